Source: an optimization exercise on an open RTL-to-GDS flow (aim: small area, a short achievable clock period and few clock cycles per item). Production flows keep margins and buffers that such runs may drop. Function was checked by simulation only, so behaviour that the tests miss may differ from the original. Runs are listed by start time; runs that overlapped did not see each other's results, and the first one shown may already differ from the original design. Some runs may be left out. An edit can pass the tests and still lose a function that they never use. Power is estimated from default activity; no workload was simulated.

$ cat design.v
package sfp_pkg;
    localparam int DIM_W    = 13;
    localparam int POS_X_W  = 12;
    localparam int POS_Y_W  = 18;
    localparam int STATUS_W = 3;
    localparam int HGT_W    = 19;
    localparam logic OP_PLACE = 1'b0;
    localparam logic OP_CLEAR = 1'b1;
    localparam logic [STATUS_W-1:0] ST_OLD_SHELF = 3'd0;
    localparam logic [STATUS_W-1:0] ST_NEW_SHELF = 3'd1;
    localparam logic [STATUS_W-1:0] ST_TOO_WIDE  = 3'd2;
    localparam logic [STATUS_W-1:0] ST_FULL      = 3'd3;
    localparam logic [STATUS_W-1:0] ST_CLEARED   = 3'd4;
    typedef struct packed {
        logic [DIM_W-1:0] used;
        logic [DIM_W-1:0] height;
    } shelf_t;
    typedef struct packed {
        logic [POS_X_W-1:0]  pos_x;
        logic [POS_Y_W-1:0]  pos_y;
        logic [STATUS_W-1:0] status;
        logic [HGT_W-1:0]    sheet_height;
    } result_t;
    typedef struct packed {
        logic    valid;
        result_t res;
    } push_t;
endpackage
module sfp_ram #(
    parameter int WIDTH  = 26,
    parameter int DEPTH  = 64,
    parameter int ADDR_W = (DEPTH > 1) ? $clog2(DEPTH) : 1
) (
    input  logic              clk,
    input  logic              we,
    input  logic [ADDR_W-1:0] waddr,
    input  logic [WIDTH-1:0]  wdata,
    input  logic              re,
    input  logic [ADDR_W-1:0] raddr,
    output logic [WIDTH-1:0]  rdata
);
    logic [WIDTH-1:0] mem_reg [DEPTH];
    logic [WIDTH-1:0] rdata_reg;
    always_ff @(posedge clk)
    begin
        if (we)
        begin
            mem_reg[waddr] <= wdata;
        end
        if (re)
        begin
            rdata_reg <= mem_reg[raddr];
        end
    end
    assign rdata = rdata_reg;
endmodule
module sfp_ctrl #(
    parameter int MAX_SHELVES = 64,
    parameter int MAX_DIM     = 4096,
    parameter int IDX_W       = (MAX_SHELVES > 1) ? $clog2(MAX_SHELVES) : 1
) (
    input  logic                      clk,
    input  logic                      rst_n,
    input  logic                      in_valid,
    output logic                      in_ready,
    input  logic                      in_op,
    input  logic [sfp_pkg::DIM_W-1:0] in_rect_width,
    input  logic [sfp_pkg::DIM_W-1:0] in_rect_height,
    input  logic                      cfg_wr_en,
    input  logic [sfp_pkg::DIM_W-1:0] cfg_wr_data,
    output logic                      ram_re,
    output logic [IDX_W-1:0]          ram_raddr,
    input  sfp_pkg::shelf_t           ram_rdata,
    output logic                      ram_we,
    output logic [IDX_W-1:0]          ram_waddr,
    output sfp_pkg::shelf_t           ram_wdata,
    output sfp_pkg::push_t            push,
    input  logic                      slot_free
);
    localparam int CNT_W = $clog2(MAX_SHELVES + 1);
    localparam int DW    = sfp_pkg::DIM_W;
    localparam int YW    = sfp_pkg::POS_Y_W;
    localparam int HW    = sfp_pkg::HGT_W;
    typedef enum logic [1:0] {S_IDLE, S_SCAN, S_PUSH} state_t;
    state_t                state_reg,       state_next;
    logic [DW-1:0]         sheet_width_reg, sheet_width_next;
    logic [CNT_W-1:0]      count_reg,       count_next;
    logic [HW-1:0]         total_reg,       total_next;
    logic [DW-1:0]         w_reg,           w_next;
    logic [DW-1:0]         h_reg,           h_next;
    logic [CNT_W-1:0]      rd_idx_reg,      rd_idx_next;
    logic                  chk_valid_reg,   chk_valid_next;
    logic [IDX_W-1:0]      chk_idx_reg,     chk_idx_next;
    logic [YW-1:0]         y_reg,           y_next;
    sfp_pkg::result_t      res_reg,         res_next;
    logic [DW-1:0]         eff_width;
    logic                  too_wide;
    logic                  issue;
    logic [DW:0]           used_sum;
    logic                  fit;
    always_comb
    begin
        if (32'(sheet_width_reg) > MAX_DIM)
        begin
            eff_width = DW'(MAX_DIM);
        end
        else
        begin
            eff_width = sheet_width_reg;
        end
    end
    assign too_wide = (in_rect_width == '0) || (in_rect_width > eff_width)
                      || (32'(in_rect_height) > MAX_DIM);
    assign issue    = rd_idx_reg < count_reg;
    assign used_sum = {1'b0, ram_rdata.used} + {1'b0, w_reg};
    assign fit      = chk_valid_reg && (ram_rdata.height >= h_reg)
                      && (used_sum <= {1'b0, eff_width});
    assign in_ready = (state_reg == S_IDLE);
    assign ram_re      = (state_reg == S_SCAN) && issue;
    assign ram_raddr   = rd_idx_reg[IDX_W-1:0];
    assign push.valid  = (state_reg == S_PUSH);
    assign push.res    = res_reg;
    always_comb
    begin
        state_next       = state_reg;
        sheet_width_next = cfg_wr_en ? cfg_wr_data : sheet_width_reg;
        count_next       = count_reg;
        total_next       = total_reg;
        w_next           = w_reg;
        h_next           = h_reg;
        rd_idx_next      = rd_idx_reg;
        chk_valid_next   = chk_valid_reg;
        chk_idx_next     = chk_idx_reg;
        y_next           = y_reg;
        res_next         = res_reg;
        ram_we           = 1'b0;
        ram_waddr        = chk_idx_reg;
        ram_wdata        = '0;
        case (state_reg)
            S_IDLE:
            begin
                if (in_valid)
                begin
                    w_next         = in_rect_width;
                    h_next         = in_rect_height;
                    rd_idx_next    = '0;
                    chk_valid_next = 1'b0;
                    y_next         = '0;
                    if (in_op == sfp_pkg::OP_CLEAR)
                    begin
                        count_next = '0;
                        total_next = '0;
                        res_next.pos_x = '0;
                        res_next.pos_y = '0;
                        res_next.status = sfp_pkg::ST_CLEARED;
                        res_next.sheet_height = '0;
                        state_next = S_PUSH;
                    end
                    else if (too_wide)
                    begin
                        res_next.pos_x = '0;
                        res_next.pos_y = '0;
                        res_next.status = sfp_pkg::ST_TOO_WIDE;
                        res_next.sheet_height = total_reg;
                        state_next = S_PUSH;
                    end
                    else
                    begin
                        state_next = S_SCAN;
                    end
                end
            end
            S_SCAN:
            begin
                chk_valid_next = issue;
                chk_idx_next   = rd_idx_reg[IDX_W-1:0];
                if (issue)
                begin
                    rd_idx_next = rd_idx_reg + CNT_W'(1);
                end
                if (fit)
                begin
                    ram_we     = 1'b1;
                    ram_waddr  = chk_idx_reg;
                    ram_wdata.used = used_sum[DW-1:0];
                    ram_wdata.height = ram_rdata.height;
                    res_next.pos_x = ram_rdata.used[sfp_pkg::POS_X_W-1:0];
                    res_next.pos_y = y_reg;
                    res_next.status = sfp_pkg::ST_OLD_SHELF;
                    res_next.sheet_height = total_reg;
                    state_next = S_PUSH;
                end
                else
                begin
                    if (chk_valid_reg)
                    begin
                        y_next = y_reg + YW'(ram_rdata.height);
                    end
                    if (!issue)
                    begin
                        if (count_reg == CNT_W'(MAX_SHELVES))
                        begin
                            res_next.pos_x = '0;
                            res_next.pos_y = '0;
                            res_next.status = sfp_pkg::ST_FULL;
                            res_next.sheet_height = total_reg;
                        end
                        else
                        begin
                            ram_we     = 1'b1;
                            ram_waddr  = count_reg[IDX_W-1:0];
                            ram_wdata.used = w_reg;
                            ram_wdata.height = h_reg;
                            count_next = count_reg + CNT_W'(1);
                            total_next = total_reg + HW'(h_reg);
                            res_next.pos_x = '0;
                            res_next.pos_y = total_reg[YW-1:0];
                            res_next.status = sfp_pkg::ST_NEW_SHELF;
                            res_next.sheet_height = total_reg + HW'(h_reg);
                        end
                        state_next = S_PUSH;
                    end
                end
            end
            S_PUSH:
            begin
                if (slot_free)
                begin
                    state_next = S_IDLE;
                end
            end
            default:
            begin
                state_next = S_IDLE;
            end
        endcase
    end
    always_ff @(posedge clk or negedge rst_n)
    begin
        if (!rst_n)
        begin
            state_reg       <= S_IDLE;
            sheet_width_reg <= DW'(1024);
            count_reg       <= '0;
            total_reg       <= '0;
            w_reg           <= '0;
            h_reg           <= '0;
            rd_idx_reg      <= '0;
            chk_valid_reg   <= 1'b0;
            chk_idx_reg     <= '0;
            y_reg           <= '0;
            res_reg         <= '0;
        end
        else
        begin
            state_reg       <= state_next;
            sheet_width_reg <= sheet_width_next;
            count_reg       <= count_next;
            total_reg       <= total_next;
            w_reg           <= w_next;
            h_reg           <= h_next;
            rd_idx_reg      <= rd_idx_next;
            chk_valid_reg   <= chk_valid_next;
            chk_idx_reg     <= chk_idx_next;
            y_reg           <= y_next;
            res_reg         <= res_next;
        end
    end
endmodule
module sfp_out_stage (
    input  logic                 clk,
    input  logic                 rst_n,
    input  sfp_pkg::push_t       push,
    output logic                 slot_free,
    output logic                 out_valid,
    input  logic                 out_ready,
    output logic [sfp_pkg::POS_X_W-1:0]  out_pos_x,
    output logic [sfp_pkg::POS_Y_W-1:0]  out_pos_y,
    output logic [sfp_pkg::STATUS_W-1:0] out_status,
    output logic [sfp_pkg::HGT_W-1:0]    out_sheet_height
);
    logic                     valid_reg;
    logic                     valid_next;
    sfp_pkg::result_t         data_reg;
    sfp_pkg::result_t         data_next;
    assign slot_free = !valid_reg || out_ready;
    always_comb
    begin
        valid_next = valid_reg;
        data_next  = data_reg;
        if (push.valid && slot_free)
        begin
            valid_next = 1'b1;
            data_next  = push.res;
        end
        else if (out_ready)
        begin
            valid_next = 1'b0;
        end
    end
    always_ff @(posedge clk or negedge rst_n)
    begin
        if (!rst_n)
        begin
            valid_reg <= 1'b0;
            data_reg  <= '0;
        end
        else
        begin
            valid_reg <= valid_next;
            data_reg  <= data_next;
        end
    end
    assign out_valid        = valid_reg;
    assign out_pos_x        = data_reg.pos_x;
    assign out_pos_y        = data_reg.pos_y;
    assign out_status       = data_reg.status;
    assign out_sheet_height = data_reg.sheet_height;
endmodule
module shelf_first_fit_packer (
    input  logic                         clk,
    input  logic                         rst_n,
    input  logic                         in_valid,
    output logic                         in_ready,
    input  logic                         in_op,
    input  logic [sfp_pkg::DIM_W-1:0]    in_rect_width,
    input  logic [sfp_pkg::DIM_W-1:0]    in_rect_height,
    output logic                         out_valid,
    input  logic                         out_ready,
    output logic [sfp_pkg::POS_X_W-1:0]  out_pos_x,
    output logic [sfp_pkg::POS_Y_W-1:0]  out_pos_y,
    output logic [sfp_pkg::STATUS_W-1:0] out_status,
    output logic [sfp_pkg::HGT_W-1:0]    out_sheet_height,
    input  logic                         cfg_wr_en,
    input  logic [sfp_pkg::DIM_W-1:0]    cfg_wr_data
);
    localparam int MAX_SHELVES = 64;
    localparam int MAX_DIM     = 4096;
    localparam int IDX_W = (MAX_SHELVES > 1) ? $clog2(MAX_SHELVES) : 1;
    logic             ram_re;
    logic [IDX_W-1:0] ram_raddr;
    sfp_pkg::shelf_t  ram_rdata;
    logic             ram_we;
    logic [IDX_W-1:0] ram_waddr;
    sfp_pkg::shelf_t  ram_wdata;
    sfp_pkg::push_t   push;
    logic             slot_free;
    sfp_ram #(
        .WIDTH  (2 * sfp_pkg::DIM_W),
        .DEPTH  (MAX_SHELVES),
        .ADDR_W (IDX_W)
    ) u_ram (
        .clk   (clk),
        .we    (ram_we),
        .waddr (ram_waddr),
        .wdata (ram_wdata),
        .re    (ram_re),
        .raddr (ram_raddr),
        .rdata (ram_rdata)
    );
    sfp_ctrl #(
        .MAX_SHELVES (MAX_SHELVES),
        .MAX_DIM     (MAX_DIM),
        .IDX_W       (IDX_W)
    ) u_ctrl (
        .clk         (clk),
        .rst_n       (rst_n),
        .in_valid       (in_valid),
        .in_ready       (in_ready),
        .in_op          (in_op),
        .in_rect_width  (in_rect_width),
        .in_rect_height (in_rect_height),
        .cfg_wr_en   (cfg_wr_en),
        .cfg_wr_data (cfg_wr_data),
        .ram_re      (ram_re),
        .ram_raddr   (ram_raddr),
        .ram_rdata   (ram_rdata),
        .ram_we      (ram_we),
        .ram_waddr   (ram_waddr),
        .ram_wdata   (ram_wdata),
        .push        (push),
        .slot_free   (slot_free)
    );
    sfp_out_stage u_out (
        .clk       (clk),
        .rst_n     (rst_n),
        .push      (push),
        .slot_free (slot_free),
        .out_valid        (out_valid),
        .out_ready        (out_ready),
        .out_pos_x        (out_pos_x),
        .out_pos_y        (out_pos_y),
        .out_status       (out_status),
        .out_sheet_height (out_sheet_height)
    );
endmodule
$ cat config.mk
export PLATFORM = sky130hd
export DESIGN_NAME = shelf_first_fit_packer
export DESIGN_NICKNAME = shelf_first_fit_packer
export VERILOG_FILES = /design/flow/design.v
export SDC_FILE = /design/flow/constraint.sdc
export NUM_CORES = 4
export LEC_CHECK = 0
export CAP_MARGIN = 20
export CORE_MARGIN = 2
export CORE_UTILIZATION = 40
export SLEW_MARGIN = 20
$ cat run.sh
#!/bin/bash
# synth_recipe.tcl (not shown) runs the flow's synth.tcl, then flattens the netlist and writes it again
# the make line also repeats each setting of config.mk as NAME=value (left out here)
make -C /OpenROAD-flow-scripts/flow DESIGN_CONFIG=/design/flow/config.mk WORK_HOME=/design/flow/orfs CLKGATE_MAP_FILE= SYNTH_SCRIPT=/design/flow/synth_recipe.tcl finish
$ cat constraint.sdc
create_clock -name core_clock -period 7.0 [get_ports {clk}]
set_input_delay 1.4000 -clock core_clock [delete_from_list [all_inputs] [get_ports {clk}]]
set_output_delay 1.4000 -clock core_clock [all_outputs]
set_load 0.01 [all_outputs]
==> flow_summary.yaml, run 1 <==
outcome:
  status: "complete, no violations"
clocking:
  clk_latency_ns: 0.83
  numCtsBuffers: 191
  tritoncts: "built"
  cts_setup_buffers: 0
  ctsResizeCount: 0
  clk_path_buf_depth: 3
  cts_root_buf: "clkbuf_16"
  clk_pin_slew_worst_paths_ns: 0.06
  holdBufCountCts: 0
  htree_levels: 4
  clkSinkCount: 1894
sta:
  setup_viol: 0
  max_freq_mhz: 164
  final.setup.tns_ns: 0
  period_share: 0.873
  hold_violations: 0
  worstMarginPinSlew_ns: 1.13
  slew_headroom: 0.248
  layout_min_cycle_time_ns: 6.11
  rsz0062_at_grt: "false"
  drv_slew: 0
  skew_ns: 0.0379
floorplan:
  die_w_um: 440
  fp.dieArea_sq_um: 194000
  core_sq_um: 190000
  die_y_um: 440
  rows: 160
  start_util: 0.401
  ios: 99
job:
  drv_cap: 0
global_route:
  grt_max_degree: 148
  grt_pass1_vias: 37549
  track_usage: 0.207
  antenna_found_initial: 11
  grt-ovfl-total: 0
  grt_pass1_wl_mm: 286
critical_path:
  worstSetupStartpointType: "register"
  cp_max_fo: 15
  worst-setup-path-type: "register to register"
  end_kind: "register"
  cp.arrival_ns: 6.62
  cp.required_ns: 7.51
route:
  dr.pass1.iters: 5
  drc: 0
  vias: 38132
  routed_wl_mm: 199
  wl_per_cell_um: 30.3
  drt_iter0_markers: 4586
  detail-route-antenna-nets: 0
  via_per_inst: 5.81
finish:
  area_growth_syn_to_layout_pct: 14.8
  regArea_sq_um: 55900
  num-fill-cells: 15732
  largest_reg_flops: 1664
  multiInputGateArea_sq_um: 19800
  drive_gt1_frac: 0.291
  nNetsFinal: 4035
logic_synthesis:
  yosysSeqAreaShare: 0.735
  syn_inst: 3638
  yosysWarnings: 3
  synth-edff-count: 1690
  syn_area_sq_um: 76000
  synth-main-ff-cell: "edfxtp_1"
  ys_ff_latch: 1894
  synthArstFlopShare: 0.108
  synth_area_per_cell_sq_um: 20.9
  synth_cell_type_count: 70
  syn_nets: 3773
hold_path:
  hold_path.class: "register to register"
placement:
  dp_hpwl_mm: 127
  port_buffers: 98
  gp_congestion: 0.878
power:
  p_total_mw: 25.6
  p_per_area_nw_per_um2: 293
  p_leak_nw: 28.3
  max-vdd-ir-drop_uv: 220
==> critical path, stage by stage (launching register included) <==
cell	delay, ns
edfxtp_1	0.42
ha_1	0.37
and3_1	0.20
a221o_1	0.35
nor2b_1	0.20
a21oi_1	0.15
a21o_1	0.21
a21oi_1	0.17
xnor2_1	0.12
ha_1	0.32
nand3_1	0.11
nor2_1	0.13
o31ai_1	0.08
a31oi_1	0.38
a211oi_4	0.12
a21boi_4	0.56
mux2_1	0.59
nor3_2	0.91
buf_4	0.40
==> logic make-up (layout without fill, tap and decap cells) <==
logic type               count (synthesis)  in the layout  synth area share
adder cells (fa/ha/maj)                 90             90            0.0151
multiplexers                           682            682             0.181
XOR/XNOR                                37             37           0.00426
AO/OA/AOI/OAI                          289            289            0.0265
buffers and inverters                  235            646            0.0128
AND/OR/NAND/NOR                        411            411            0.0251
other                                    0              5                 0
flip-flops                            1894           1894             0.735
==> final timing paths <==
path	from	to	slack, ns	depth (start not counted)
max in group asynchronous	rst_n	u_ctrl.res_reg[29]	5.07	2
min in group asynchronous	rst_n	u_ctrl.sheet_width_reg[5]	0.60	1
max reg2reg	u_ram.rdata_reg[17]	u_ram.mem_reg[45][13]	0.89	18
max	u_ram.rdata_reg[17]	u_ram.mem_reg[45][13]	0.89	18
min reg2reg	u_ctrl.res_reg[28]	u_out.data_reg[28]	0.50	1
min	u_ctrl.res_reg[28]	u_out.data_reg[28]	0.50	1
==> cells in the mapped netlist, types with 10 or more instances <==
cell type / n / area, sq um
nor4_1: 10 / 62.6
edfxtp_1: 1690 / 50700
o211ai_1: 11 / 82.6
mux4_2: 546 / 12300
ha_1: 87 / 1090
nand3_1: 25 / 125
a22o_1: 51 / 447
nand2_1: 166 / 623
a21oi_1: 50 / 250
buf_2: 56 / 280
mux2i_1: 32 / 320
inv_1: 46 / 173
nand4_1: 13 / 81.3
nand2b_1: 12 / 75.1
clkbuf_1: 119 / 447
xor2_1: 13 / 114
a31oi_1: 10 / 62.6
mux2_2: 102 / 1150
dfrtp_1: 203 / 5080
nor2_1: 54 / 203
nor3_1: 88 / 440
o21ai_0: 67 / 335
a21o_1: 16 / 120
xnor2_1: 24 / 210
==> layer usage <==
layer | track usage | part of all wire | vias up
met5 | 0 | 0.00014 | -
met1 | 0.305 | 0.43 | 20643
li1 | - | - | 15697
met3 | 0.0359 | 0.071 | 262
met4 | 0.0550 | 0.025 | 4
met2 | 0.318 | 0.47 | 1526
==> area by class of cell <==
type	instances	share of cell area
clock inverter	95	0.00965
clock buffer	247	0.0586
inverter	47	0.00202
antenna	5	0.000143
tap	2511	0.0360
sequential	1894	0.640
timing repair buffer	257	0.0265
multi-input combinational	1509	0.227
==> placed cells by master, fill, tap and decap left out, types with 24 or more instances in the layout <==
master	count
nand2_1	166
inv_1	46
a22o_1	46
xnor2_1	24
nand3_1	25
dfrtp_1	197
nor3_2	62
mux4_2	546
ha_1	87
clkinv_2	27
clkdlybuf4s50_1	97
clkbuf_16	195
clkbuf_1	48
nor2_1	44
buf_4	149
mux2i_1	32
nor3_1	24
mux2_2	102
o21ai_0	55
a21oi_1	49
edfxtp_1	1690
clkinv_1	41
==> report_power, final <==
part	internal (mW)	leakage (nW)	switching (mW)
logic	1.17	6.86	1.87
registers	12.6	18.5	0.233
clock network	5.46	2.89	4.31
==> metrics by stage <==
step            util  hold WS (ns)  cell area (sq um)  cells  setup WS (ns)
2_1_floorplan      -         0.444              76000   3638          0.430
3_3_place_gp   0.428         0.484              81200   6217          0.936
3_5_place_dp   0.429         0.483              81300   6218          0.874
4_1_cts        0.460         0.503              87200   6560          0.878
5_1_grt        0.460         0.520              87200   6561          0.544
6_report       0.460         0.501              87300   6565          0.886
Testbench counts, summed over its fixed seeds: cycles 169,995, items 9,235.
==> run 2, diff against run 1 <==
==> design.v (replaced) <==
package sfp_pkg;
    localparam int DIM_W    = 13;
    localparam int POS_X_W  = 12;
    localparam int POS_Y_W  = 18;
    localparam int STATUS_W = 3;
    localparam int HGT_W    = 19;
    localparam logic OP_PLACE = 1'b0;
    localparam logic OP_CLEAR = 1'b1;
    localparam logic [STATUS_W-1:0] ST_OLD_SHELF = 3'd0;
    localparam logic [STATUS_W-1:0] ST_NEW_SHELF = 3'd1;
    localparam logic [STATUS_W-1:0] ST_TOO_WIDE  = 3'd2;
    localparam logic [STATUS_W-1:0] ST_FULL      = 3'd3;
    localparam logic [STATUS_W-1:0] ST_CLEARED   = 3'd4;
    typedef struct packed {
        logic [DIM_W-1:0] used;
        logic [DIM_W-1:0] height;
    } shelf_t;
    typedef struct packed {
        logic [POS_X_W-1:0]  pos_x;
        logic [POS_Y_W-1:0]  pos_y;
        logic [STATUS_W-1:0] status;
        logic [HGT_W-1:0]    sheet_height;
    } result_t;
    typedef struct packed {
        logic    valid;
        result_t res;
    } push_t;
endpackage
module shelf_first_fit_packer (
    input  logic                         clk,
    input  logic                         rst_n,
    input  logic                         in_valid,
    output logic                         in_ready,
    input  logic                         in_op,
    input  logic [sfp_pkg::DIM_W-1:0]    in_rect_width,
    input  logic [sfp_pkg::DIM_W-1:0]    in_rect_height,
    output logic                         out_valid,
    input  logic                         out_ready,
    output logic [sfp_pkg::POS_X_W-1:0]  out_pos_x,
    output logic [sfp_pkg::POS_Y_W-1:0]  out_pos_y,
    output logic [sfp_pkg::STATUS_W-1:0] out_status,
    output logic [sfp_pkg::HGT_W-1:0]    out_sheet_height,
    input  logic                         cfg_wr_en,
    input  logic [sfp_pkg::DIM_W-1:0]    cfg_wr_data
);
    localparam int N       = 64;
    localparam int NG      = 8;             
    localparam int DW      = sfp_pkg::DIM_W;
    localparam int XW      = sfp_pkg::POS_X_W;
    localparam int YW      = sfp_pkg::POS_Y_W;
    localparam int SW      = sfp_pkg::STATUS_W;
    localparam int HW      = sfp_pkg::HGT_W;
    localparam int RW      = XW + YW + SW + HW;
    localparam int MAX_DIM = 4096;
    localparam bit PER_SHELF_ADD = 1'b1;
    logic halt_r;        
    logic in_ready_r;    
    logic accept;
    assign in_ready = in_ready_r;
    assign accept   = in_valid && in_ready_r;
    logic [DW-1:0] sw_r;
    logic [DW-1:0] effw;
    always_ff @(posedge clk or negedge rst_n)
    begin
        if (!rst_n)
            sw_r <= DW'(1024);
        else if (cfg_wr_en)
            sw_r <= cfg_wr_data;
    end
    assign effw = (sw_r > DW'(MAX_DIM)) ? DW'(MAX_DIM) : sw_r;
    logic          v0;
    logic          op0;
    logic          tw0;
    logic [DW-1:0] w0;
    logic [DW-1:0] h0;
    logic [DW-1:0] wmw0;
    always_ff @(posedge clk or negedge rst_n)
    begin
        if (!rst_n)
            v0 <= 1'b0;
        else if (!halt_r)
            v0 <= accept;
    end
    always_ff @(posedge clk)
    begin
        if (!halt_r)
        begin
            op0  <= in_op;
            tw0  <= (in_rect_width == '0) || (in_rect_width > effw)
                    || (in_rect_height > DW'(MAX_DIM));
            w0   <= in_rect_width;
            h0   <= in_rect_height;
            wmw0 <= effw - in_rect_width;
        end
    end
    logic [6:0]    n_r;
    logic [HW-1:0] t_r;
    logic [DW-1:0] used [N];
    logic [DW-1:0] hgt  [N];
    logic [YW-1:0] ybase [1:N/NG-1];
    logic [N-1:0]  valid;
    logic [N-1:0]  fit;
    logic [N-1:0]  pfx;       
    logic [N-1:0]  fsel;      
    logic          any;
    logic [DW-1:0] sel_used;
    logic [5:0]    enc;
    logic          place;     
    logic          go_place;
    logic          go_clear;
    logic          open;
    always_comb
    begin
        for (int k = 0; k < N; k++)
        begin
            valid[k] = (n_r > 7'(k));
            fit[k]   = valid[k] && (hgt[k] >= h0) && (used[k] <= wmw0);
        end
    end
    always_comb
    begin
        logic [N-1:0] p;
        p = fit;
        for (int l = 0; l < 6; l++)
        begin
            for (int k = 0; k < N; k++)
            begin
                if ((k >> l) & 1)
                    p[k] = p[k] | p[((k >> l) << l) - 1];
            end
        end
        pfx = p;
    end
    assign fsel = fit & ~{pfx[N-2:0], 1'b0};
    assign any  = pfx[N-1];
    always_comb
    begin
        sel_used = '0;
        enc      = '0;
        for (int k = 0; k < N; k++)
        begin
            sel_used = sel_used | (used[k] & {DW{fsel[k]}});
            enc      = enc | (6'(k) & {6{fsel[k]}});
        end
    end
    assign place    = v0 && !op0 && !tw0;
    assign go_place = place && !halt_r;
    assign go_clear = v0 && op0 && !halt_r;
    assign open     = go_place && !any && !n_r[6];
    generate
        if (PER_SHELF_ADD)
        begin : g_add_each
            for (genvar k = 0; k < N; k++)
            begin : g_sh
                always_ff @(posedge clk)
                begin
                    if (!valid[k])
                    begin
                        used[k] <= w0;
                        hgt[k]  <= h0;
                    end
                    else if (go_place && fsel[k])
                    begin
                        used[k] <= used[k] + w0;
                    end
                end
            end
        end
        else
        begin : g_add_one
            logic [DW-1:0] new_used;
            assign new_used = sel_used + w0;
            for (genvar k = 0; k < N; k++)
            begin : g_sh
                always_ff @(posedge clk)
                begin
                    if (!valid[k] || (go_place && fsel[k]))
                        used[k] <= new_used;
                    if (!valid[k])
                        hgt[k] <= h0;
                end
            end
        end
    endgenerate
    generate
        for (genvar g = 1; g < N / NG; g++)
        begin : g_yb
            always_ff @(posedge clk)
            begin
                if (!valid[g * NG])
                    ybase[g] <= t_r[YW-1:0];
            end
        end
    endgenerate
    always_ff @(posedge clk or negedge rst_n)
    begin
        if (!rst_n)
        begin
            n_r <= '0;
            t_r <= '0;
        end
        else if (go_clear)
        begin
            n_r <= '0;
            t_r <= '0;
        end
        else if (open)
        begin
            n_r <= n_r + 7'd1;
            t_r <= t_r + HW'(h0);
        end
    end
    logic          v1;
    logic [SW-1:0] st1;
    logic [XW-1:0] px1;
    logic [HW-1:0] sh1;
    logic [5:0]    idx1;
    always_ff @(posedge clk or negedge rst_n)
    begin
        if (!rst_n)
            v1 <= 1'b0;
        else if (!halt_r)
            v1 <= v0;
    end
    always_ff @(posedge clk)
    begin
        if (!halt_r)
        begin
            if (op0)
            begin
                st1  <= sfp_pkg::ST_CLEARED;
                px1  <= '0;
                sh1  <= '0;
                idx1 <= '0;
            end
            else if (tw0)
            begin
                st1  <= sfp_pkg::ST_TOO_WIDE;
                px1  <= '0;
                sh1  <= t_r;
                idx1 <= '0;
            end
            else if (any)
            begin
                st1  <= sfp_pkg::ST_OLD_SHELF;
                px1  <= sel_used[XW-1:0];
                sh1  <= t_r;
                idx1 <= enc;
            end
            else if (n_r[6])
            begin
                st1  <= sfp_pkg::ST_FULL;
                px1  <= '0;
                sh1  <= t_r;
                idx1 <= '0;
            end
            else
            begin
                st1  <= sfp_pkg::ST_NEW_SHELF;
                px1  <= '0;
                sh1  <= t_r + HW'(h0);
                idx1 <= n_r[5:0];
            end
        end
    end
    function automatic logic [2*YW-1:0] csa(input logic [YW-1:0] a,
                                            input logic [YW-1:0] b,
                                            input logic [YW-1:0] c);
        logic [YW-1:0] s;
        logic [YW-1:0] cy;
        s  = a ^ b ^ c;
        cy = (a & b) | (a & c) | (b & c);
        csa = {cy[YW-2:0], 1'b0, s};
    endfunction
    logic [2:0]    grp;
    logic [2:0]    off;
    logic [YW-1:0] op [NG];
    logic [YW-1:0] posy2;
    assign grp = idx1[5:3];
    assign off = idx1[2:0];
    always_comb
    begin
        op[0] = (grp == 3'd0) ? '0 : ybase[grp];
        for (int p = 0; p < NG - 1; p++)
        begin
            if (3'(p) < off)
                op[p + 1] = YW'(hgt[{grp, 3'(p)}]);
            else
                op[p + 1] = '0;
        end
    end
    always_comb
    begin
        logic [YW-1:0] s1, c1, s2, c2, s3, c3, s4, c4, s5, c5, s6, c6;
        {c1, s1} = csa(op[0], op[1], op[2]);
        {c2, s2} = csa(op[3], op[4], op[5]);
        {c3, s3} = csa(s1, c1, s2);
        {c4, s4} = csa(c2, op[6], op[7]);
        {c5, s5} = csa(s3, c3, s4);
        {c6, s6} = csa(s5, c5, c4);
        posy2 = s6 + c6;
    end
    logic          head_v;
    logic          skid_v;
    logic [RW-1:0] head_d;
    logic [RW-1:0] skid_d;
    logic [RW-1:0] new_d;
    logic          push;
    logic          pop;
    logic          head_v_nx;
    logic          skid_v_nx;
    assign new_d = {px1, posy2, st1, sh1};
    assign push  = v1 && !halt_r;
    assign pop   = head_v && out_ready;
    always_comb
    begin
        head_v_nx = head_v;
        skid_v_nx = skid_v;
        if (pop)
        begin
            if (skid_v)
                skid_v_nx = push;
            else
                head_v_nx = push;
        end
        else if (push)
        begin
            if (head_v)
                skid_v_nx = 1'b1;
            else
                head_v_nx = 1'b1;
        end
    end
    always_ff @(posedge clk or negedge rst_n)
    begin
        if (!rst_n)
        begin
            head_v     <= 1'b0;
            skid_v     <= 1'b0;
            halt_r     <= 1'b0;
            in_ready_r <= 1'b1;
        end
        else
        begin
            head_v     <= head_v_nx;
            skid_v     <= skid_v_nx;
            halt_r     <= head_v_nx && skid_v_nx;
            in_ready_r <= !(head_v_nx && skid_v_nx);
        end
    end
    always_ff @(posedge clk)
    begin
        if (pop || !head_v)
            head_d <= skid_v ? skid_d : new_d;
        if (pop || !skid_v)
            skid_d <= new_d;
    end
    assign out_valid        = head_v;
    assign out_pos_x        = head_d[RW-1 -: XW];
    assign out_pos_y        = head_d[HW+SW +: YW];
    assign out_status       = head_d[HW +: SW];
    assign out_sheet_height = head_d[HW-1:0];
endmodule
==> flow_summary.yaml, run 2 <==
logic_synthesis:
  synth_area_per_cell_sq_um: 10.3
  yosys-top-cells-count: "2,484 x ha_1, 1,975 x edfxtp_1, 1,310 x nand2_1, 1,157 x o21ai_0, 1,049 x a21oi_1"
  synth-main-ff-cell: "edfxtp_1"
  yosysTopAreaCell: "edfxtp_1"
  synth_area_leaders: "edfxtp_1 39%, ha_1 20%, o21ai_0 3.8%"
  post-synth-top-count-cell: "ha_1"
  synth-edff-count: 1975
  ys_ff_latch: 2020
  syn_area_sq_um: 153000
  syn_nets: 17523
  synthArstFlopShare: 0.0223
  syn_inst: 14851
  synth.top_cell.area_share: 0.387
  synth_cell_type_count: 106
  yosysSeqAreaShare: 0.395
  yosysWarnings: 23
critical_path:
  cp.required_ns: 7.83
  cp.arrival_ns: 7.93
  worstSetupStartpointType: "register"
  worst-setup-path-type: "register to register"
  cp_max_fo: 12
  r2r_end: "px1[0]"
  end_kind: "register"
  timing.rr.start: "h0[9]"
  reg2reg_setup_slack_ns: -0.1
  rr_worst_depth: 25
hold_path:
  hold_path_depth: 0
  worstHoldStart: "st1[0]"
  holdPathEnd: "skid_d[19]"
  hold_path.class: "register to register"
route:
  routed_wl_mm: 678
  detail-route-antenna-nets: 0
  drt-met1-wl_mm: 268
  wl_met3_mm: 75.5
  via_per_inst: 6.21
  drc: 0
  dr.pass1.iters: 7
  wl_met2_mm: 285
  drt_iter0_markers: 16964
  top_layer: "met5"
  wl_per_cell_um: 32.1
  vias: 131346
floorplan:
  die_w_um: 623
  ios: 99
  fp.dieArea_sq_um: 388000
  core_sq_um: 382000
  start_util: 0.401
  rows: 227
  die_y_um: 623
finish:
  num-fill-cells: 35465
  area_growth_syn_to_layout_pct: 16.4
  layout_commonest_cell: "ha_1"
  fin_area_sq_um: 178000
  final_cells: 21160
  layout_common_cells: "2,483 x ha_1, 1,975 x edfxtp_1, 1,307 x nand2_1"
  nNetsFinal: 18560
  drive_gt1_frac: 0.120
placement:
  port_buffers: 98
  gp_congestion: 1.08
  dp_hpwl_mm: 520
  placed_area_sq_um: 170000
  dp.cells: 20674
clocking:
  clk_pin_slew_worst_paths_ns: 0.06
  htree_levels: 4
  numCtsBuffers: 242
  clkSinkCount: 2020
  cts_root_buf: "clkbuf_16"
  holdBufCountCts: 0
  clk_path_buf_depth: 4
  tritoncts: "built"
  clk_latency_ns: 1.04
sta:
  worstMarginPinSlew_ns: 1.26
  setup_viol: 4
  hold_ws_ns: 0.416
  rsz0062_at_grt: "false"
  skew_ns: 0.156
  max_freq_mhz: 141
  layout_min_cycle_time_ns: 7.10
  hold_violations: 0
  slew_headroom: 0.162
  drv_slew: 0
  worst_slack_ns: -0.0980
  period_share: 1.01
power:
  p_total_mw: 71.3
  p_per_area_nw_per_um2: 400
  p_leak_nw: 77.3
  max-vdd-ir-drop_uv: 356
job:
  drv_cap: 0
global_route:
  grt_pass1_vias: 122183
  grt_max_degree: 80
  grt_pass1_wl_mm: 941
  grt-ovfl-total: 0
  track_usage: 0.339
  antenna_found_initial: 74
outcome:
  status: "failed layout checks"
  so.violations: "setup timing"
-- run 2: cell count changes in the layout (fill, tap and decap cells not counted), sizes merged, moves of 268 or more --
cell,previous run,this run
nand2,166,1310
a21boi,3,300
edfxtp,1690,1975
mux4,546,51
inv,49,859
xnor2,24,307
o21ai,71,1169
nand2b,12,280
a21o,16,309
xor2,13,304
ha,87,2484
nor2,55,973
buf,160,1145
a21oi,50,1051
-- run 2: final cells by class --
class / count / area [sq um] / area share
Timing Repair Buffer: 1242 / 11500 / 0.0646
Clock buffer: 288 / 6290 / 0.0353
Multi-Input combinational cell: 11496 / 88400 / 0.496
Antenna cell: 28 / 70.1 / 0.000393
Clock inverter: 162 / 1820 / 0.0102
Sequential cell: 2020 / 60400 / 0.339
Tap cell: 5038 / 6300 / 0.0354
Inverter: 886 / 3400 / 0.0191
-- run 2: kinds of logic after synthesis --
family,count (synthesis),share of synthesized area
AND/OR/NAND/NOR,3668,0.112
buffers and inverters,1335,0.0331
flip-flops,2020,0.395
AO/OA/AOI/OAI,4264,0.177
multiplexers,326,0.0268
adder cells (fa/ha/maj),2627,0.222
XOR/XNOR,611,0.0349
-- run 2: through the flow --
| step | setup TNS [ns] | setup slack, ns | util |
|---|---|---|---|
| detailed placement | -0.494 | -0.153 | 0.445 |
| floorplan | 0 | 0.00934 | - |
| CTS | -0.0102 | -0.0102 | 0.466 |
| global placement | -0.431 | -0.150 | 0.445 |
| finish | -0.233 | -0.0980 | 0.467 |
| global route | 0 | 0.0160 | 0.467 |
-- run 2: how the worst max path moves through the flow --
stage	start	endpoint	depth (start not counted)	slack, ns
2_1_floorplan	idx1[3]	head_d[38]	28	0.009
3_3_place_gp	idx1[3]	head_d[38]	27	-0.15
3_5_place_dp	idx1[3]	head_d[38]	25	-0.15
4_1_cts	idx1[3]	head_d[37]	28	-0.01
5_1_grt	idx1[3]	head_d[37]	29	0.02
6_report	h0[9]	px1[0]	25	-0.1
-- run 2: repair_timing --
| item | 4_1_cts | 5_1_grt |
|---|---|---|
| resized for setup | 11 | 45 |
| pin swaps | 4 | 18 |
| setup endpoints to repair | 6 | 11 |
| setup buffers | 0 | 7 |
-- run 2: worst max-delay path, stage by stage (launching register included) --
cell and delay, ns:
edfxtp_1 0.39, clkinv_2 0.34, buf_12 0.30, ha_1 0.21
a21o_1 0.15, a211oi_1 0.99, buf_4 0.26, nand2_1 0.05
a31oi_1 0.29, buf_4 0.26, o32a_1 0.29, nand4_1 0.12
buf_4 0.18, buf_4 0.17, nor3b_2 0.42, buf_4 0.27
nand3_1 0.16, buf_12 0.21, nor4_1 0.54, buf_4 0.25
a222oi_1 0.13, nand4_1 0.18, buf_12 0.15, or3_1 0.22
o21a_1 0.19, buf_12 0.15
-- run 2: layer usage --
metal	global-route usage	vias up
li1	-	58394
met5	0	-
met3	0.0852	1758
met4	0.205	54
met1	0.443	63987
met2	0.505	7153
-- run 2: where the power goes --
group	internal (mW)	leakage (nW)	switching, mW
clock	7.69	3.93	5.80
combinational	14.6	51.7	22.3
sequential	17.4	21.7	3.44
total	39.7	77.3	31.6
Testbench counts for the RTL of run 2, summed over its fixed seeds: cycles 9,259, items 9,235.
==> run 3, diff against run 2 <==
--- a/design.v
+++ b/design.v
@@ -52,7 +52,7 @@
     localparam int HW      = sfp_pkg::HGT_W;
     localparam int RW      = XW + YW + SW + HW;
     localparam int MAX_DIM = 4096;
-    localparam bit PER_SHELF_ADD = 1'b1;
+    localparam bit PER_SHELF_ADD = 1'b0;
     logic halt_r;        
     logic in_ready_r;    
     logic accept;
==> flow_summary.yaml, run 3 <==
critical_path:
  path_buf_inv: 7
  worstSetupStartpointType: "register"
  cpPeakStageDelay_ns: 0.62
  end_kind: "register"
  cp.arrival_ns: 8.65
  cp_max_fo: 18
  slowest_stage: "or4b_4"
  critical-path-top-delay-family: "simple AND/OR/NAND/NOR gates"
  cp.required_ns: 7.65
  worst-setup-path-type: "register to register"
floorplan:
  start_util: 0.403
  die_w_um: 548
  ios: 99
  rows: 199
  die_y_um: 548
  fp.dieArea_sq_um: 301000
  core_sq_um: 294000
global_route:
  grt_max_degree: 65
  antenna_found_initial: 51
  grt-ovfl-total: 0
  grt_pass1_vias: 103345
  track_usage: 0.392
  grt_pass1_wl_mm: 823
route:
  routed_wl_mm: 606
  detail-route-antenna-nets: 0
  via_per_inst: 6.25
  wl_per_cell_um: 35.8
  vias: 105777
  drt_iter0_markers: 13899
  dr.pass1.iters: 9
  drc: 0
sta:
  slew_headroom: 0.184
  skew_ns: 0.0913
  layout_min_cycle_time_ns: 8.00
  hold_violations: 0
  max_freq_mhz: 125
  worst_slack_ns: -1.00
  period_share: 1.14
  rsz0062_at_grt: "true"
  setup_viol: 456
  worstMarginPinSlew_ns: 1.22
  hold_ws_ns: 0.443
  drv_slew: 0
power:
  p_clk_frac: 0.153
  p_per_area_nw_per_um2: 500
  p_sw_mw: 34.0
  seqPwrFrac: 0.289
  internal_power_mw: 46.5
  p_leak_nw: 69.5
  p_total_mw: 80.5
  max-vdd-ir-drop_uv: 470
  swShare: 0.422
  comb_power_share: 0.557
logic_synthesis:
  synthArstFlopShare: 0.0223
  post-synth-top-count-cell: "edfxtp_1"
  synth-main-ff-cell: "edfxtp_1"
  yosysSeqAreaShare: 0.510
  yosysWarnings: 23
  syn_area_sq_um: 119000
  synth_cell_type_count: 108
  synth_area_per_cell_sq_um: 12.3
  yosysTopAreaCell: "edfxtp_1"
  synth_area_leaders: "edfxtp_1 50%, ha_1 18%, a21oi_1 2.5%"
  ys_ff_latch: 2020
  synth.top_cell.area_share: 0.500
  synth-edff-count: 1975
  syn_nets: 11461
  syn_inst: 9608
  yosys-top-cells-count: "1,975 x edfxtp_1, 1,728 x ha_1, 591 x a21oi_1, 536 x o21ai_0, 508 x nor2_1"
clocking:
  numCtsBuffers: 234
  holdBufCountCts: 0
  clk_latency_ns: 0.99
  clk_pin_slew_worst_paths_ns: 0.06
  clkSinkCount: 2020
  htree_levels: 4
  clk_path_buf_depth: 4
  tritoncts: "built"
  cts_root_buf: "clkbuf_16"
finish:
  layout_common_cells: "2,768 x buf_4, 1,975 x edfxtp_1, 1,697 x ha_1"
  layout_commonest_cell: "buf_4"
  drive_gt1_frac: 0.312
  num-fill-cells: 25013
  area_growth_syn_to_layout_pct: 35.8
  nNetsFinal: 14646
placement:
  gp_congestion: 1.15
  dp_hpwl_mm: 466
  port_buffers: 98
job:
  drv_cap: 0
outcome:
  status: "failed layout checks"
  so.violations: "setup timing"
hold_path:
  hold_path.class: "register to register"
[run 3: cell count changes in the layout (fill, tap and decap cells not counted), sizes merged, moves of 272 or more]
cell   previous run  this run
a21oi          1051       593
buf            1145      3112
ha             2484      1728
inv             859       391
nand2          1310       481
nor2            973       508
o21ai          1169       538
xnor2           307        35
xor2            304        13
[run 3: per-stage QoR]
stage          instance area [sq um]   util  setup WS [ns]  std cells   TNS, ns
2_1_floorplan                 119000      -          -1.88       9608  -1132.06
3_3_place_gp                  149000  0.506          -2.13      16314   -986.90
3_5_place_dp                  149000  0.506          -1.79      16318   -781.82
4_1_cts                       160000  0.542         -0.848      16857   -198.40
5_1_grt                       161000  0.547          -1.04      16910   -261.15
6_report                      161000  0.547          -1.00      16932   -251.71
[run 3: cell families (layout without fill, tap and decap cells)]
logic type,count (synthesis),count (layout),share of synthesized area
AO/OA/AOI/OAI,2611,2611,0.149
XOR/XNOR,48,48,0.00355
adder cells (fa/ha/maj),1808,1808,0.196
buffers and inverters,679,4053,0.0223
flip-flops,2020,2020,0.510
multiplexers,250,250,0.0240
other,0,31,0
AND/OR/NAND/NOR,2192,2192,0.0953
[run 3: what timing repair did]
action                     in CTS  in global routing
pin swaps                     110                113
resized for setup             374                199
setup buffers                 100                 54
gates cloned                   19                  9
setup endpoints to repair     789                463
[run 3: final timing paths]
check / start / to / slack (ns) / cells after the start
min reg2reg: sh1[1] / skid_d[1] / 0.44 / 0
min in group asynchronous: rst_n / t_r[2] / 0.59 / 2
max: h0[10] / used[15][12] / -1.00 / 34
max in group asynchronous: rst_n / n_r[6] / 5.66 / 2
max reg2reg: h0[10] / used[15][12] / -1.00 / 34
min: sh1[1] / skid_d[1] / 0.44 / 0
[run 3: per-layer routing]
metal	up-vias	part of all wire	track usage
li1	44666	-	-
met1	52851	0.38	0.501
met2	6617	0.43	0.593
met3	1617	0.10	0.0859
met4	26	0.084	0.267
met5	-	0.00028	0
[run 3: final cells by class]
type                       count  area [sq um]  share of cell area
clock inverter               141          1300             0.00809
timing repair buffer        3218         28300               0.176
multi-input combinational   6909         58200               0.361
clock buffer                 284          6140              0.0381
sequential                  2020         60400               0.376
inverter                     410          1590             0.00990
antenna                       31          77.6            0.000482
tap                         3919          4900              0.0305
[run 3: power by group through the flow]
stage | sequential, mW | combinational, mW | clock (mW)
after global routing | 23.6 | 47.2 | 12.8
after floorplan | 22.1 | 16.7 | 0
after detailed placement | 23.3 | 40.4 | 0
final | 23.3 | 44.8 | 12.3
after global placement | 23.2 | 39.7 | 0
after CTS | 23.1 | 42.8 | 12.4
[run 3: worst reg2reg max path: cells and delay by family (launching register included)]
kind	cells	cell delay (ns)
flip-flops	1	0.36
adder cells (fa/ha/maj)	2	0.65
AND/OR/NAND/NOR	12	3.08
XOR/XNOR	2	0.40
buffers and inverters	7	1.09
AO/OA/AOI/OAI	11	2.08
Testbench counts for the RTL of run 3, summed over its fixed seeds: cycles 9,259, items 9,235.
==> run 4, diff against run 3 <==
==> design.v (replaced) <==
package sfp_pkg;
    localparam int DIM_W    = 13;
    localparam int POS_X_W  = 12;
    localparam int POS_Y_W  = 18;
    localparam int STATUS_W = 3;
    localparam int HGT_W    = 19;
    localparam logic OP_PLACE = 1'b0;
    localparam logic OP_CLEAR = 1'b1;
    localparam logic [STATUS_W-1:0] ST_OLD_SHELF = 3'd0;
    localparam logic [STATUS_W-1:0] ST_NEW_SHELF = 3'd1;
    localparam logic [STATUS_W-1:0] ST_TOO_WIDE  = 3'd2;
    localparam logic [STATUS_W-1:0] ST_FULL      = 3'd3;
    localparam logic [STATUS_W-1:0] ST_CLEARED   = 3'd4;
    typedef struct packed {
        logic [DIM_W-1:0] used;
        logic [DIM_W-1:0] height;
    } shelf_t;
    typedef struct packed {
        logic [POS_X_W-1:0]  pos_x;
        logic [POS_Y_W-1:0]  pos_y;
        logic [STATUS_W-1:0] status;
        logic [HGT_W-1:0]    sheet_height;
    } result_t;
    typedef struct packed {
        logic    valid;
        result_t res;
    } push_t;
endpackage
module shelf_first_fit_packer (
    input  logic                         clk,
    input  logic                         rst_n,
    input  logic                         in_valid,
    output logic                         in_ready,
    input  logic                         in_op,
    input  logic [sfp_pkg::DIM_W-1:0]    in_rect_width,
    input  logic [sfp_pkg::DIM_W-1:0]    in_rect_height,
    output logic                         out_valid,
    input  logic                         out_ready,
    output logic [sfp_pkg::POS_X_W-1:0]  out_pos_x,
    output logic [sfp_pkg::POS_Y_W-1:0]  out_pos_y,
    output logic [sfp_pkg::STATUS_W-1:0] out_status,
    output logic [sfp_pkg::HGT_W-1:0]    out_sheet_height,
    input  logic                         cfg_wr_en,
    input  logic [sfp_pkg::DIM_W-1:0]    cfg_wr_data
);
    localparam int N       = 64;
    localparam int NG      = 8;             
    localparam int DW      = sfp_pkg::DIM_W;
    localparam int XW      = sfp_pkg::POS_X_W;
    localparam int YW      = sfp_pkg::POS_Y_W;
    localparam int SW      = sfp_pkg::STATUS_W;
    localparam int HW      = sfp_pkg::HGT_W;
    localparam int RW      = XW + YW + SW + HW;
    localparam int MAX_DIM = 4096;
    function automatic logic ge13(input logic [DW-1:0] a, input logic [DW-1:0] b);
        logic [15:0] g;
        logic [15:0] p;
        g = '0;
        p = '1;
        g[DW-1:0] = a & ~b;
        p[DW-1:0] = a | ~b;
        for (int l = 0; l < 4; l++)
        begin
            for (int i = 0; i < (16 >> (l + 1)); i++)
            begin
                g[i] = g[2*i+1] | (p[2*i+1] & g[2*i]);
                p[i] = p[2*i+1] & p[2*i];
            end
        end
        ge13 = g[0] | p[0];
    endfunction
    function automatic logic [DW-1:0] add13(input logic [DW-1:0] a, input logic [DW-1:0] b);
        logic [15:0] g;
        logic [15:0] p;
        logic [DW-1:0] x;
        g = '0;
        p = '0;
        g[DW-1:0] = a & b;
        p[DW-1:0] = a ^ b;
        x = p[DW-1:0];
        for (int l = 0; l < 4; l++)
        begin
            for (int i = 0; i < 16; i++)
            begin
                if ((i >> l) & 1)
                begin
                    g[i] = g[i] | (p[i] & g[((i >> l) << l) - 1]);
                    p[i] = p[i] & p[((i >> l) << l) - 1];
                end
            end
        end
        add13 = x ^ {g[DW-2:0], 1'b0};
    endfunction
    function automatic logic [2*YW-1:0] csa(input logic [YW-1:0] a,
                                            input logic [YW-1:0] b,
                                            input logic [YW-1:0] c);
        logic [YW-1:0] s;
        logic [YW-1:0] cy;
        s  = a ^ b ^ c;
        cy = (a & b) | (a & c) | (b & c);
        csa = {cy[YW-2:0], 1'b0, s};
    endfunction
    logic halt_r;        
    logic in_ready_r;    
    logic accept;
    assign in_ready = in_ready_r;
    assign accept   = in_valid && in_ready_r;
    logic [DW-1:0] sw_r;
    logic [DW-1:0] effw;
    always_ff @(posedge clk or negedge rst_n)
    begin
        if (!rst_n)
            sw_r <= DW'(1024);
        else if (cfg_wr_en)
            sw_r <= cfg_wr_data;
    end
    assign effw = (sw_r[12] && (sw_r[11:0] != '0)) ? DW'(MAX_DIM) : sw_r;
    logic          v0;
    logic          op0;
    logic          tw0;
    logic [DW-1:0] w0;
    logic [DW-1:0] h0;
    logic [DW-1:0] thr0;      
    logic [DW-1:0] thr1;      
    logic          t1neg;     
    logic [15:0]   wd0;       
    logic [15:0]   thr1_in;
    assign wd0     = 16'(effw) - 16'(w0);
    assign thr1_in = wd0 - 16'(in_rect_width);
    always_ff @(posedge clk or negedge rst_n)
    begin
        if (!rst_n)
            v0 <= 1'b0;
        else if (!halt_r)
            v0 <= accept;
    end
    always_ff @(posedge clk)
    begin
        if (!halt_r)
        begin
            op0   <= in_op;
            tw0   <= (in_rect_width == '0) || (in_rect_width > effw)
                     || (in_rect_height > DW'(MAX_DIM));
            w0    <= in_rect_width;
            h0    <= in_rect_height;
            thr0  <= effw - in_rect_width;
            thr1  <= thr1_in[DW-1:0];
            t1neg <= thr1_in[15];
        end
    end
    logic          v1;
    logic          op1;
    logic          tw1;
    logic [DW-1:0] w1;
    logic [DW-1:0] h1;
    always_ff @(posedge clk or negedge rst_n)
    begin
        if (!rst_n)
            v1 <= 1'b0;
        else if (!halt_r)
            v1 <= v0;
    end
    always_ff @(posedge clk)
    begin
        if (!halt_r)
        begin
            op1 <= op0;
            tw1 <= tw0;
            w1  <= w0;
            h1  <= h0;
        end
    end
    logic [6:0]    n_r;
    logic [HW-1:0] t_r;
    logic [DW-1:0] used [N];
    logic [DW-1:0] hgt  [N];
    logic [YW-1:0] ybase [1:N/NG-1];
    logic [N-1:0]  pvalid;    
    logic [N-1:0]  isn;       
    always_comb
    begin
        for (int k = 0; k < N; k++)
        begin
            pvalid[k] = (n_r > 7'(k));
            isn[k]    = (n_r == 7'(k));
        end
    end
    logic [N-1:0]  f0_r;
    logic [N-1:0]  f1_r;
    logic          scal_r;
    always_ff @(posedge clk)
    begin
        if (!halt_r)
        begin
            for (int k = 0; k < N; k++)
            begin
                f0_r[k] <= pvalid[k] && ge13(hgt[k], h0) && ge13(thr0, used[k]);
                f1_r[k] <= pvalid[k] && ge13(hgt[k], h0) && !t1neg && ge13(thr1, used[k]);
            end
            scal_r <= !t1neg && ge13(h1, h0);
        end
    end
    logic [N-1:0]  spec_r;     
    logic          opened_r;   
    logic          clr_r;      
    logic [N-1:0]  fit;
    logic [N-1:0]  pfx;
    logic [N-1:0]  fsel;
    logic          any;
    logic          go1;
    logic          place1;
    logic          clr1;
    logic          open1;
    logic [N-1:0]  upd;
    logic [N-1:0]  opn;
    always_comb
    begin
        for (int k = 0; k < N; k++)
        begin
            if (clr_r)
                fit[k] = 1'b0;
            else if (spec_r[k])
                fit[k] = opened_r ? scal_r : f1_r[k];
            else
                fit[k] = f0_r[k];
        end
    end
    always_comb
    begin
        logic [N-1:0] p;
        p = fit;
        for (int l = 0; l < 6; l++)
        begin
            for (int k = 0; k < N; k++)
            begin
                if ((k >> l) & 1)
                    p[k] = p[k] | p[((k >> l) << l) - 1];
            end
        end
        pfx = p;
    end
    assign fsel   = fit & ~{pfx[N-2:0], 1'b0};
    assign any    = pfx[N-1];
    assign go1    = v1 && !halt_r;
    assign place1 = go1 && !op1 && !tw1;
    assign clr1   = go1 && op1;
    assign open1  = place1 && !any && !n_r[6];
    assign upd    = {N{place1}} & fsel;
    assign opn    = {N{open1}} & isn;
    generate
        for (genvar k = 0; k < N; k++)
        begin : g_sh
            logic [DW-1:0] sum;
            assign sum = add13(used[k], w1);
            always_ff @(posedge clk)
            begin
                if (upd[k])
                    used[k] <= sum;
                else if (opn[k])
                    used[k] <= w1;
                if (opn[k])
                    hgt[k] <= h1;
            end
        end
    endgenerate
    generate
        for (genvar g = 1; g < N / NG; g++)
        begin : g_yb
            always_ff @(posedge clk)
            begin
                if (!pvalid[g * NG] && !halt_r)
                    ybase[g] <= t_r[YW-1:0];
            end
        end
    endgenerate
    always_ff @(posedge clk or negedge rst_n)
    begin
        if (!rst_n)
        begin
            n_r <= '0;
            t_r <= '0;
        end
        else if (clr1)
        begin
            n_r <= '0;
            t_r <= '0;
        end
        else if (open1)
        begin
            n_r <= n_r + 7'd1;
            t_r <= t_r + HW'(h1);
        end
    end
    always_ff @(posedge clk or negedge rst_n)
    begin
        if (!rst_n)
        begin
            opened_r <= 1'b0;
            clr_r    <= 1'b0;
        end
        else if (!halt_r)
        begin
            opened_r <= open1;
            clr_r    <= clr1;
        end
    end
    always_ff @(posedge clk)
    begin
        if (!halt_r)
            spec_r <= upd | opn;
    end
    logic          v2;
    logic [SW-1:0] st2;
    logic [DW-1:0] w2;
    logic [HW-1:0] sh2;
    logic          pv2;       
    always_ff @(posedge clk or negedge rst_n)
    begin
        if (!rst_n)
            v2 <= 1'b0;
        else if (!halt_r)
            v2 <= v1;
    end
    always_ff @(posedge clk)
    begin
        if (!halt_r)
        begin
            w2 <= w1;
            if (op1)
            begin
                st2 <= sfp_pkg::ST_CLEARED;
                sh2 <= '0;
                pv2 <= 1'b0;
            end
            else if (tw1)
            begin
                st2 <= sfp_pkg::ST_TOO_WIDE;
                sh2 <= t_r;
                pv2 <= 1'b0;
            end
            else if (any)
            begin
                st2 <= sfp_pkg::ST_OLD_SHELF;
                sh2 <= t_r;
                pv2 <= 1'b1;
            end
            else if (n_r[6])
            begin
                st2 <= sfp_pkg::ST_FULL;
                sh2 <= t_r;
                pv2 <= 1'b0;
            end
            else
            begin
                st2 <= sfp_pkg::ST_NEW_SHELF;
                sh2 <= t_r + HW'(h1);
                pv2 <= 1'b1;
            end
        end
    end
    logic [DW-1:0] selu;
    logic [5:0]    enc;
    always_comb
    begin
        selu = '0;
        enc  = '0;
        for (int k = 0; k < N; k++)
        begin
            selu = selu | (used[k] & {DW{spec_r[k]}});
            enc  = enc | (6'(k) & {6{spec_r[k]}});
        end
    end
    logic          v3;
    logic [SW-1:0] st3;
    logic [XW-1:0] px3;
    logic [HW-1:0] sh3;
    logic [5:0]    idx3;
    always_ff @(posedge clk or negedge rst_n)
    begin
        if (!rst_n)
            v3 <= 1'b0;
        else if (!halt_r)
            v3 <= v2;
    end
    always_ff @(posedge clk)
    begin
        if (!halt_r)
        begin
            st3  <= st2;
            sh3  <= sh2;
            px3  <= (st2 == sfp_pkg::ST_OLD_SHELF) ? XW'(selu - w2) : '0;
            idx3 <= pv2 ? enc : '0;
        end
    end
    logic [2:0]    grp;
    logic [2:0]    off;
    logic [YW-1:0] op [NG];
    logic [YW-1:0] ty [4];
    assign grp = idx3[5:3];
    assign off = idx3[2:0];
    always_comb
    begin
        op[0] = (grp == 3'd0) ? '0 : ybase[grp];
        for (int p = 0; p < NG - 1; p++)
        begin
            if (3'(p) < off)
                op[p + 1] = YW'(hgt[{grp, 3'(p)}]);
            else
                op[p + 1] = '0;
        end
    end
    always_comb
    begin
        logic [YW-1:0] s1, c1, s2, c2, s3, c3, s4, c4;
        {c1, s1} = csa(op[0], op[1], op[2]);
        {c2, s2} = csa(op[3], op[4], op[5]);
        {c3, s3} = csa(s1, c1, s2);
        {c4, s4} = csa(c2, op[6], op[7]);
        ty[0] = s3;
        ty[1] = c3;
        ty[2] = s4;
        ty[3] = c4;
    end
    logic          v4;
    logic [SW-1:0] st4;
    logic [XW-1:0] px4;
    logic [HW-1:0] sh4;
    logic [YW-1:0] ty4 [4];
    always_ff @(posedge clk or negedge rst_n)
    begin
        if (!rst_n)
            v4 <= 1'b0;
        else if (!halt_r)
            v4 <= v3;
    end
    always_ff @(posedge clk)
    begin
        if (!halt_r)
        begin
            st4 <= st3;
            px4 <= px3;
            sh4 <= sh3;
            for (int i = 0; i < 4; i++)
                ty4[i] <= ty[i];
        end
    end
    logic [YW-1:0] posy;
    always_comb
    begin
        logic [YW-1:0] s1, c1, s2, c2;
        {c1, s1} = csa(ty4[0], ty4[1], ty4[2]);
        {c2, s2} = csa(s1, c1, ty4[3]);
        posy = s2 + c2;
    end
    logic          head_v;
    logic          skid_v;
    logic [RW-1:0] head_d;
    logic [RW-1:0] skid_d;
    logic [RW-1:0] new_d;
    logic          push;
    logic          pop;
    logic          head_v_nx;
    logic          skid_v_nx;
    assign new_d = {px4, posy, st4, sh4};
    assign push  = v4 && !halt_r;
    assign pop   = head_v && out_ready;
    always_comb
    begin
        head_v_nx = head_v;
        skid_v_nx = skid_v;
        if (pop)
        begin
            if (skid_v)
                skid_v_nx = push;
            else
                head_v_nx = push;
        end
        else if (push)
        begin
            if (head_v)
                skid_v_nx = 1'b1;
            else
                head_v_nx = 1'b1;
        end
    end
    always_ff @(posedge clk or negedge rst_n)
    begin
        if (!rst_n)
        begin
            head_v     <= 1'b0;
            skid_v     <= 1'b0;
            halt_r     <= 1'b0;
            in_ready_r <= 1'b1;
        end
        else
        begin
            head_v     <= head_v_nx;
            skid_v     <= skid_v_nx;
            halt_r     <= head_v_nx && skid_v_nx;
            in_ready_r <= !(head_v_nx && skid_v_nx);
        end
    end
    always_ff @(posedge clk)
    begin
        if (pop || !head_v)
            head_d <= skid_v ? skid_d : new_d;
        if (pop || !skid_v)
            skid_d <= new_d;
    end
    assign out_valid        = head_v;
    assign out_pos_x        = head_d[RW-1 -: XW];
    assign out_pos_y        = head_d[HW+SW +: YW];
    assign out_status       = head_d[HW +: SW];
    assign out_sheet_height = head_d[HW-1:0];
endmodule
--- a/config.mk
+++ b/config.mk
@@ -5,6 +5,7 @@
 export SDC_FILE = /design/flow/constraint.sdc
 export NUM_CORES = 4
 export LEC_CHECK = 0
+export ABC_CLOCK_PERIOD_IN_PS = 2500
 export CAP_MARGIN = 20
 export CORE_MARGIN = 2
 export CORE_UTILIZATION = 40
==> flow_summary.yaml, run 4 <==
finish:
  layout_common_cells: "2,338 x edfxtp_1, 1,293 x nand2_1, 1,154 x o21ai_0"
  num-fill-cells: 38001
  nNetsFinal: 16950
  area_growth_syn_to_layout_pct: 12.7
  fin_area_sq_um: 182000
  drive_gt1_frac: 0.111
  post-route-util: 0.452
  layout_commonest_cell: "edfxtp_1"
sta:
  rsz0062_at_grt: "false"
  hold_violations: 0
  setup_viol: 0
  skew_ns: 0.0596
  worstMarginPinSlew_ns: 1.28
  drv_slew: 0
  max_freq_mhz: 178
  layout_min_cycle_time_ns: 5.62
  slew_headroom: 0.141
  period_share: 0.802
  final.setup.tns_ns: 0
placement:
  dp_hpwl_mm: 655
  placed_area_sq_um: 172000
  gp_congestion: 1.14
  port_buffers: 98
route:
  drc: 0
  routed_wl_mm: 875
  wl_per_cell_um: 40.7
  dr.pass1.iters: 8
  via_per_inst: 6.73
  detail-route-antenna-nets: 0
  drt_iter0_markers: 22429
  vias: 144802
logic_synthesis:
  synth-edff-count: 2338
  ys_ff_latch: 2388
  yosysSeqAreaShare: 0.442
  yosysWarnings: 25
  synth_cell_type_count: 101
  syn_area_sq_um: 162000
  synth.top_cell.area_share: 0.434
  synthArstFlopShare: 0.0209
  synth_area_per_cell_sq_um: 10.3
  synth-main-ff-cell: "edfxtp_1"
  post-synth-top-count-cell: "edfxtp_1"
  syn_inst: 15667
  syn_nets: 16843
  yosys-top-cells-count: "2,338 x edfxtp_1, 1,301 x nand2_1, 1,204 x o21ai_0, 1,127 x nor2_1, 1,006 x inv_1"
  yosysTopAreaCell: "edfxtp_1"
  synth_area_leaders: "edfxtp_1 43%, ha_1 6.1%, fa_1 4.2%"
critical_path:
  worstSetupStartpointType: "register"
  timing.rr.start: "opened_r"
  rr_worst_depth: 14
  cp.arrival_ns: 6.21
  endpoint: "used[30][2]"
  cp.required_ns: 7.60
  startpoint: "opened_r"
  cp_max_fo: 17
  r2r_end: "used[30][2]"
  end_kind: "register"
  worst-setup-path-type: "register to register"
  reg2reg_setup_slack_ns: 1.38
power:
  max-vdd-ir-drop_uv: 576
  p_leak_nw: 67.9
  p_per_area_nw_per_um2: 417
clocking:
  htree_levels: 5
  holdBufCountCts: 0
  ctsResizeCount: 0
  cts_root_buf: "clkbuf_16"
  clkSinkCount: 2388
  numCtsBuffers: 295
  cts_setup_buffers: 0
  clk_latency_ns: 1.00
  clk_path_buf_depth: 4
  tritoncts: "built"
  clk_pin_slew_worst_paths_ns: 0.06
global_route:
  track_usage: 0.416
  antenna_found_initial: 141
  grt_pass1_vias: 130825
  grt-ovfl-total: 0
  grt_pass1_wl_mm: 1160
  grt_max_degree: 106
hold_path:
  hold_path.class: "primary input to asynchronous set/reset pin"
floorplan:
  ios: 99
  die_y_um: 640
  rows: 233
  core_sq_um: 403000
  fp.dieArea_sq_um: 410000
  start_util: 0.402
  die_w_um: 640
outcome:
  status: "complete, no violations"
job:
  drv_cap: 0
==> run 4: layout make-up <==
class	instances	area, sq um	share of cell area
well taps	5405	6760	0.0371
clock inverters	164	1840	0.0101
clock buffers	359	7760	0.0426
diodes	103	258	0.00141
multi-input cells	11253	83100	0.456
flip-flops and latches	2388	71500	0.392
repair buffers	806	7140	0.0391
inverters	1030	3910	0.0215
==> run 4: cells by family after synthesis <==
| group | count (synthesis) | synth area share |
|---|---|---|
| adder cells (fa/ha/maj) | 1835 | 0.147 |
| AND/OR/NAND/NOR | 3634 | 0.102 |
| multiplexers | 468 | 0.0328 |
| buffers and inverters | 2026 | 0.0474 |
| XOR/XNOR | 512 | 0.0277 |
| flip-flops | 2388 | 0.442 |
| AO/OA/AOI/OAI | 4804 | 0.202 |
==> run 4: through the flow <==
stage	setup WS (ns)	total power, mW	hold slack, ns	instances
detailed placement	1.55	58.6	0.405	20875
global route	1.18	78.1	0.330	21408
finish	1.38	76.0	0.319	21508
floorplan	-0.538	41.8	0.400	15667
CTS	1.58	74.5	0.298	21398
global placement	1.66	58.4	0.403	20870
==> run 4: where the power goes <==
part / switching, mW / total, mW / internal, mW
logic: 27.0 / 39.5 / 12.5
registers: 1.59 / 20.7 / 19.1
clock network: 6.82 / 15.8 / 8.95
==> run 4: metal layers <==
layer,global-route usage,part of all wire
met4,0.348,0.10
met2,0.605,0.41
met1,0.502,0.37
met3,0.132,0.12
met5,0,0.0013
==> run 4: worst min-delay path by stage <==
stage	start	endpoint	slack, ns	cells past startpoint
2_1_floorplan	op0	op1	0.40	0
3_3_place_gp	st3[2]	st4[2]	0.40	0
3_5_place_dp	px3[10]	px4[10]	0.40	0
4_1_cts	rst_n	sw_r[11]	0.30	1
5_1_grt	rst_n	sw_r[11]	0.33	1
6_report	rst_n	sw_r[11]	0.32	1
==> run 4: worst max-delay path: stages, from the launching register on <==
cell	delay (ns)
dfrtp_2	0.43
nand2_2	0.39
buf_4	0.38
a311oi_1	0.14
buf_4	0.22
nor4_1	0.37
nand4_1	0.47
nor4_2	0.44
nand2_1	0.08
buf_4	0.20
nor2_2	0.16
buf_4	0.20
nand2_1	0.35
nor4_2	0.75
a21o_1	0.60
Testbench counts for the RTL of run 4, summed over its fixed seeds: cycles 9,283, items 9,235.
==> run 5, diff against run 4 <==
--- a/design.v
+++ b/design.v
@@ -115,6 +115,26 @@
             sw_r <= cfg_wr_data;
     end
     assign effw = (sw_r[12] && (sw_r[11:0] != '0)) ? DW'(MAX_DIM) : sw_r;
+    logic          vi;
+    logic          opi;
+    logic [DW-1:0] wi;
+    logic [DW-1:0] hi;
+    always_ff @(posedge clk or negedge rst_n)
+    begin
+        if (!rst_n)
+            vi <= 1'b0;
+        else if (!halt_r)
+            vi <= accept;
+    end
+    always_ff @(posedge clk)
+    begin
+        if (!halt_r)
+        begin
+            opi <= in_op;
+            wi  <= in_rect_width;
+            hi  <= in_rect_height;
+        end
+    end
     logic          v0;
     logic          op0;
     logic          tw0;
@@ -123,29 +143,26 @@
     logic [DW-1:0] thr0;      
     logic [DW-1:0] thr1;      
     logic          t1neg;     
-    logic [15:0]   wd0;       
-    logic [15:0]   thr1_in;
-    assign wd0     = 16'(effw) - 16'(w0);
-    assign thr1_in = wd0 - 16'(in_rect_width);
+    logic [DW:0]   thr1_in;
+    assign thr1_in = {1'b0, thr0} - {1'b0, wi};
     always_ff @(posedge clk or negedge rst_n)
     begin
         if (!rst_n)
             v0 <= 1'b0;
         else if (!halt_r)
-            v0 <= accept;
+            v0 <= vi;
     end
     always_ff @(posedge clk)
     begin
         if (!halt_r)
         begin
-            op0   <= in_op;
-            tw0   <= (in_rect_width == '0) || (in_rect_width > effw)
-                     || (in_rect_height > DW'(MAX_DIM));
-            w0    <= in_rect_width;
-            h0    <= in_rect_height;
-            thr0  <= effw - in_rect_width;
-            thr1  <= thr1_in[DW-1:0];
-            t1neg <= thr1_in[15];
+            op0   <= opi;
+            tw0   <= (wi == '0) || (wi > effw) || (hi > DW'(MAX_DIM));
+            w0    <= wi;
+            h0    <= hi;
+            thr0  <= effw - wi;
+            thr1  <= thr1_in[DW] ? '0 : thr1_in[DW-1:0];
+            t1neg <= thr1_in[DW];
         end
     end
     logic          v1;
@@ -185,24 +202,22 @@
             isn[k]    = (n_r == 7'(k));
         end
     end
-    logic [N-1:0]  f0_r;
-    logic [N-1:0]  f1_r;
-    logic          scal_r;
-    always_ff @(posedge clk)
+    logic [N-1:0]  f0;
+    logic [N-1:0]  f1;
+    logic          scal;
+    logic          nclr1;     
+    assign scal  = !t1neg && ge13(h1, h0);
+    assign nclr1 = !(v1 && op1);
+    always_comb
     begin
-        if (!halt_r)
+        for (int k = 0; k < N; k++)
         begin
-            for (int k = 0; k < N; k++)
-            begin
-                f0_r[k] <= pvalid[k] && ge13(hgt[k], h0) && ge13(thr0, used[k]);
-                f1_r[k] <= pvalid[k] && ge13(hgt[k], h0) && !t1neg && ge13(thr1, used[k]);
-            end
-            scal_r <= !t1neg && ge13(h1, h0);
+            f0[k] = nclr1 && pvalid[k] && ge13(hgt[k], h0) && ge13(thr0, used[k]);
+            f1[k] = nclr1 && pvalid[k] && ge13(hgt[k], h0) && ge13(thr1, used[k]);
         end
     end
-    logic [N-1:0]  spec_r;     
-    logic          opened_r;   
-    logic          clr_r;      
+    logic [N-1:0]  fit_r;      
+    logic [N-1:0]  updu_r;     
     logic [N-1:0]  fit;
     logic [N-1:0]  pfx;
     logic [N-1:0]  fsel;
@@ -217,12 +232,7 @@
     begin
         for (int k = 0; k < N; k++)
         begin
-            if (clr_r)
-                fit[k] = 1'b0;
-            else if (spec_r[k])
-                fit[k] = opened_r ? scal_r : f1_r[k];
-            else
-                fit[k] = f0_r[k];
+            fit[k] = fit_r[k];
         end
     end
     always_comb
@@ -251,14 +261,12 @@
         for (genvar k = 0; k < N; k++)
         begin : g_sh
             logic [DW-1:0] sum;
-            assign sum = add13(used[k], w1);
+            assign sum = add13(used[k] & {DW{!isn[k]}}, w1);
             always_ff @(posedge clk)
             begin
-                if (upd[k])
+                if (upd[k] || (isn[k] && !halt_r))
                     used[k] <= sum;
-                else if (opn[k])
-                    used[k] <= w1;
-                if (opn[k])
+                if (isn[k] && !halt_r)
                     hgt[k] <= h1;
             end
         end
@@ -291,29 +299,22 @@
             t_r <= t_r + HW'(h1);
         end
     end
-    always_ff @(posedge clk or negedge rst_n)
-    begin
-        if (!rst_n)
-        begin
-            opened_r <= 1'b0;
-            clr_r    <= 1'b0;
-        end
-        else if (!halt_r)
-        begin
-            opened_r <= open1;
-            clr_r    <= clr1;
-        end
-    end
     always_ff @(posedge clk)
     begin
         if (!halt_r)
-            spec_r <= upd | opn;
+        begin
+            updu_r  <= upd;
+            for (int k = 0; k < N; k++)
+                fit_r[k] <= upd[k] ? f1[k] : (f0[k] || (opn[k] && scal));
+        end
     end
     logic          v2;
     logic [SW-1:0] st2;
     logic [DW-1:0] w2;
     logic [HW-1:0] sh2;
     logic          pv2;       
+    logic          fit2;      
+    logic [5:0]    n2;        
     always_ff @(posedge clk or negedge rst_n)
     begin
         if (!rst_n)
@@ -326,6 +327,8 @@
         if (!halt_r)
         begin
             w2 <= w1;
+            n2 <= n_r[5:0];
+            fit2 <= any;
             if (op1)
             begin
                 st2 <= sfp_pkg::ST_CLEARED;
@@ -366,13 +369,14 @@
         enc  = '0;
         for (int k = 0; k < N; k++)
         begin
-            selu = selu | (used[k] & {DW{spec_r[k]}});
-            enc  = enc | (6'(k) & {6{spec_r[k]}});
+            selu = selu | (used[k] & {DW{updu_r[k]}});
+            enc  = enc | (6'(k) & {6{updu_r[k]}});
         end
     end
     logic          v3;
     logic [SW-1:0] st3;
-    logic [XW-1:0] px3;
+    logic [DW-1:0] u3;
+    logic [DW-1:0] w3;
     logic [HW-1:0] sh3;
     logic [5:0]    idx3;
     always_ff @(posedge clk or negedge rst_n)
@@ -388,14 +392,15 @@
         begin
             st3  <= st2;
             sh3  <= sh2;
-            px3  <= (st2 == sfp_pkg::ST_OLD_SHELF) ? XW'(selu - w2) : '0;
-            idx3 <= pv2 ? enc : '0;
+            u3   <= (st2 == sfp_pkg::ST_OLD_SHELF) ? selu : '0;
+            w3   <= (st2 == sfp_pkg::ST_OLD_SHELF) ? w2 : '0;
+            idx3 <= !pv2 ? '0 : fit2 ? enc : n2;
         end
     end
     logic [2:0]    grp;
     logic [2:0]    off;
     logic [YW-1:0] op [NG];
-    logic [YW-1:0] ty [4];
+    logic [YW-1:0] ty [3];
     assign grp = idx3[5:3];
     assign off = idx3[2:0];
     always_comb
@@ -416,16 +421,14 @@
         {c2, s2} = csa(op[3], op[4], op[5]);
         {c3, s3} = csa(s1, c1, s2);
         {c4, s4} = csa(c2, op[6], op[7]);
-        ty[0] = s3;
-        ty[1] = c3;
-        ty[2] = s4;
-        ty[3] = c4;
+        {ty[1], ty[0]} = csa(s3, c3, s4);
+        ty[2] = c4;
     end
     logic          v4;
     logic [SW-1:0] st4;
     logic [XW-1:0] px4;
     logic [HW-1:0] sh4;
-    logic [YW-1:0] ty4 [4];
+    logic [YW-1:0] ty4 [3];
     always_ff @(posedge clk or negedge rst_n)
     begin
         if (!rst_n)
@@ -438,19 +441,18 @@
         if (!halt_r)
         begin
             st4 <= st3;
-            px4 <= px3;
+            px4 <= XW'(u3 - w3);
             sh4 <= sh3;
-            for (int i = 0; i < 4; i++)
+            for (int i = 0; i < 3; i++)
                 ty4[i] <= ty[i];
         end
     end
     logic [YW-1:0] posy;
     always_comb
     begin
-        logic [YW-1:0] s1, c1, s2, c2;
+        logic [YW-1:0] s1, c1;
         {c1, s1} = csa(ty4[0], ty4[1], ty4[2]);
-        {c2, s2} = csa(s1, c1, ty4[3]);
-        posy = s2 + c2;
+        posy = s1 + c1;
     end
     logic          head_v;
     logic          skid_v;
--- a/config.mk
+++ b/config.mk
@@ -5,8 +5,8 @@
 export SDC_FILE = /design/flow/constraint.sdc
 export NUM_CORES = 4
 export LEC_CHECK = 0
-export ABC_CLOCK_PERIOD_IN_PS = 2500
 export CAP_MARGIN = 20
 export CORE_MARGIN = 2
-export CORE_UTILIZATION = 40
+export CORE_UTILIZATION = 55
+export SETUP_SLACK_MARGIN = 3.0
 export SLEW_MARGIN = 20
==> flow_summary.yaml, run 5 <==
sta:
  grt-worst-endpoint: "fit_r[41]$_DFFE_PN_/D"
  worstEpCategory: "sequential cell input"
clocking:
  holdBufCountCts: 0
  cts_root_buf: "clkbuf_16"
  clk_path_buf_depth: 4
  numCtsBuffers: 276
  htree_levels: 5
  clkSinkCount: 2355
logic_synthesis:
  syn_nets: 16234
  synthSimpleGateAreaFrac: 0.118
  synth.top_cell.area_share: 0.439
  synth_compound_area_frac: 0.190
  yosysSeqAreaShare: 0.447
  ys_ff_latch: 2355
  synth.mux.area_fraction: 0.0164
  yosys-top-cells-count: "2,306 x edfxtp_1, 1,053 x inv_1, 1,001 x nor2_1, 950 x nand2_1, 835 x o21ai_0"
  synth-edff-count: 2306
  post-synth-top-count-cell: "edfxtp_1"
  syn_inst: 15072
  syn_area_sq_um: 158000
  synth_area_leaders: "edfxtp_1 44%, ha_1 6.2%, maj3_1 4.4%"
  synth_xor_xnor_area_share: 0.0309
  synth_cell_type_count: 94
  synthAdderAreaFrac: 0.152
  synth-main-ff-cell: "edfxtp_1"
  yosysWarnings: 25
  synth_comb_area_leader: "compound AO/OA/AOI/OAI gates"
  synthArstFlopShare: 0.0208
  synth_area_per_cell_sq_um: 10.5
  yosysTopAreaCell: "edfxtp_1"
floorplan:
  ios: 99
  rows: 196
  die_y_um: 540
  die_w_um: 540
  start_util: 0.553
global_route:
  grt-ovfl-total: 151
  track_usage: 0.753
  antenna_found_initial: 221
  grt_max_degree: 115
placement:
  port_buffers: 98
  gp_congestion: 1.20
  placed_area_sq_um: 166000
  dp_hpwl_mm: 645
outcome:
  lastStage: "5_1_grt"
  status: "did not finish"
  stop_error: "[ERROR GRT-0232] Routing congestion too high. Check the congestion heatmap in the GUI."
run 5: cell count changes after synthesis, moves of 112 or more:
cell / delta
nand2_1: -351
clkbuf_1: -112
mux2_2: -258
xor2_1: +131
nor2b_1: +179
and2_1: +386
nor2_1: -126
o21ai_0: -369
run 5: cell families after synthesis:
group	Yosys count
flops	2355
simple gates	3797
mux	225
compound gates	4365
fa+ha+maj	1860
buf+inv	1913
xor+xnor	557
run 5: per-stage QoR:
| step | worst slack, ns | std cells | setup TNS, ns | util | hold slack, ns |
|---|---|---|---|---|---|
| CTS | 2.80 | 19572 | 0 | 0.640 | 0.395 |
| floorplan | -1.08 | 15072 | -653.36 | - | 0.400 |
| global placement | 1.50 | 18724 | 0 | 0.583 | 0.401 |
| detailed placement | 1.50 | 18734 | 0 | 0.583 | 0.405 |
run 5: repair_timing:
action	4_1_cts
resized for setup	923
pin swaps	204
gates cloned	32
endpoints found under the setup margin	1520
setup buffers	325
run 5: metal layers:
layer  overflow  track usage
met1          1        0.776
met2         66        0.881
met3          0        0.634
met4         84        0.701
met5          0        0.352
run 5: worst max-delay path by stage:
stage              endpoint  startpoint  cells past startpoint
3_3_place_gp   used[48][12]      n_r[1]                     19
4_1_cts        used[23][12]      n_r[6]                     21
3_5_place_dp   used[61][12]      n_r[1]                     20
2_1_floorplan     fit_r[59]      halt_r                      9
Testbench counts for the RTL of run 5, summed over its fixed seeds: cycles 9,291, items 9,235.
==> run 6, diff against run 5 <==
--- a/design.v
+++ b/design.v
@@ -187,6 +187,8 @@
             h1  <= h0;
         end
     end
+    logic [DW-1:0] w2;        
+    logic [DW-1:0] selu;      
     logic [6:0]    n_r;
     logic [HW-1:0] t_r;
     logic [DW-1:0] used [N];
@@ -208,16 +210,40 @@
     logic          nclr1;     
     assign scal  = !t1neg && ge13(h1, h0);
     assign nclr1 = !(v1 && op1);
+    logic [DW:0]   ta;
+    logic [DW:0]   tb;
+    logic [DW-1:0] selu_g [N/NG];
+    logic [DW-1:0] selz_g [N/NG];
+    logic [DW-1:0] newu_g [N/NG];
+    logic [N/NG-1:0] c0s;
+    logic [N/NG-1:0] c1s;
+    assign ta  = {1'b0, thr0} - {1'b0, w2};
+    assign tb  = {1'b0, thr1} - {1'b0, w2};
+    always_comb
+    begin
+        for (int g = 0; g < N / NG; g++)
+        begin
+            selu_g[g] = '0;
+            for (int j = 0; j < NG; j++)
+                selu_g[g] = selu_g[g] | (used[g*NG+j] & {DW{tg_r[g*NG+j]}});
+            selz_g[g] = fit2 ? selu_g[g] : '0;
+            newu_g[g] = add13(selz_g[g], w2);
+            c0s[g]    = !ta[DW] && ge13(ta[DW-1:0], selz_g[g]);
+            c1s[g]    = !tb[DW] && ge13(tb[DW-1:0], selz_g[g]);
+        end
+    end
     always_comb
     begin
         for (int k = 0; k < N; k++)
         begin
-            f0[k] = nclr1 && pvalid[k] && ge13(hgt[k], h0) && ge13(thr0, used[k]);
-            f1[k] = nclr1 && pvalid[k] && ge13(hgt[k], h0) && ge13(thr1, used[k]);
+            f0[k] = nclr1 && pvalid[k] && ge13(hgt[k], h0)
+                    && (tg_r[k] ? c0s[k/NG] : ge13(thr0, used[k]));
+            f1[k] = nclr1 && pvalid[k] && ge13(hgt[k], h0)
+                    && (tg_r[k] ? c1s[k/NG] : ge13(thr1, used[k]));
         end
     end
     logic [N-1:0]  fit_r;      
-    logic [N-1:0]  updu_r;     
+    logic [N-1:0]  tg_r;       
     logic [N-1:0]  fit;
     logic [N-1:0]  pfx;
     logic [N-1:0]  fsel;
@@ -260,12 +286,10 @@
     generate
         for (genvar k = 0; k < N; k++)
         begin : g_sh
-            logic [DW-1:0] sum;
-            assign sum = add13(used[k] & {DW{!isn[k]}}, w1);
             always_ff @(posedge clk)
             begin
-                if (upd[k] || (isn[k] && !halt_r))
-                    used[k] <= sum;
+                if (tg_r[k] && !halt_r)
+                    used[k] <= newu_g[k/NG];
                 if (isn[k] && !halt_r)
                     hgt[k] <= h1;
             end
@@ -303,18 +327,16 @@
     begin
         if (!halt_r)
         begin
-            updu_r  <= upd;
+            tg_r    <= upd | opn;
             for (int k = 0; k < N; k++)
                 fit_r[k] <= upd[k] ? f1[k] : (f0[k] || (opn[k] && scal));
         end
     end
     logic          v2;
     logic [SW-1:0] st2;
-    logic [DW-1:0] w2;
     logic [HW-1:0] sh2;
     logic          pv2;       
     logic          fit2;      
-    logic [5:0]    n2;        
     always_ff @(posedge clk or negedge rst_n)
     begin
         if (!rst_n)
@@ -327,7 +349,6 @@
         if (!halt_r)
         begin
             w2 <= w1;
-            n2 <= n_r[5:0];
             fit2 <= any;
             if (op1)
             begin
@@ -361,22 +382,19 @@
             end
         end
     end
-    logic [DW-1:0] selu;
     logic [5:0]    enc;
     always_comb
     begin
         selu = '0;
         enc  = '0;
+        for (int g = 0; g < N / NG; g++)
+            selu = selu | selu_g[g];
         for (int k = 0; k < N; k++)
-        begin
-            selu = selu | (used[k] & {DW{updu_r[k]}});
-            enc  = enc | (6'(k) & {6{updu_r[k]}});
-        end
+            enc = enc | (6'(k) & {6{tg_r[k]}});
     end
     logic          v3;
     logic [SW-1:0] st3;
-    logic [DW-1:0] u3;
-    logic [DW-1:0] w3;
+    logic [XW-1:0] px3;
     logic [HW-1:0] sh3;
     logic [5:0]    idx3;
     always_ff @(posedge clk or negedge rst_n)
@@ -392,9 +410,8 @@
         begin
             st3  <= st2;
             sh3  <= sh2;
-            u3   <= (st2 == sfp_pkg::ST_OLD_SHELF) ? selu : '0;
-            w3   <= (st2 == sfp_pkg::ST_OLD_SHELF) ? w2 : '0;
-            idx3 <= !pv2 ? '0 : fit2 ? enc : n2;
+            px3  <= (st2 == sfp_pkg::ST_OLD_SHELF) ? selu[XW-1:0] : '0;
+            idx3 <= pv2 ? enc : '0;
         end
     end
     logic [2:0]    grp;
@@ -441,7 +458,7 @@
         if (!halt_r)
         begin
             st4 <= st3;
-            px4 <= XW'(u3 - w3);
+            px4 <= px3;
             sh4 <= sh3;
             for (int i = 0; i < 3; i++)
                 ty4[i] <= ty[i];
--- a/config.mk
+++ b/config.mk
@@ -9,4 +9,4 @@
 export CORE_MARGIN = 2
 export CORE_UTILIZATION = 55
 export SETUP_SLACK_MARGIN = 3.0
-export SLEW_MARGIN = 20
+export SLEW_MARGIN = 30
==> flow_summary.yaml, run 6 <==
sta:
  period_share: 0.687
  skew_ns: 0.110
  layout_min_cycle_time_ns: 4.81
  drv_slew: 0
  final.setup.tns_ns: 0
  hold_violations: 0
  worstMarginPinSlew_ns: 1.14
  setup_viol: 0
  rsz0062_at_grt: "true"
  slew_headroom: 0.231
  max_freq_mhz: 208
logic_synthesis:
  synth_cell_type_count: 104
  syn_inst: 12378
  synth-edff-count: 2289
  yosys-top-cells-count: "2,289 x edfxtp_1, 851 x inv_1, 813 x nor2_1, 804 x nand2_1, 798 x a21oi_1"
  synth.top_cell.area_share: 0.510
  synth_area_per_cell_sq_um: 10.9
  post-synth-top-count-cell: "edfxtp_1"
  yosysWarnings: 28
  syn_area_sq_um: 135000
  synthArstFlopShare: 0.0210
  synth-main-ff-cell: "edfxtp_1"
  ys_ff_latch: 2338
  yosysSeqAreaShare: 0.520
  synth_area_leaders: "edfxtp_1 51%, maj3_1 5.8%, a21oi_1 3.0%"
  syn_nets: 12716
  yosysTopAreaCell: "edfxtp_1"
finish:
  layout_commonest_cell: "edfxtp_1"
  area_growth_syn_to_layout_pct: 19.2
  nNetsFinal: 13249
  drive_gt1_frac: 0.195
  layout_common_cells: "2,289 x edfxtp_1, 823 x inv_1, 780 x nand2_1"
clocking:
  tritoncts: "built"
  clkSinkCount: 2338
  clk_path_buf_depth: 4
  cts_root_buf: "clkbuf_16"
  htree_levels: 5
  holdBufCountCts: 0
  clk_pin_slew_worst_paths_ns: 0.06
  numCtsBuffers: 281
  clk_latency_ns: 0.97
route:
  dr.pass1.iters: 10
  drc: 0
  vias: 120861
  wl_per_cell_um: 37.1
  routed_wl_mm: 605
  drt_iter0_markers: 22322
  detail-route-antenna-nets: 0
  via_per_inst: 7.40
job:
  drv_cap: 0
global_route:
  antenna_found_initial: 58
  grt_pass1_wl_mm: 830
  grt-ovfl-total: 0
  track_usage: 0.466
  grt_max_degree: 138
  grt_pass1_vias: 114426
critical_path:
  slowest_stage: "nor2_1"
  cp.required_ns: 7.67
  end_kind: "register"
  worstSetupStartpointType: "register"
  path_buf_inv: 0
  worst-setup-path-type: "register to register"
  cpPeakStageDelay_ns: 0.92
  cp_max_fo: 15
  path_cells: "nor2b_1 -> nand2b_1 -> nor2_1 -> nand2_1 -> and3_1 -> o21ai_1 -> a2111oi_2 -> o22a_1"
  critical-path-top-delay-family: "simple AND/OR/NAND/NOR gates"
  cp.arrival_ns: 5.48
hold_path:
  hold_path.class: "primary input to asynchronous set/reset pin"
floorplan:
  fp.dieArea_sq_um: 249000
  start_util: 0.553
  die_y_um: 499
  ios: 99
  core_sq_um: 243000
  rows: 181
  die_w_um: 499
placement:
  gp_congestion: 1.12
  port_buffers: 98
  dp_hpwl_mm: 433
outcome:
  status: "complete, no violations"
## run 6: cell types whose count changed after synthesis, sizes merged, moves of 146 or more
cell	delta
xor2	-291
xnor2	-146
nand2b	-182
inv	-199
a22o	-175
nor2b	-198
and2	-302
a221oi	-212
nand2	-146
o21ai	-148
fa	-223
a22oi	+390
nor2	-186
ha	-601
## run 6: cells by family (layout without fill, tap and decap cells)
kind of cell / Yosys count / in the layout / synth area share
and+or+nand+nor: 2785 / 2788 / 0.0982
xor gates and xnor gates: 120 / 120 / 0.00781
DFF: 2338 / 2338 / 0.520
AOI/OAI and AO/OA: 3958 / 3959 / 0.202
other: 0 / 19 / 0
adders and majority gates: 1172 / 1172 / 0.0998
buffers and inverters: 1739 / 2466 / 0.0494
muxes: 266 / 266 / 0.0237
## run 6: final cells by class
type	count	area (sq um)
repair buffers	1110	11000
repair inverters	1	8.76
clock inverters	148	1460
flip-flops and latches	2338	70000
multi-input cells	8305	63200
inverters	874	3410
clock buffers	333	7360
well taps	3202	4010
fillers	18468	83000
diodes	19	47.5
## run 6: repair_timing
action	4_1_cts	5_1_grt
cloned	18	14
setup buffers	413	116
resized for setup	841	366
setup endpoints to repair	627	466
pin swaps	367	254
## run 6: path summary, 6_finish.rpt
path | from | endpoint | slack [ns] | cells after the start
worst min-delay path | rst_n | sw_r[11] | 0.37 | 1
worst max-delay path | n_r[4] | fit_r[16] | 2.19 | 8
worst max register to register | n_r[4] | fit_r[16] | 2.19 | 8
worst min register to register | px3[2] | px4[2] | 0.41 | 0
max in group asynchronous | rst_n | in_ready_r | 5.95 | 2
min in group core_clock | px3[2] | px4[2] | 0.41 | 0
## run 6: layer usage
layer	up-vias	part of all wire	GRT usage
met2	10035	0.42	0.666
met4	60	0.070	0.259
met1	59736	0.35	0.598
met5	-	0.0015	0.00560
met3	2235	0.16	0.193
li1	48795	-	-
## run 6: metrics by stage
stage / setup WS (ns) / cell area [sq um] / utilization / instances / hold WS, ns
after global placement: 0.812 / 141000 / 0.579 / 15264 / 0.401
after CTS: 2.43 / 158000 / 0.647 / 16179 / 0.410
after floorplan: 0.0536 / 136000 / - / 12378 / 0.400
after detailed placement: 1.49 / 141000 / 0.580 / 15267 / 0.405
after global routing: 2.33 / 160000 / 0.659 / 16312 / 0.357
final: 2.19 / 160000 / 0.659 / 16330 / 0.367
Testbench counts for the RTL of run 6, summed over its fixed seeds: cycles 9,291, items 9,235.
Power of run 6 is not shown: the default activity estimate is doubtful for this run.
==> run 7, diff against run 6 <==
--- a/config.mk
+++ b/config.mk
@@ -5,8 +5,10 @@
 export SDC_FILE = /design/flow/constraint.sdc
 export NUM_CORES = 4
 export LEC_CHECK = 0
+export ABC_AREA = 1
+export ABC_CLOCK_PERIOD_IN_PS = 1200
 export CAP_MARGIN = 20
 export CORE_MARGIN = 2
-export CORE_UTILIZATION = 55
+export CORE_UTILIZATION = 45
 export SETUP_SLACK_MARGIN = 3.0
 export SLEW_MARGIN = 30
==> flow_summary.yaml, run 7 <==
outcome:
  status: "complete, no violations"
route:
  via_per_inst: 6.25
  wl_per_cell_um: 29.4
  detail-route-antenna-nets: 0
  drt_iter0_markers: 22800
  drc: 0
  dr.pass1.iters: 10
  vias: 135394
  routed_wl_mm: 636
sta:
  drv_slew: 0
  max_freq_mhz: 246
  hold_violations: 0
  layout_min_cycle_time_ns: 4.07
  final.setup.tns_ns: 0
  hold_ws_ns: 0.333
  worstMarginPinSlew_ns: 1.21
  skew_ns: 0.0714
  rsz0062_at_grt: "true"
  period_share: 0.581
  slew_headroom: 0.187
  setup_viol: 0
logic_synthesis:
  synthSimpleGateAreaFrac: 0.225
  syn_nets: 17537
  synth_compound_area_frac: 0.164
  synth.top_cell.area_share: 0.490
  synthAdderAreaFrac: 0.0322
  synth_area_leaders: "edfxtp_1 49%, nand2_1 13%, o21ai_0 5.5%"
  yosys-top-cells-count: "4,989 x nand2_1, 2,289 x edfxtp_1, 1,822 x inv_1, 1,600 x nor2_1, 1,539 x o21ai_0"
  synth_cell_type_count: 61
  ys_ff_latch: 2338
  synth-main-ff-cell: "edfxtp_1"
  yosysTopAreaCell: "edfxtp_1"
  synth_comb_area_leader: "simple AND/OR/NAND/NOR gates"
  syn_area_sq_um: 140000
  synth-edff-count: 2289
  synth.mux.area_fraction: 0.000160
  yosysSeqAreaShare: 0.498
  synthArstFlopShare: 0.0210
  synth_area_per_cell_sq_um: 8.16
  post-synth-top-count-cell: "nand2_1"
  synth_xor_xnor_area_share: 0.00755
  yosysWarnings: 28
  syn_inst: 17199
clocking:
  cts_root_buf: "clkbuf_16"
  numCtsBuffers: 278
  clk_pin_slew_worst_paths_ns: 0.06
  clk_latency_ns: 0.95
  htree_levels: 5
  tritoncts: "built"
  clk_path_buf_depth: 4
  clkSinkCount: 2338
global_route:
  track_usage: 0.386
  grt-ovfl-total: 0
  met1_usage: 0.534
  grt_pass1_vias: 119336
  grt_pass1_wl_mm: 874
  grt_max_degree: 130
  met3_usage: 0.113
  antenna_found_initial: 51
  grt-busiest-layer: "met2"
  met2_usage: 0.551
critical_path:
  timing.rr.start: "idx3[4]"
  path_cells: "buf_4 -> nor3_4 -> buf_4 -> clkinv_2 -> o22ai_1 -> o41ai_4 -> fa_2 -> fa_1 -> inv_1 -> fa_1"
  rr_worst_depth: 10
  cp.required_ns: 7.68
  cpPeakStageDelay_ns: 0.58
  slowest_stage: "fa_2"
  worst-setup-path-type: "register to register"
  cp.arrival_ns: 4.75
  r2r_end: "ty4[0][7]"
  reg2reg_setup_slack_ns: 2.93
  worstSetupStartpointType: "register"
  end_kind: "register"
  cp_max_fo: 12
hold_path:
  hold_path.class: "primary input to asynchronous set/reset pin"
finish:
  drive_gt1_frac: 0.0793
  nNetsFinal: 17615
  num-fill-cells: 29121
  area_growth_syn_to_layout_pct: 13.5
  layout_common_cells: "4,927 x nand2_1, 2,289 x edfxtp_1, 1,778 x inv_1"
  layout_commonest_cell: "nand2_1"
floorplan:
  fp.dieArea_sq_um: 317000
  ios: 99
  die_w_um: 563
  die_y_um: 563
  core_sq_um: 311000
  rows: 205
  start_util: 0.451
placement:
  dp_hpwl_mm: 455
  gp_congestion: 1.07
  port_buffers: 98
job:
  drv_cap: 0
## run 7: kinds of logic (layout without fill, tap and decap cells)
family / Yosys count / count (layout)
muxes: 2 / 2
other: 0 / 25
AOI/OAI and AO/OA: 3881 / 3881
and+or+nand+nor: 7872 / 7874
buffers and inverters: 2692 / 2977
xor gates and xnor gates: 121 / 121
adders and majority gates: 293 / 293
DFF: 2338 / 2338
## run 7: final cells by class
| type | count | area [sq um] | area share |
|---|---|---|---|
| repair inverters | 3 | 17.5 | 0.000110 |
| clock buffers | 327 | 7350 | 0.0461 |
| inverters | 1849 | 7170 | 0.0450 |
| diodes | 25 | 62.6 | 0.000392 |
| flip-flops and latches | 2338 | 70000 | 0.439 |
| repair buffers | 636 | 6090 | 0.0382 |
| clock inverters | 162 | 1460 | 0.00917 |
| multi-input cells | 12171 | 62100 | 0.390 |
| well taps | 4140 | 5180 | 0.0325 |
## run 7: layer usage
| layer | up-vias | routed length (um) |
|---|---|---|
| met5 | - | 172 |
| met4 | 24 | 36000 |
| met3 | 1562 | 94900 |
| met2 | 9753 | 260000 |
| met1 | 64439 | 245000 |
| li1 | 59616 | - |
## run 7: critical path: cells and delay by family, from the launching register on
family / cells / cell delay, ns
compound gates: 2 / 0.69
fa+ha+maj: 3 / 1.56
buf+inv: 4 / 0.87
flops: 1 / 0.45
simple gates: 1 / 0.22
## run 7: what timing repair did
item	4_1_cts	5_1_grt
gates cloned	3	10
hold buffers	0	0
setup buffers	95	36
pin swaps	13	19
resized for setup	233	216
setup endpoints to repair	539	515
## run 7: how the worst max path moves through the flow
stage | from | endpoint | slack, ns | depth (start not counted)
after floorplan | idx3[5] | ty4[0][12] | 3.22 | 13
after detailed placement | tg_r[29] | used[30][12] | 1.90 | 20
after global routing | idx3[5] | ty4[0][3] | 2.88 | 15
final | idx3[4] | ty4[0][7] | 2.93 | 10
after CTS | tg_r[2] | used[0][11] | 2.94 | 19
after global placement | fit_r[32] | tg_r[4] | 1.56 | 14
## run 7: metrics by stage
stage | utilization | instances | setup slack [ns] | cell area [sq um]
after floorplan | - | 17199 | 3.22 | 140000
after global routing | 0.512 | 21628 | 2.88 | 159000
final | 0.512 | 21651 | 2.93 | 159000
after CTS | 0.507 | 21578 | 2.94 | 158000
after global placement | 0.472 | 20991 | 1.56 | 147000
after detailed placement | 0.473 | 20991 | 1.90 | 147000
Power of run 7 is not shown: the default activity estimate is doubtful for this run.
==> run 8, diff against run 7 <==
--- a/design.v
+++ b/design.v
@@ -382,21 +382,31 @@
             end
         end
     end
-    logic [5:0]    enc;
+    logic [NG-1:0]   gsel;    
+    logic [NG-2:0]   offm;    
     always_comb
     begin
         selu = '0;
-        enc  = '0;
         for (int g = 0; g < N / NG; g++)
             selu = selu | selu_g[g];
-        for (int k = 0; k < N; k++)
-            enc = enc | (6'(k) & {6{tg_r[k]}});
+        gsel = '0;
+        offm = '0;
+        for (int g = 0; g < N / NG; g++)
+        begin
+            for (int j = 0; j < NG; j++)
+            begin
+                gsel[g] = gsel[g] | tg_r[g*NG+j];
+                for (int p = 0; p < j; p++)
+                    offm[p] = offm[p] | tg_r[g*NG+j];
+            end
+        end
     end
     logic          v3;
     logic [SW-1:0] st3;
     logic [XW-1:0] px3;
     logic [HW-1:0] sh3;
-    logic [5:0]    idx3;
+    logic [NG-1:0] gsel3;
+    logic [NG-2:0] offm3;
     always_ff @(posedge clk or negedge rst_n)
     begin
         if (!rst_n)
@@ -411,24 +421,22 @@
             st3  <= st2;
             sh3  <= sh2;
             px3  <= (st2 == sfp_pkg::ST_OLD_SHELF) ? selu[XW-1:0] : '0;
-            idx3 <= pv2 ? enc : '0;
+            gsel3 <= pv2 ? gsel : '0;
+            offm3 <= pv2 ? offm : '0;
         end
     end
-    logic [2:0]    grp;
-    logic [2:0]    off;
     logic [YW-1:0] op [NG];
     logic [YW-1:0] ty [3];
-    assign grp = idx3[5:3];
-    assign off = idx3[2:0];
     always_comb
     begin
-        op[0] = (grp == 3'd0) ? '0 : ybase[grp];
+        op[0] = '0;
+        for (int g = 1; g < N / NG; g++)
+            op[0] = op[0] | (ybase[g] & {YW{gsel3[g]}});
         for (int p = 0; p < NG - 1; p++)
         begin
-            if (3'(p) < off)
-                op[p + 1] = YW'(hgt[{grp, 3'(p)}]);
-            else
-                op[p + 1] = '0;
+            op[p + 1] = '0;
+            for (int g = 0; g < N / NG; g++)
+                op[p + 1] = op[p + 1] | (YW'(hgt[g*NG+p]) & {YW{gsel3[g] && offm3[p]}});
         end
     end
     always_comb
--- a/config.mk
+++ b/config.mk
@@ -10,5 +10,5 @@
 export CAP_MARGIN = 20
 export CORE_MARGIN = 2
 export CORE_UTILIZATION = 45
-export SETUP_SLACK_MARGIN = 3.0
+export SETUP_SLACK_MARGIN = 3.5
 export SLEW_MARGIN = 30
==> flow_summary.yaml, run 8 <==
logic_synthesis:
  synth-main-ff-cell: "edfxtp_1"
  synth_area_leaders: "edfxtp_1 49%, nand2_1 14%, o21ai_0 5.4%"
  post-synth-top-count-cell: "nand2_1"
  synth.top_cell.area_share: 0.491
  synth_cell_type_count: 63
  syn_inst: 17195
  yosysWarnings: 10
  yosysTopAreaCell: "edfxtp_1"
  yosys-top-cells-count: "5,103 x nand2_1, 2,298 x edfxtp_1, 1,857 x inv_1, 1,537 x nor2_1, 1,527 x o21ai_0"
  syn_area_sq_um: 141000
  syn_nets: 17533
  yosysSeqAreaShare: 0.500
  ys_ff_latch: 2347
  synthArstFlopShare: 0.0209
  synth-edff-count: 2298
  synth_area_per_cell_sq_um: 8.18
floorplan:
  fp.dieArea_sq_um: 317000
  rows: 205
  start_util: 0.451
  die_w_um: 563
  die_y_um: 563
  ios: 99
  core_sq_um: 311000
critical_path:
  worstSetupStartpointType: "register"
  timing.rr.start: "gsel3[0]"
  slowest_stage: "fa_2"
  end_kind: "register"
  reg2reg_setup_slack_ns: 3.22
  rr_worst_depth: 11
  cp.arrival_ns: 4.45
  cp.required_ns: 7.67
  cpPeakStageDelay_ns: 0.70
  path_cells: "buf_12 -> nand2_8 -> buf_4 -> buf_6 -> buf_4 -> o22ai_1 -> nor4_4 -> fa_2 -> inv_2 -> fa_1 -> fa_1"
  cp_max_fo: 8
  worst-setup-path-type: "register to register"
  r2r_end: "ty4[0][1]"
clocking:
  numCtsBuffers: 279
  tritoncts: "built"
  holdBufCountCts: 0
  clk_latency_ns: 0.94
  clk_pin_slew_worst_paths_ns: 0.06
  clkSinkCount: 2347
  htree_levels: 5
  cts_root_buf: "clkbuf_16"
  clk_path_buf_depth: 4
route:
  via_per_inst: 6.19
  drc: 0
  routed_wl_mm: 662
  dr.pass1.iters: 9
  vias: 136201
  drt_iter0_markers: 19714
  detail-route-antenna-nets: 0
  wl_per_cell_um: 30.1
finish:
  area_growth_syn_to_layout_pct: 17.8
  post-route-util: 0.532
  layout_commonest_cell: "nand2_1"
  drive_gt1_frac: 0.119
  num-fill-cells: 29016
  layout_common_cells: "4,890 x nand2_1, 2,298 x edfxtp_1, 1,767 x inv_1"
  nNetsFinal: 17943
placement:
  dp_slack_ns: 2.05
  port_buffers: 98
  gp_congestion: 1.05
  dp_hpwl_mm: 468
sta:
  drv_slew: 0
  layout_min_cycle_time_ns: 3.78
  hold_violations: 0
  slew_headroom: 0.268
  hold_ws_ns: 0.406
  max_freq_mhz: 265
  final.setup.tns_ns: 0
  skew_ns: 0.0579
  worst_slack_ns: 3.22
  rsz0062_at_grt: "true"
  period_share: 0.540
  setup_viol: 0
  worstMarginPinSlew_ns: 1.10
global_route:
  grt_max_degree: 168
  antenna_found_initial: 48
  grt_pass1_wl_mm: 910
  grt_pass1_vias: 123315
  grt-ovfl-total: 0
  track_usage: 0.402
hold_path:
  holdPathEnd: "px4[11]"
  hold_path.class: "register to register"
  hold_path_depth: 0
  worstHoldStart: "px3[11]"
job:
  drv_cap: 0
outcome:
  status: "complete, no violations"
[run 8: changes by cell type after synthesis, moves of 16 or more]
cell       previous run  this run
nand3b_1             21        37
a22oi_1              49         1
inv_1              1822      1857
nand3_1             785       711
a21oi_1             543       581
o211ai_1            155       178
o2111ai_1            50        80
o41ai_1              23         1
clkbuf_1            754       702
a211oi_1             69        50
nor2_1             1600      1537
nand2_1            4989      5103
[run 8: cells by family after synthesis]
kind of cell	Yosys count	synth area share
muxes	2	0.000160
AOI/OAI and AO/OA	3881	0.164
adders and majority gates	293	0.0322
xor gates and xnor gates	121	0.00754
and+or+nand+nor	7875	0.225
buffers and inverters	2676	0.0718
DFF	2347	0.500
[run 8: cell type report]
type | count | area (sq um) | area share
flip-flops and latches | 2347 | 70200 | 0.424
clock inverters | 157 | 1410 | 0.00851
repair buffers | 909 | 8900 | 0.0538
multi-input cells | 12176 | 65000 | 0.392
well taps | 4140 | 5180 | 0.0313
repair inverters | 3 | 33.8 | 0.000204
diodes | 27 | 67.6 | 0.000408
inverters | 1889 | 7420 | 0.0448
clock buffers | 345 | 7400 | 0.0447
[run 8: worst max path at each step]
| stage | start | end | cells after the start |
|---|---|---|---|
| 3_3_place_gp | w2[3] | fit_r[37] | 20 |
| 3_5_place_dp | thr0[0] | fit_r[36] | 22 |
| 4_1_cts | gsel3[2] | ty4[0][1] | 11 |
| 5_1_grt | gsel3[0] | ty4[0][12] | 13 |
| 2_1_floorplan | tg_r[60] | used[56][12] | 22 |
| 6_report | gsel3[0] | ty4[0][1] | 11 |
[run 8: per-stage QoR]
stage	cell area, sq um	cells
after floorplan	141000	17195
after global placement	147000	21031
after global routing	166000	21969
final	166000	21993
after CTS	162000	21811
after detailed placement	147000	21034
[run 8: what timing repair did]
item                       4_1_cts  5_1_grt
gates cloned                     4       11
resized for setup              799      416
setup endpoints to repair      905      568
pin swaps                      122      159
setup buffers                  271      144
[run 8: metal layers]
metal	up-vias	GRT usage	part of all wire
li1	60322	-	-
met1	64518	0.486	0.35
met2	9074	0.615	0.43
met3	2247	0.0980	0.12
met4	40	0.323	0.098
met5	-	0	0.00040
[run 8: critical path: cells and delay by family (launching register included)]
kind,cells,cell delay [ns]
fa+ha+maj,3,1.54
flops,1,0.41
simple gates,2,0.77
compound gates,1,0.12
buf+inv,5,0.64
Testbench counts for the RTL of run 8, summed over its fixed seeds: cycles 9,291, items 9,235.
Power of run 8 is not shown: the default activity estimate is doubtful for this run.
==> run 9, diff against run 8 <==
--- a/design.v
+++ b/design.v
@@ -382,31 +382,21 @@
             end
         end
     end
-    logic [NG-1:0]   gsel;    
-    logic [NG-2:0]   offm;    
+    logic [5:0]    enc;
     always_comb
     begin
         selu = '0;
+        enc  = '0;
         for (int g = 0; g < N / NG; g++)
             selu = selu | selu_g[g];
-        gsel = '0;
-        offm = '0;
-        for (int g = 0; g < N / NG; g++)
-        begin
-            for (int j = 0; j < NG; j++)
-            begin
-                gsel[g] = gsel[g] | tg_r[g*NG+j];
-                for (int p = 0; p < j; p++)
-                    offm[p] = offm[p] | tg_r[g*NG+j];
-            end
-        end
+        for (int k = 0; k < N; k++)
+            enc = enc | (6'(k) & {6{tg_r[k]}});
     end
     logic          v3;
     logic [SW-1:0] st3;
     logic [XW-1:0] px3;
     logic [HW-1:0] sh3;
-    logic [NG-1:0] gsel3;
-    logic [NG-2:0] offm3;
+    logic [5:0]    idx3;
     always_ff @(posedge clk or negedge rst_n)
     begin
         if (!rst_n)
@@ -421,22 +411,24 @@
             st3  <= st2;
             sh3  <= sh2;
             px3  <= (st2 == sfp_pkg::ST_OLD_SHELF) ? selu[XW-1:0] : '0;
-            gsel3 <= pv2 ? gsel : '0;
-            offm3 <= pv2 ? offm : '0;
+            idx3 <= pv2 ? enc : '0;
         end
     end
+    logic [2:0]    grp;
+    logic [2:0]    off;
     logic [YW-1:0] op [NG];
     logic [YW-1:0] ty [3];
+    assign grp = idx3[5:3];
+    assign off = idx3[2:0];
     always_comb
     begin
-        op[0] = '0;
-        for (int g = 1; g < N / NG; g++)
-            op[0] = op[0] | (ybase[g] & {YW{gsel3[g]}});
+        op[0] = (grp == 3'd0) ? '0 : ybase[grp];
         for (int p = 0; p < NG - 1; p++)
         begin
-            op[p + 1] = '0;
-            for (int g = 0; g < N / NG; g++)
-                op[p + 1] = op[p + 1] | (YW'(hgt[g*NG+p]) & {YW{gsel3[g] && offm3[p]}});
+            if (3'(p) < off)
+                op[p + 1] = YW'(hgt[{grp, 3'(p)}]);
+            else
+                op[p + 1] = '0;
         end
     end
     always_comb
==> flow_summary.yaml, run 9 <==
outcome:
  status: "complete, no violations"
logic_synthesis:
  synth_area_per_cell_sq_um: 8.16
  yosys-top-cells-count: "4,989 x nand2_1, 2,289 x edfxtp_1, 1,822 x inv_1, 1,600 x nor2_1, 1,539 x o21ai_0"
  synth-edff-count: 2289
  synth_area_leaders: "edfxtp_1 49%, nand2_1 13%, o21ai_0 5.5%"
  synth-main-ff-cell: "edfxtp_1"
  yosysTopAreaCell: "edfxtp_1"
  synth_cell_type_count: 61
  yosysWarnings: 28
  synthArstFlopShare: 0.0210
  syn_nets: 17537
  post-synth-top-count-cell: "nand2_1"
  ys_ff_latch: 2338
  synth.top_cell.area_share: 0.490
  syn_area_sq_um: 140000
  yosysSeqAreaShare: 0.498
  syn_inst: 17199
sta:
  layout_min_cycle_time_ns: 3.89
  hold_violations: 0
  setup_viol: 0
  max_freq_mhz: 257
  drv_slew: 0
  period_share: 0.555
  rsz0062_at_grt: "true"
  slew_headroom: 0.257
  worstMarginPinSlew_ns: 1.11
  skew_ns: 0.0826
  final.setup.tns_ns: 0
route:
  wl_met3_mm: 103
  dr.pass1.iters: 10
  vias: 138774
  via_per_inst: 6.30
  wl_met2_mm: 271
  routed_wl_mm: 667
  top_layer: "met5"
  drt_iter0_markers: 23013
  drt-met1-wl_mm: 252
  drc: 0
  wl_per_cell_um: 30.2
  detail-route-antenna-nets: 0
floorplan:
  die_y_um: 563
  rows: 205
  ios: 99
  start_util: 0.451
  fp.dieArea_sq_um: 317000
  core_sq_um: 311000
  die_w_um: 563
placement:
  port_buffers: 98
  dp_hpwl_mm: 461
  gp_congestion: 1.08
hold_path:
  hold_path.class: "primary input to asynchronous set/reset pin"
critical_path:
  endpoint: "ty4[0][9]"
  startpoint: "idx3[5]"
  reg2reg_setup_slack_ns: 3.11
  cp.arrival_ns: 4.57
  cp.required_ns: 7.68
  rr_worst_depth: 13
  end_kind: "register"
  r2r_end: "ty4[0][9]"
  timing.rr.start: "idx3[5]"
  worst-setup-path-type: "register to register"
  cp_max_fo: 6
  worstSetupStartpointType: "register"
finish:
  num-fill-cells: 28333
  area_growth_syn_to_layout_pct: 19.4
  layout_common_cells: "4,786 x nand2_1, 2,289 x edfxtp_1, 1,725 x inv_1"
  drive_gt1_frac: 0.127
  layout_commonest_cell: "nand2_1"
  post-route-util: 0.539
  nNetsFinal: 17987
global_route:
  grt-ovfl-total: 0
  grt_pass1_vias: 123445
  grt_max_degree: 126
  track_usage: 0.402
  antenna_found_initial: 47
  grt_pass1_wl_mm: 908
clocking:
  cts_root_buf: "clkbuf_16"
  tritoncts: "built"
  clk_latency_ns: 0.97
  clk_pin_slew_worst_paths_ns: 0.06
  holdBufCountCts: 0
  numCtsBuffers: 279
  clk_path_buf_depth: 4
  clkSinkCount: 2338
  htree_levels: 5
job:
  drv_cap: 0
[run 9: cell count changes in the layout (fill, tap and decap cells not counted), moves of 30 or more]
| cell | before | now |
|---|---|---|
| a22oi_1 | 1 | 46 |
| inv_1 | 1767 | 1725 |
| nor2_1 | 1430 | 1460 |
| o22ai_1 | 891 | 856 |
| nand2_1 | 4890 | 4786 |
| nand3_1 | 689 | 763 |
| a21oi_1 | 491 | 459 |
[run 9: layer usage]
metal	global-route usage	up-vias
met5	0	-
met4	0.208	32
met3	0.132	1818
met2	0.568	10252
met1	0.549	66207
li1	-	60465
[run 9: kinds of logic (layout without fill, tap and decap cells)]
| kind of cell | count (synthesis) | after routing | share of synthesized area |
|---|---|---|---|
| adders and majority gates | 293 | 293 | 0.0322 |
| xor gates and xnor gates | 121 | 121 | 0.00755 |
| and+or+nand+nor | 7872 | 7874 | 0.225 |
| AOI/OAI and AO/OA | 3881 | 3881 | 0.164 |
| other | 0 | 26 | 0 |
| muxes | 2 | 2 | 0.000160 |
| DFF | 2338 | 2338 | 0.498 |
| buffers and inverters | 2692 | 3361 | 0.0723 |
[run 9: timing repair]
action / CTS / global route
gates cloned: 33 / 15
setup buffers: 261 / 189
setup endpoints to repair: 940 / 680
resized for setup: 893 / 535
pin swaps: 130 / 185
hold endpoints to repair: 0 / 0
[run 9: metrics by stage]
stage	hold WS, ns	worst slack (ns)	instances	instance area [sq um]
floorplan	0.400	3.47	17199	140000
global placement	0.402	2.01	21006	147000
detailed placement	0.405	1.93	21009	147000
CTS	0.316	3.25	21805	163000
global route	0.342	3.09	22015	168000
finish	0.339	3.11	22036	168000
[run 9: worst min-delay path by stage]
stage,to,from,depth (start not counted)
floorplan,op0,opi,0
global placement,sh4[18],sh3[18],0
detailed placement,px4[2],px3[2],0
CTS,sw_r[3],rst_n,1
global route,sw_r[3],rst_n,1
finish,sw_r[1],rst_n,1
[run 9: cell type report]
cell class	instances	area, sq um	area share
sequential	2338	70000	0.417
multi-input combinational	12171	65100	0.388
timing repair buffer	1002	10700	0.0639
clock buffer	348	7420	0.0443
inverter	1849	7370	0.0440
tap	4140	5180	0.0309
clock inverter	154	1750	0.0104
timing repair inverter	8	72.6	0.000433
antenna	26	65.1	0.000388
[run 9: worst max-delay path, stage by stage, from the launching register on]
cell	delay [ns]
edfxtp_1	0.42
buf_6	0.16
buf_4	0.13
nor3_4	0.27
clkinv_4	0.22
buf_4	0.25
o22ai_2	0.21
a2111oi_4	0.10
o21ai_1	0.12
nand2_1	0.12
fa_2	0.66
fa_1	0.45
inv_2	0.07
fa_2	0.42
Testbench counts for the RTL of run 9, summed over its fixed seeds: cycles 9,291, items 9,235.
Power of run 9 is not shown: the default activity estimate is doubtful for this run.
==> run 10, diff against run 9 <==
--- a/design.v
+++ b/design.v
@@ -382,21 +382,31 @@
             end
         end
     end
-    logic [5:0]    enc;
+    logic [NG-1:0]   gsel;    
+    logic [NG-2:0]   offm;    
     always_comb
     begin
         selu = '0;
-        enc  = '0;
         for (int g = 0; g < N / NG; g++)
             selu = selu | selu_g[g];
-        for (int k = 0; k < N; k++)
-            enc = enc | (6'(k) & {6{tg_r[k]}});
+        gsel = '0;
+        offm = '0;
+        for (int g = 0; g < N / NG; g++)
+        begin
+            for (int j = 0; j < NG; j++)
+            begin
+                gsel[g] = gsel[g] | tg_r[g*NG+j];
+                for (int p = 0; p < j; p++)
+                    offm[p] = offm[p] | tg_r[g*NG+j];
+            end
+        end
     end
     logic          v3;
     logic [SW-1:0] st3;
     logic [XW-1:0] px3;
     logic [HW-1:0] sh3;
-    logic [5:0]    idx3;
+    logic [NG-1:0] gsel3;
+    logic [NG-2:0] offm3;
     always_ff @(posedge clk or negedge rst_n)
     begin
         if (!rst_n)
@@ -411,24 +421,22 @@
             st3  <= st2;
             sh3  <= sh2;
             px3  <= (st2 == sfp_pkg::ST_OLD_SHELF) ? selu[XW-1:0] : '0;
-            idx3 <= pv2 ? enc : '0;
+            gsel3 <= pv2 ? gsel : '0;
+            offm3 <= pv2 ? offm : '0;
         end
     end
-    logic [2:0]    grp;
-    logic [2:0]    off;
     logic [YW-1:0] op [NG];
     logic [YW-1:0] ty [3];
-    assign grp = idx3[5:3];
-    assign off = idx3[2:0];
     always_comb
     begin
-        op[0] = (grp == 3'd0) ? '0 : ybase[grp];
+        op[0] = '0;
+        for (int g = 1; g < N / NG; g++)
+            op[0] = op[0] | (ybase[g] & {YW{gsel3[g]}});
         for (int p = 0; p < NG - 1; p++)
         begin
-            if (3'(p) < off)
-                op[p + 1] = YW'(hgt[{grp, 3'(p)}]);
-            else
-                op[p + 1] = '0;
+            op[p + 1] = '0;
+            for (int g = 0; g < N / NG; g++)
+                op[p + 1] = op[p + 1] | (YW'(hgt[g*NG+p]) & {YW{gsel3[g] && offm3[p]}});
         end
     end
     always_comb
--- a/config.mk
+++ b/config.mk
@@ -9,6 +9,6 @@
 export ABC_CLOCK_PERIOD_IN_PS = 1200
 export CAP_MARGIN = 20
 export CORE_MARGIN = 2
-export CORE_UTILIZATION = 45
-export SETUP_SLACK_MARGIN = 3.5
+export CORE_UTILIZATION = 50
+export SETUP_SLACK_MARGIN = 3.75
 export SLEW_MARGIN = 30
==> flow_summary.yaml, run 10 <==
finish:
  drive_gt1_frac: 0.162
  layout_commonest_cell: "nand2_1"
  area_growth_syn_to_layout_pct: 22.2
  post-route-util: 0.614
  layout_common_cells: "4,736 x nand2_1, 2,298 x edfxtp_1, 1,718 x inv_1"
  nNetsFinal: 18259
route:
  dr.pass1.iters: 8
  top_layer: "met5"
  wl_met3_mm: 99.0
  via_per_inst: 6.42
  drt-met1-wl_mm: 242
  routed_wl_mm: 686
  wl_met2_mm: 283
  detail-route-antenna-nets: 0
  drt_iter0_markers: 23294
  vias: 140518
  drc: 0
  wl_per_cell_um: 31.3
clocking:
  clk_latency_ns: 0.97
  holdBufCountCts: 0
  clk_path_buf_depth: 4
  tritoncts: "built"
  numCtsBuffers: 277
  cts_root_buf: "clkbuf_16"
  clkSinkCount: 2347
  clk_pin_slew_worst_paths_ns: 0.06
  htree_levels: 5
logic_synthesis:
  ys_ff_latch: 2347
  synth_cell_type_count: 63
  yosysSeqAreaShare: 0.500
  synth-edff-count: 2298
  syn_area_sq_um: 141000
  yosys-top-cells-count: "5,103 x nand2_1, 2,298 x edfxtp_1, 1,857 x inv_1, 1,537 x nor2_1, 1,527 x o21ai_0"
  syn_inst: 17195
  synth_area_leaders: "edfxtp_1 49%, nand2_1 14%, o21ai_0 5.4%"
  synth-main-ff-cell: "edfxtp_1"
  syn_nets: 17533
  synth_area_per_cell_sq_um: 8.18
  synthArstFlopShare: 0.0209
  synth.top_cell.area_share: 0.491
  yosysTopAreaCell: "edfxtp_1"
  yosysWarnings: 10
  post-synth-top-count-cell: "nand2_1"
floorplan:
  start_util: 0.503
  ios: 99
  fp.dieArea_sq_um: 285000
  core_sq_um: 280000
  die_y_um: 534
  rows: 194
  die_w_um: 534
global_route:
  grt_pass1_wl_mm: 931
  grt_max_degree: 115
  antenna_found_initial: 55
  grt_pass1_vias: 124547
  grt-ovfl-total: 0
  track_usage: 0.459
sta:
  layout_min_cycle_time_ns: 3.70
  drv_slew: 0
  skew_ns: 0.0479
  period_share: 0.528
  slew_headroom: 0.284
  rsz0062_at_grt: "true"
  setup_viol: 0
  max_freq_mhz: 271
  final.setup.tns_ns: 0
  worstMarginPinSlew_ns: 1.07
  hold_violations: 0
critical_path:
  timing.rr.start: "gsel3[2]"
  worstSetupStartpointType: "register"
  cp.arrival_ns: 4.38
  worst-setup-path-type: "register to register"
  cp_max_fo: 7
  end_kind: "register"
  startpoint: "gsel3[2]"
  cp.required_ns: 7.68
placement:
  gp_congestion: 1.04
  dp_hpwl_mm: 471
  port_buffers: 98
hold_path:
  hold_path.class: "primary input to asynchronous set/reset pin"
outcome:
  status: "complete, no violations"
job:
  drv_cap: 0
run 10: cell count changes in the layout (fill, tap and decap cells not counted), moves of 50 or more:
cell | before | now
nand2_2 | 132 | 210
nor2_1 | 1460 | 1335
buf_4 | 631 | 799
nor2_2 | 101 | 156
buf_6 | 85 | 144
nand2_1 | 4786 | 4736
nand2_4 | 64 | 126
nand3_1 | 763 | 649
run 10: logic make-up after synthesis:
logic type / count (synthesis) / synth area share
buf+inv: 2676 / 0.0718
mux: 2 / 0.000160
xor+xnor: 121 / 0.00754
flops: 2347 / 0.500
fa+ha+maj: 293 / 0.0322
compound gates: 3881 / 0.164
simple gates: 7875 / 0.225
run 10: path summary, 6_finish.rpt:
kind | end | slack [ns] | cells past startpoint
setup reg to reg | ty4[0][12] | 3.30 | 11
setup / recovery | ty4[0][12] | 3.30 | 11
hold reg to reg | w2[5] | 0.40 | 0
hold / removal | sw_r[8] | 0.32 | 1
min in group core_clock | w2[5] | 0.40 | 0
max in group asynchronous | halt_r | 5.52 | 2
run 10: what timing repair did:
item / in CTS / in global routing
setup endpoints to repair: 1150 / 777
setup buffers: 501 / 206
gates cloned: 21 / 18
resized for setup: 1298 / 874
pin swaps: 206 / 376
run 10: worst max-delay path, stage by stage, from the launching register on:
cell	delay (ns)
edfxtp_1	0.43
buf_12	0.20
buf_12	0.14
nand2_8	0.07
clkinvlp_4	0.17
a221oi_2	0.33
o211ai_1	0.21
a221oi_2	0.37
fa_2	0.56
fa_1	0.52
inv_2	0.04
fa_2	0.39
run 10: layout make-up:
cell class                      count  area, sq um
Fill cell                       24296       108000
Sequential cell                  2347        70200
Multi-Input combinational cell  12182        67900
Timing Repair Buffer             1217        12100
Inverter                         1889         7600
Clock buffer                      351         7470
Tap cell                         3724         4660
Clock inverter                    142         1680
Antenna cell                       33         82.6
Timing Repair inverter              7         78.8
run 10: metrics by stage:
stage          setup slack [ns]  hold WS, ns  instances  instance area [sq um]
2_1_floorplan              3.73        0.400      17195                 141000
3_3_place_gp               2.11        0.400      20613                 147000
3_5_place_dp               2.07        0.405      20619                 147000
4_1_cts                    3.32        0.318      21634                 166000
5_1_grt                    3.27        0.326      21864                 172000
6_report                   3.30        0.323      21892                 172000
run 10: layer usage:
metal  up-vias  GRT usage
met3      2477      0.131
met5         -          0
met2     10844      0.662
met4        36      0.340
met1     66172      0.586
li1      60989          -
Testbench counts for the RTL of run 10, summed over its fixed seeds: cycles 9,291, items 9,235.
Power of run 10 is not shown: the default activity estimate is doubtful for this run.

==> static timing again, ports no longer ideal <==
No port has a modelled driver above. Below, the same layouts with a new extraction and two added sets of constraints. Step 1: set_driving_cell puts a clkbuf_16 on clk and a buf_2 on each other input, an assumption about the parent block. Step 2 times the ports against the registers' clock, not the clock port: input delays grow and output delays shrink by t, the midpoint of the rising clock arrivals with the driver on. Three values: no drivers, after step 1, after step 2; two values: the first two.
run	t, ns	setup WS [ns]	hold slack, ns
run 1	0.893	0.886 / 0.886 / 0.886	0.501 / 0.501 / 0.501
run 2	1.066	-0.098 / -0.098 / -0.098	0.416 / 0.416 / 0.416
run 3	1.046	-1.001 / -1.001 / -1.001	0.443 / 0.443 / 0.443
run 4	1.085	1.383 / 1.383 / 1.383	0.319 / 0.225 / 0.414
run 6	1.019	2.190 / 2.190 / 2.190	0.367 / 0.283 / 0.415
run 7	1.029	2.934 / 2.934 / 2.934	0.333 / 0.249 / 0.415
run 8	1.028	3.220 / 3.220 / 3.220	0.406 / 0.406 / 0.406
run 9	1.051	3.114 / 3.114 / 3.114	0.339 / 0.247 / 0.376
run 10	1.036	3.304 / 3.304 / 3.304	0.323 / 0.254 / 0.404
